Context: an optimization exercise on an open-source flow, tuned for small area and a short achievable clock period. The choices shown serve that exercise and are no tape-out recipe. At most, simulation tests tie the RTL to the original design; equivalence was not proved. The runs stand in the order in which they began. Some may have run side by side, so a run need not build on the results above it, and the first need not be the original design. Some runs may be left out. An edit can pass the tests and still lose a function that they never use. Only the layout flow was run in runs 2, 5, 6 and 9; the RTL was not checked for function there. Power figures rest on the tool's default switching activity, not on a simulated workload.

`design/flow/config.mk`:
```
export PLATFORM = sky130hd
export DESIGN_NAME = apb_regbank_slave
export DESIGN_NICKNAME = apb_regbank_slave
export VERILOG_FILES = /design/flow/design.v
export SDC_FILE = /design/flow/constraint.sdc
export NUM_CORES = 4
export LEC_CHECK = 0
export CAP_MARGIN = 20
export CORE_MARGIN = 2
export CORE_UTILIZATION = 40
export SETUP_SLACK_MARGIN = 0.5
export SLEW_MARGIN = 20
```
`design/flow/constraint.sdc`:
```
create_clock -name core_clock -period 5.5 [get_ports {apb_clk}]
set_input_delay 1.1000 -clock core_clock [delete_from_list [all_inputs] [get_ports {apb_clk}]]
set_output_delay 1.1000 -clock core_clock [all_outputs]
set_load 0.01 [all_outputs]
```
`design/flow/design.v`:
```
package apb_pkg;
    typedef enum logic {
        IDLE   = 1'b0,
        ACCESS = 1'b1
    } state_t;
    localparam int unsigned DATA_W          = 32;
    localparam int unsigned ADDR_W          = 8;
    localparam int unsigned WAIT_W          = 4;
    localparam int unsigned PROT_CNT_W      = 8;
    localparam int unsigned WAIT_CFG_OFFSET = 2;
    localparam int unsigned ID_OFFSET       = 1;
    localparam logic [DATA_W-1:0] ID_VALUE_DEFAULT = 32'hA5B0_0001;
endpackage
module apb_wait_ctr
(
    input  logic              apb_clk,
    input  logic              sys_reset,
    input  logic              load,
    input  logic [apb_pkg::WAIT_W-1:0] load_val,
    input  logic              dec,
    output logic              zero_c
);
    logic [apb_pkg::WAIT_W-1:0] cnt;
    always_ff @(posedge apb_clk or negedge sys_reset) begin
        if (!sys_reset) begin
            cnt <= '0;
        end else if (load) begin
            cnt <= load_val;
        end else if (dec && cnt != '0) begin
            cnt <= cnt - apb_pkg::WAIT_W'(1);
        end
    end
    assign zero_c = (cnt == '0);
endmodule
module apb_regbank_slave
#(
    parameter int unsigned       NUM_REGS     = 32,
    parameter logic [apb_pkg::DATA_W-1:0] ID_VALUE     = apb_pkg::ID_VALUE_DEFAULT,
    parameter int unsigned       WAIT_DEFAULT = 0
) (
    input  logic                  apb_clk,
    input  logic                  sys_reset,
    input  logic                  apb_selx,
    input  logic                  apb_en,
    input  logic                  apb_write,
    input  logic [apb_pkg::ADDR_W-1:0]     apb_addr,
    input  logic [apb_pkg::DATA_W-1:0]     apb_wdata,
    output logic [apb_pkg::DATA_W-1:0]     apb_rdata,
    output logic                  apb_ready,
    output logic                  apb_slverr,
    output logic [apb_pkg::PROT_CNT_W-1:0] prot_err_cnt
);
    localparam int unsigned WAIT_IDX = NUM_REGS - apb_pkg::WAIT_CFG_OFFSET;
    localparam int unsigned ID_IDX   = NUM_REGS - apb_pkg::ID_OFFSET;
    localparam int unsigned GP_REGS  = NUM_REGS - 2;
    apb_pkg::state_t              state, state_next;
    logic [apb_pkg::ADDR_W-1:0]   cap_addr;
    logic                cap_write;
    logic [apb_pkg::DATA_W-1:0]   cap_wdata;
    logic [apb_pkg::WAIT_W-1:0]   wait_cfg;
    logic [apb_pkg::DATA_W-1:0]   regs [GP_REGS];
    logic [apb_pkg::DATA_W-1:0]   rd_val;
    logic                wait_load, wait_dec, wait_zero;
    logic                ready_c, addr_err, commit;
    always_ff @(posedge apb_clk or negedge sys_reset) begin
        if (!sys_reset) state <= apb_pkg::IDLE;
        else            state <= state_next;
    end
    always_comb begin
        state_next = state;
        wait_load  = 1'b0;
        wait_dec   = 1'b0;
        ready_c    = 1'b0;
        case (state)
            apb_pkg::IDLE: begin
                if (apb_selx && !apb_en) begin
                    state_next = apb_pkg::ACCESS;
                    wait_load  = 1'b1;
                end
            end
            apb_pkg::ACCESS: begin
                if (!apb_selx) begin
                    state_next = apb_pkg::IDLE;
                end else if (apb_en) begin
                    if (wait_zero) begin
                        ready_c    = 1'b1;
                        state_next = apb_pkg::IDLE;
                    end else begin
                        wait_dec = 1'b1;
                    end
                end
            end
            default: state_next = apb_pkg::IDLE;
        endcase
    end
    apb_wait_ctr u_wait_ctr (
        .apb_clk   (apb_clk),
        .sys_reset (sys_reset),
        .load      (wait_load),
        .load_val  (wait_cfg),
        .dec       (wait_dec),
        .zero_c    (wait_zero)
    );
    always_ff @(posedge apb_clk or negedge sys_reset) begin
        if (!sys_reset) begin
            cap_addr  <= '0;
            cap_write <= 1'b0;
            cap_wdata <= '0;
        end else if (wait_load) begin
            cap_addr  <= apb_addr;
            cap_write <= apb_write;
            cap_wdata <= apb_wdata;
        end
    end
    assign addr_err = (32'(cap_addr) >= NUM_REGS) || (cap_write && 32'(cap_addr) == ID_IDX);
    assign commit   = ready_c && cap_write && !addr_err;
    always_ff @(posedge apb_clk or negedge sys_reset) begin
        if (!sys_reset) begin
            for (int i = 0; i < GP_REGS; i++) regs[i] <= '0;
            wait_cfg <= apb_pkg::WAIT_W'(WAIT_DEFAULT);
        end else if (commit) begin
            for (int i = 0; i < GP_REGS; i++) begin
                if (32'(cap_addr) == 32'(i)) regs[i] <= cap_wdata;
            end
            if (32'(cap_addr) == WAIT_IDX) wait_cfg <= cap_wdata[apb_pkg::WAIT_W-1:0];
        end
    end
    always_comb begin
        rd_val = '0;
        if (32'(cap_addr) == ID_IDX) begin
            rd_val = ID_VALUE;
        end else if (32'(cap_addr) == WAIT_IDX) begin
            rd_val = apb_pkg::DATA_W'(wait_cfg);
        end else begin
            for (int i = 0; i < GP_REGS; i++) begin
                if (32'(cap_addr) == 32'(i)) rd_val = regs[i];
            end
        end
    end
    assign apb_ready  = ready_c;
    assign apb_slverr = ready_c && addr_err;
    assign apb_rdata  = (ready_c && !addr_err) ? rd_val : '0;
    logic                  violation_c;
    logic [apb_pkg::PROT_CNT_W-1:0] err_cnt;
    always_comb begin
        violation_c = 1'b0;
        if (state == apb_pkg::IDLE && apb_selx && apb_en) violation_c = 1'b1;
        if (state == apb_pkg::ACCESS && !apb_selx) violation_c = 1'b1;
        if (state == apb_pkg::ACCESS && apb_selx && (apb_write != cap_write || apb_addr != cap_addr))
            violation_c = 1'b1;
    end
    always_ff @(posedge apb_clk or negedge sys_reset) begin
        if (!sys_reset) begin
            err_cnt <= '0;
        end else if (violation_c && err_cnt != '1) begin
            err_cnt <= err_cnt + apb_pkg::PROT_CNT_W'(1);
        end
    end
    assign prot_err_cnt = err_cnt;
endmodule
```
`design/flow/run.sh`:
```
#!/bin/bash
# synth_recipe.tcl (not shown) runs the flow's synth.tcl, then flattens the netlist and writes it again
# the make line also repeats each setting of config.mk as NAME=value (left out here)
make -C /OpenROAD-flow-scripts/flow DESIGN_CONFIG=/design/flow/config.mk WORK_HOME=/design/flow/orfs CLKGATE_MAP_FILE= SYNTH_SCRIPT=/design/flow/synth_recipe.tcl finish
```
==> results of run 1 <==
[power by group through the flow]
stage	combinational (mW)	clock, mW	sequential [mW]
floorplan	1.15	0	7.81
global placement	1.85	0	8.23
detailed placement	1.85	0	8.23
CTS	2.08	7.77	8.07
global route	2.24	8.08	8.11
finish	2.18	7.68	8.07
[timing repair]
action	in CTS	in global routing
resized for setup	158	54
setup buffers	47	10
endpoints found under the setup margin	33	20
gates cloned	4	1
pin swaps	35	25
[per-layer routing]
| metal | share of wire | vias up |
|---|---|---|
| met2 | 0.44 | 1875 |
| met1 | 0.41 | 18180 |
| li1 | - | 13990 |
| met3 | 0.096 | 507 |
| met4 | 0.054 | 6 |
| met5 | 0.00022 | - |
[placed cells by master (no fill, tap or decap), types with 44 or more instances in the layout]
cell | netlist | routed
mux2_2 | 1007 | 1007
dfrtp_1 | 1018 | 1004
buf_4 | 2 | 225
o21ai_0 | 154 | 144
nand2_1 | 157 | 132
a21oi_1 | 128 | 121
clkbuf_16 | 0 | 112
nor2_1 | 113 | 93
a22oi_1 | 73 | 72
mux4_2 | 57 | 57
clkdlybuf4s50_1 | 0 | 55
buf_12 | 0 | 52
nand3_1 | 54 | 48
o22ai_1 | 47 | 44
[flip-flops by register name (all words and copies together), names as in the netlist]
| register | cells |
|---|---|
| regs | 960 |
| cap_addr | 8 |
| cap_write | 1 |
| state | 1 |
| wait_cfg | 4 |
| cap_wdata | 32 |
| err_cnt | 8 |
| u_wait_ctr.cnt | 4 |
[logic make-up after synthesis]
| kind of cell | share of synthesized area |
|---|---|
| multiplexers | 0.2809 |
| flip-flops | 0.5378 |
| AO/OA/AOI/OAI | 0.09621 |
| AND/OR/NAND/NOR | 0.04686 |
| buffers and inverters | 0.03445 |
| XOR/XNOR | 0.002959 |
| adder cells (fa/ha/maj) | 0.0007926 |
[critical path, delay by kind of cell, from the launching register on]
family	cells	cell delay [ns]
AOI/OAI and AO/OA	3	0.63
buffers and inverters	3	0.61
DFF	1	0.47
and+or+nand+nor	4	1.54
[through the flow]
stage / utilization / cells
6_report: 0.4785 / 5472
5_1_grt: 0.4785 / 5470
4_1_cts: 0.4756 / 5459
3_5_place_dp: 0.4347 / 5206
3_3_place_gp: 0.4347 / 5206
2_1_floorplan: - / 3686
[worst paths after layout]
kind	slack (ns)	end	cells past startpoint	startpoint
min in group core_clock	0.48	regs[25][12]$_DFFE_PN0P_	1	regs[25][12]$_DFFE_PN0P_
worst min register to register	0.48	regs[25][12]$_DFFE_PN0P_	1	regs[25][12]$_DFFE_PN0P_
worst max-delay path	0.45	apb_rdata[29]	10	cap_addr[7]$_DFFE_PN0P_
worst max register to register	1.35	regs[18][28]$_DFFE_PN0P_	9	cap_addr[7]$_DFFE_PN0P_
worst min-delay path	0.45	cap_wdata[5]$_DFFE_PN0P_	1	sys_reset
max in group asynchronous	3.65	cap_addr[4]$_DFFE_PN0P_	2	sys_reset
[layout make-up]
| class | instances | area, sq um | share of cell area |
|---|---|---|---|
| inverter | 23 | 88.84 | 0.001576 |
| timing repair buffer | 399 | 4134 | 0.07336 |
| clock buffer | 165 | 3261 | 0.05786 |
| multi-input combinational | 2292 | 21000 | 0.3726 |
| antenna | 2 | 5.005 | 0.00008881 |
| sequential | 1018 | 25500 | 0.4524 |
| clock inverter | 37 | 450.4 | 0.007993 |
| tap | 1536 | 1922 | 0.03410 |
==> summary.txt, run 1 <==
switching fraction of total power=0.2844; remaining max-slew budget at the tightest pin=0.2194; outcome=timing/DRC/antenna clean; Die Ht=348.1 um; largest cells by area after synthesis=dfrtp_1 54%, mux2_2 24%, mux4_2 2.7%; Final Hold Violating Endpoints=0; clock period minus final worst setup slack=5.054 ns; antenna violation net count after detailed routing=0; RePlAce Congestion=0.9098; final period utilization=0.9189; CP max stage cell=or4b_4; count of mapped cells out of synthesis=3686; total design power=17.93 mW; slowest cell delay on critical path=0.68 ns; Most common cell on crit path=buf_4; Detailed Route Iter0 Violations=3992; most used flip-flop cell after synthesis=dfrtp_1; async set or reset register ratio after synthesis=1.000; Worst-Margin Slew=1.171 ns; worst hold margin=0.4502 ns; post-synthesis instance area=47360 sq um; site row count=126; insertion delay to the later sink of the worst-skew pair=0.71 ns; classification of the worst setup path=flip-flop to output pin; final total negative setup slack=0 ns; Layout Skew=0.02114 ns; cell-internal power=12.83 mW; met1 track demand over resource in global routing=0.3879; maximum capacitance violations=0; router iterations before antenna repair=9; Finished Cell Area=56350 sq um; total of endpoints with negative setup slack in the final report=0; top-level I/O count=87; worst-path cell chain=or4b_4, buf_4, nor2_2, nand2_1, o211ai_1, a21oi_1, nor4_2, a221oi_4, buf_4, clkdlybuf4s15_1; Max FO, Critical Path=7; share of power burned in combinational logic=0.121; WP data arrival=3.95 ns; endpoint required time on the critical path=4.40 ns; global router's overall resource usage=0.2844; number of buffers created by CTS=110; met2 demand-to-capacity share in global routing=0.4287; DR DRC count=0; Initial Util=0.4022; worst-case clock buffer depth=3; unrepaired setup endpoints after global routing=true; area of the core=117800 sq um; achievable frequency=0.1979 GHz; crit path launch type=flip-flop; min setup slack post-route=0.4461 ns; number of enable flip-flop cells after synthesis=0; fraction of post-synthesis cell area in the top cell type by area=0.5378; Synth Warn #=3; sum of overflow across all layers after global routing=0; routed via count=34560; clock network power share=0.428; number of nets in the finished design=3892; total die area=121200 sq um; HPWL Detailed=108000 um; routing usage on met3=0.06496; clock net sink count=1018; global-route wire length before repair=250500 um; maximum number of pins on one net before global-route repair=132; Area after DPL=51190 sq um; mean area per synthesized cell=12.85 sq um; Final Slew Violations=0; number of unique standard cell types used by synthesis=77; sequential cell area fraction in the yosys report=0.5378; ratio of cells with drive above 1 in the final layout=0.4367; power spent charging and discharging nets=5.101 mW; most congested layer reported by global routing=met2; part of the power in registers=0.450; cell taking the most area after synthesis=dfrtp_1; WL/cell=31.80 um; horizontal extent of the die=348.1 um; Static Leakage=26.74 nW; crit path capture type=output pin; peak supply drop=264.6 uV; Tightest Hold Check Type=primary input to asynchronous set/reset pin; fillers=10450; worst slack at placement=-0.05837 ns; area growth from synthesis to layout=18.98%; Clk pin slew, worst setup/hold paths=0.06 ns; total of flip-flops plus latches after synthesis=1018; maximum level of the CTS H-tree=3; CTS Hold Bufs=0; leading cell types by count after synthesis=1018 x dfrtp_1, 1007 x mux2_2, 166 x clkbuf_1, 164 x buf_2, 157 x nand2_1; Detailed Route WL=174000 um; leading cell type by number of instances after synthesis=dfrtp_1; Clock Root Buffer=clkbuf_16; power density over cell area=318.2 nW/um^2; initial antenna violation count=6; post-DR vias/cell=6.315; vias in the first global route=34100; CTS tree=built; # port buffers=86
==> run 2, diff against run 1 <==
==> design/flow/design.v (replaced) <==
package apb_pkg;
    typedef enum logic {
        IDLE   = 1'b0,
        ACCESS = 1'b1
    } state_t;
    localparam int unsigned DATA_W          = 32;
    localparam int unsigned ADDR_W          = 8;
    localparam int unsigned WAIT_W          = 4;
    localparam int unsigned PROT_CNT_W      = 8;
    localparam int unsigned WAIT_CFG_OFFSET = 2;
    localparam int unsigned ID_OFFSET       = 1;
    localparam logic [DATA_W-1:0] ID_VALUE_DEFAULT = 32'hA5B0_0001;
endpackage
module apb_rd_mux
#(
    parameter int unsigned N = 32,
    parameter int unsigned W = 32
) (
    input  logic [N-1:0]   sel,
    input  logic [N*W-1:0] din,
    output logic [W-1:0]   dout
);
    always_comb begin
        dout = '0;
        for (int i = 0; i < N; i++) dout = dout | ({W{sel[i]}} & din[i*W +: W]);
    end
endmodule
module apb_regbank_slave
#(
    parameter int unsigned       NUM_REGS     = 32,
    parameter logic [apb_pkg::DATA_W-1:0] ID_VALUE     = apb_pkg::ID_VALUE_DEFAULT,
    parameter int unsigned       WAIT_DEFAULT = 0
) (
    input  logic                  apb_clk,
    input  logic                  sys_reset,
    input  logic                  apb_selx,
    input  logic                  apb_en,
    input  logic                  apb_write,
    input  logic [apb_pkg::ADDR_W-1:0]     apb_addr,
    input  logic [apb_pkg::DATA_W-1:0]     apb_wdata,
    output logic [apb_pkg::DATA_W-1:0]     apb_rdata,
    output logic                  apb_ready,
    output logic                  apb_slverr,
    output logic [apb_pkg::PROT_CNT_W-1:0] prot_err_cnt
);
    localparam int unsigned WAIT_IDX = NUM_REGS - apb_pkg::WAIT_CFG_OFFSET;
    localparam int unsigned ID_IDX   = NUM_REGS - apb_pkg::ID_OFFSET;
    localparam int unsigned GP_REGS  = NUM_REGS - 2;
    logic                         state;
    logic [apb_pkg::ADDR_W-1:0]   cap_addr;
    logic                         cap_write;
    logic [apb_pkg::DATA_W-1:0]   cap_wdata;
    logic [apb_pkg::WAIT_W-1:0]   wait_cfg;
    logic [apb_pkg::DATA_W-1:0]   regs [GP_REGS];
    logic [GP_REGS-1:0]           valid;
    logic [NUM_REGS-1:0]          dec;
    logic                         pend;
    logic                         wait_load, wait_dec, wait_zero;
    logic                         ready_c, hi_addr, addr_err;
    assign wait_load = !state && apb_selx && !apb_en;
    assign wait_dec  = state && apb_selx && apb_en && !wait_zero;
    assign ready_c   = state && apb_selx && apb_en && wait_zero;
    always_ff @(posedge apb_clk or negedge sys_reset) begin
        if (!sys_reset)                  state <= 1'b0;
        else if (wait_load)              state <= 1'b1;
        else if (!apb_selx || ready_c)   state <= 1'b0;
    end
    logic [apb_pkg::WAIT_W-1:0]   wait_cnt;
    always_ff @(posedge apb_clk) begin
        if (wait_load)     wait_cnt <= wait_cfg;
        else if (wait_dec) wait_cnt <= wait_cnt - apb_pkg::WAIT_W'(1);
    end
    assign wait_zero = (wait_cnt == '0);
    always_ff @(posedge apb_clk) begin
        if (wait_load) begin
            cap_addr  <= apb_addr;
            cap_write <= apb_write;
            cap_wdata <= apb_wdata;
        end
    end
    always_comb begin
        for (int i = 0; i < NUM_REGS; i++) dec[i] = (cap_addr[4:0] == 5'(i));
    end
    assign hi_addr  = |cap_addr[apb_pkg::ADDR_W-1:5];
    assign addr_err = hi_addr || (cap_write && dec[ID_IDX]);
    always_ff @(posedge apb_clk or negedge sys_reset) begin
        if (!sys_reset) pend <= 1'b0;
        else            pend <= ready_c && cap_write && !hi_addr && !dec[ID_IDX] && !dec[WAIT_IDX];
    end
    always_ff @(posedge apb_clk or negedge sys_reset) begin
        if (!sys_reset)
            wait_cfg <= apb_pkg::WAIT_W'(WAIT_DEFAULT);
        else if (ready_c && cap_write && !hi_addr && dec[WAIT_IDX])
            wait_cfg <= cap_wdata[apb_pkg::WAIT_W-1:0];
    end
    for (genvar i = 0; i < GP_REGS; i++) begin : g_reg
        always_ff @(posedge apb_clk or negedge sys_reset) begin
            if (!sys_reset)               valid[i] <= 1'b0;
            else if (pend && dec[i])      valid[i] <= 1'b1;
        end
        always_ff @(posedge apb_clk) begin
            if (pend && dec[i]) regs[i] <= cap_wdata;
        end
    end
    logic [NUM_REGS-1:0]                  rd_sel;
    logic [NUM_REGS*apb_pkg::DATA_W-1:0]  rd_din;
    always_comb begin
        for (int i = 0; i < GP_REGS; i++) begin
            rd_sel[i] = !hi_addr && dec[i] && valid[i];
            rd_din[i*apb_pkg::DATA_W +: apb_pkg::DATA_W] = regs[i];
        end
        rd_sel[WAIT_IDX] = !hi_addr && dec[WAIT_IDX];
        rd_din[WAIT_IDX*apb_pkg::DATA_W +: apb_pkg::DATA_W] = apb_pkg::DATA_W'(wait_cfg);
        rd_sel[ID_IDX] = !hi_addr && dec[ID_IDX] && !cap_write;
        rd_din[ID_IDX*apb_pkg::DATA_W +: apb_pkg::DATA_W] = ID_VALUE;
    end
    apb_rd_mux #(.N(NUM_REGS), .W(apb_pkg::DATA_W)) u_rd_mux (
        .sel  (rd_sel),
        .din  (rd_din),
        .dout (apb_rdata)
    );
    assign apb_ready  = ready_c;
    assign apb_slverr = addr_err;
    logic                  violation_c;
    logic [apb_pkg::PROT_CNT_W-1:0] err_cnt;
    assign violation_c = state ? (!apb_selx || apb_write != cap_write || apb_addr != cap_addr)
                               : (apb_selx && apb_en);
    always_ff @(posedge apb_clk or negedge sys_reset) begin
        if (!sys_reset) begin
            err_cnt <= '0;
        end else if (violation_c && err_cnt != '1) begin
            err_cnt <= err_cnt + apb_pkg::PROT_CNT_W'(1);
        end
    end
    assign prot_err_cnt = err_cnt;
endmodule
--- a/design/flow/config.mk
+++ b/design/flow/config.mk
@@ -11,2 +11,3 @@
 export SETUP_SLACK_MARGIN = 0.5
 export SLEW_MARGIN = 20
+export SYNTH_HIERARCHICAL = 1
==> run 2 against run 1 <==
  * Cell area shrank 20%
  * Area after synthesis shrank 20%
  * Still clean on timing, DRC and antenna
  * Via count shrank 36%
  * Setup slack lost 0.091 ns
  * Sequential power grew about 10%
  * Register-to-register slack gained 0.93 ns
  * Global-route usage shrank 7.0 points
  * Wire length shrank 33%
  * Largest power group unchanged
==> summary.txt, run 2 <==
outcome=timing/DRC/antenna clean; total of endpoints with negative setup slack in the final report=0 (unchanged); area growth from synthesis to layout=17.99%; maximum level of the CTS H-tree=3 (unchanged); crit path capture type=output pin; router iterations before antenna repair=5 (-4); cells on worst reg2reg path=3 (-6); sequential cell area fraction in the yosys report=0.8234 (+0.2856); async set or reset register ratio after synthesis=0.04194 (-0.9581); top-level I/O count=87 (unchanged); count of mapped cells out of synthesis=2043 (-45%); Max FO, Critical Path=16 (+9); Detailed Route WL=115900 um (-33%); post-DR vias/cell=6.064 (-4.0%); # port buffers=86 (unchanged); CTS Hold Bufs=0 (unchanged); worst-case clock buffer depth=3 (unchanged); CP delay by family, top=simple AND/OR/NAND/NOR gates; worst-path cell chain=buf_4, nand2b_1, nor3_2, and3_2, a22oi_1, nand4_1, or4_1, clkdlybuf4s50_1; insertion delay to the later sink of the worst-skew pair=0.68 ns (-0.03 ns); maximum number of pins on one net before global-route repair=45 (-66%); clock period minus final worst setup slack=5.145 ns (+0.09132 ns); initial antenna violation count=12 (+6); CTS tree=built; total of flip-flops plus latches after synthesis=1049 (+3.0%); unrepaired setup endpoints after global routing=true; CP max stage cell=and3_2; leading cell type by number of instances after synthesis=edfxtp_1; endpoint required time on the critical path=4.40 ns (about the same); final total negative setup slack=0 ns (unchanged); slowest cell delay on critical path=0.77 ns (+0.09 ns); Clk pin slew, worst setup/hold paths=0.07 ns (about the same); total die area=97450 sq um (-20%); largest cells by area after synthesis=edfxtp_1 79%, a22oi_1 10%, dfrtp_1 2.9%; crit path launch type=flip-flop; Detailed Route Iter0 Violations=3096 (-22%); Final Hold Violating Endpoints=0 (unchanged); area of the core=94590 sq um (-20%); registers with the most flip-flops=regs: 960 flops, cap_wdata: 32 flops, valid: 30 flops; peak supply drop=237.5 uV (-10%); commonest non-fill, non-tap cells in the layout=1005 x edfxtp_1, 512 x a22oi_1, 132 x nand4_1; ratio of cells with drive above 1 in the final layout=0.1541 (-0.2826); Die Ht=312.2 um (-10%); number of enable flip-flop cells after synthesis=1005 (+1005); maximum capacitance violations=0 (unchanged); Synth Warn #=9 (+6); non-filler cells in the finished layout=3639 (-33%); WP data arrival=4.05 ns (+0.10 ns); number of unique standard cell types used by synthesis=38 (-51%); power density over cell area=360.6 nW/um^2 (+13%); number of flip-flops in the largest register=960 (unchanged); remaining max-slew budget at the tightest pin=0.2293 (+0.009955); horizontal extent of the die=312.2 um (-10%); global-route wire length before repair=150400 um (-40%); Top reg by flops=regs; Clock Root Buffer=clkbuf_16; sum of overflow across all layers after global routing=0 (unchanged); classification of the worst setup path=flip-flop to output pin; Layout Skew=0.03796 ns (+0.01682 ns); reg2reg setup slack=2.28 ns (+0.93 ns); number of buffers and inverters on the critical path=2 (-1); Static Leakage=14.23 nW (-47%); cell taking the most area after synthesis=edfxtp_1; final period utilization=0.9355 (+0.01660); Initial Util=0.4016 (-0.0005611); post-synthesis instance area=37990 sq um (-20%); leading cell types by count after synthesis=1005 x edfxtp_1, 512 x a22oi_1, 132 x nand4_1, 55 x clkbuf_1, 45 x nor2_1; WL/cell=31.86 um (+0.19%); vias in the first global route=21380 (-37%); routed via count=22070 (-36%); Cells on Worst Hold Path=1; mean area per synthesized cell=18.59 sq um (+45%); cell count after placement=3398 (-35%); HPWL Detailed=59310 um (-45%); DR DRC count=0 (unchanged); depth of the critical timing path with buffers and inverters included=8 (-2); RePlAce Congestion=0.7916 (-13%); most common library cell in the layout ignoring fill and taps=edfxtp_1; Tightest Hold Check Type=flip-flop to flip-flop; site row count=113 (-10%); fraction of post-synthesis cell area in the top cell type by area=0.7944 (+0.2566); number of buffers created by CTS=103 (-6.4%); most used flip-flop cell after synthesis=edfxtp_1; clock net sink count=1049 (+3.0%); global router's overall resource usage=0.2144 (-0.06996); Final Slew Violations=0 (unchanged); antenna violation net count after detailed routing=0 (unchanged); Worst-Margin Slew=1.153 ns (-0.01767 ns); achievable frequency=0.1944 GHz (-1.8%); number of nets in the finished design=2328 (-40%)
-- run 2: changes by cell type in the layout (fill, tap and decap cells not counted), moves of 44 or more --
| cell | delta |
|---|---|
| nand2_1 | -111 |
| a21oi_1 | -115 |
| o21ai_0 | -139 |
| buf_12 | -48 |
| dfrtp_1 | -960 |
| mux2_2 | -1003 |
| conb_1 | +60 |
| o22ai_1 | -44 |
| buf_4 | -158 |
| nor2_1 | -81 |
| a22oi_1 | +440 |
| edfxtp_1 | +1005 |
| mux4_2 | -57 |
| nand4_1 | +119 |
-- run 2: logic make-up (layout without fill, tap and decap cells) --
kind of cell | count (synthesis) | after routing | share of synthesized area
AND/OR/NAND/NOR | 331 | 350 | 0.05184
buffers and inverters | 111 | 360 | 0.01469
flip-flops | 1049 | 1049 | 0.8234
other | 2 | 65 | 0.0001977
multiplexers | 6 | 6 | 0.001778
XOR/XNOR | 16 | 16 | 0.003689
adder cells (fa/ha/maj) | 3 | 3 | 0.0009882
AO/OA/AOI/OAI | 525 | 525 | 0.1034
-- run 2: metal layers --
metal  global-route usage  up-vias  routed length (um)
met4              0.07747        8                4875
li1                     -     9084                   -
met2               0.3582     1349               55710
met5             0.003385        -                  83
met1               0.2763    11360               42560
met3              0.04678      268               12720
-- run 2: worst register-to-register path: stages, from the launching register on --
cell      delay (ns)
edfxtp_1        0.58
nand2b_2        0.70
nor2_4          1.11
buf_4           0.50
-- run 2: per-stage QoR --
step / setup slack [ns] / power [mW] / util / cell area, sq um / hold WS [ns]
2_1_floorplan: 2.265 / 9.109 / - / 38210 / 0.4243
3_3_place_gp: 0.8267 / 9.267 / 0.4313 / 40800 / 0.4410
3_5_place_dp: 0.9866 / 9.282 / 0.4320 / 40860 / 0.4432
4_1_cts: 0.5228 / 16.20 / 0.4692 / 44380 / 0.4684
5_1_grt: 0.4465 / 16.56 / 0.4738 / 44820 / 0.4819
6_report: 0.3547 / 16.16 / 0.4739 / 44820 / 0.4764
-- run 2: timing repair --
item                                    4_1_cts  5_1_grt
resized for setup                            26       18
setup buffers                                 2       19
endpoints found under the hold margin         0        0
endpoints found under the setup margin       32       32
cloned                                        0       19
pin swaps                                     0       21
-- run 2: path summary, 6_finish.rpt --
check | start | to
min reg2reg | valid[19]$_DFFE_PN0P_ | valid[19]$_DFFE_PN0P_
max reg2reg | cap_addr[4]$_DFFE_PP_ | regs[1][14]$_DFFE_PP_
min | valid[19]$_DFFE_PN0P_ | valid[19]$_DFFE_PN0P_
min in group asynchronous | sys_reset | err_cnt[5]$_DFFE_PN0P_
max | cap_addr[2]$_DFFE_PP_ | apb_rdata[1]
max in group asynchronous | sys_reset | valid[16]$_DFFE_PN0P_
-- run 2: area by class of cell --
type | count | area [sq um]
fillers | 7793 | 49760
flip-flops and latches | 1049 | 31280
multi-input cells | 960 | 6994
clock buffers | 122 | 2743
well taps | 1265 | 1583
repair buffers | 162 | 1535
clock inverters | 72 | 661.9
inverters | 4 | 15.01
diodes | 5 | 12.51
-- run 2: report_power, final --
part           total, mW  leakage, nW  switching [mW]  internal (mW)
logic              0.238         2.91           0.119          0.119
registers           8.89         9.64           0.118           8.77
clock network       7.03         1.68            2.99           4.04
==> run 3, diff against run 2 <==
==> design/flow/design.v (replaced) <==
package apb_pkg;
    typedef enum logic {
        IDLE   = 1'b0,
        ACCESS = 1'b1
    } state_t;
    localparam int unsigned DATA_W          = 32;
    localparam int unsigned ADDR_W          = 8;
    localparam int unsigned WAIT_W          = 4;
    localparam int unsigned PROT_CNT_W      = 8;
    localparam int unsigned WAIT_CFG_OFFSET = 2;
    localparam int unsigned ID_OFFSET       = 1;
    localparam logic [DATA_W-1:0] ID_VALUE_DEFAULT = 32'hA5B0_0001;
endpackage
module apb_rd_mux
#(
    parameter int unsigned N = 32,
    parameter int unsigned W = 32
) (
    input  logic [N-1:0]   sel,
    input  logic [N*W-1:0] din,
    output logic [W-1:0]   dout
);
    always_comb begin
        dout = '0;
        for (int i = 0; i < N; i++) dout = dout | ({W{sel[i]}} & din[i*W +: W]);
    end
endmodule
module apb_row_upd
#(
    parameter int unsigned W = 32
) (
    input  logic         we,
    input  logic         hold,
    input  logic [W-1:0] q,
    input  logic [W-1:0] wd,
    output logic [W-1:0] d
);
    assign d = ({W{hold}} & q) | ({W{we}} & wd);
endmodule
module apb_regbank_slave
#(
    parameter int unsigned       NUM_REGS     = 32,
    parameter logic [apb_pkg::DATA_W-1:0] ID_VALUE     = apb_pkg::ID_VALUE_DEFAULT,
    parameter int unsigned       WAIT_DEFAULT = 0
) (
    input  logic                  apb_clk,
    input  logic                  sys_reset,
    input  logic                  apb_selx,
    input  logic                  apb_en,
    input  logic                  apb_write,
    input  logic [apb_pkg::ADDR_W-1:0]     apb_addr,
    input  logic [apb_pkg::DATA_W-1:0]     apb_wdata,
    output logic [apb_pkg::DATA_W-1:0]     apb_rdata,
    output logic                  apb_ready,
    output logic                  apb_slverr,
    output logic [apb_pkg::PROT_CNT_W-1:0] prot_err_cnt
);
    localparam int unsigned DW       = apb_pkg::DATA_W;
    localparam int unsigned WW       = apb_pkg::WAIT_W;
    localparam int unsigned WAIT_IDX = NUM_REGS - apb_pkg::WAIT_CFG_OFFSET;
    localparam int unsigned ID_IDX   = NUM_REGS - apb_pkg::ID_OFFSET;
    localparam int unsigned GP_REGS  = NUM_REGS - 2;
    logic                         state;       
    logic                         armed;       
    logic [WW-1:0]                wait_cnt;
    logic [WW-1:0]                wait_cfg;
    logic [apb_pkg::ADDR_W-1:0]   cap_addr;
    logic                         cap_write;
    logic [DW-1:0]                rd_q;
    logic                         err_q;
    logic [DW-1:0]                regs [GP_REGS];
    logic [GP_REGS-1:0]           valid;
    logic setup, abandon, ready_c;
    assign setup   = !state && apb_selx && !apb_en;
    assign abandon = state && !apb_selx;
    assign ready_c = armed && apb_selx && apb_en;
    always_ff @(posedge apb_clk or negedge sys_reset) begin
        if (!sys_reset) begin
            state <= 1'b0;
            armed <= 1'b0;
        end else if (setup) begin
            state <= 1'b1;
            armed <= (wait_cfg == '0);
        end else if (state && !(apb_selx && !apb_en)) begin
            state <= apb_selx && !armed;
            armed <= apb_selx && (wait_cnt == WW'(1));
        end
    end
    always_ff @(posedge apb_clk) begin
        if (setup)
            wait_cnt <= wait_cfg;
        else if (state && apb_selx && apb_en)
            wait_cnt <= wait_cnt - WW'(1);
    end
    logic [NUM_REGS-1:0] a_dec, c_dec;
    logic                a_hi, c_hi;
    always_comb begin
        for (int i = 0; i < NUM_REGS; i++) begin
            a_dec[i] = (apb_addr[4:0] == 5'(i));
            c_dec[i] = (cap_addr[4:0] == 5'(i));
        end
    end
    assign a_hi = |apb_addr[apb_pkg::ADDR_W-1:5];
    assign c_hi = |cap_addr[apb_pkg::ADDR_W-1:5];
    logic [GP_REGS-1:0]    rd_sel;
    logic [GP_REGS*DW-1:0] rd_din;
    logic [DW-1:0]         rd_gp, rd_c;
    always_comb begin
        for (int i = 0; i < GP_REGS; i++) begin
            rd_sel[i] = !a_hi && a_dec[i] && valid[i];
            rd_din[i*DW +: DW] = regs[i];
        end
    end
    apb_rd_mux #(.N(GP_REGS), .W(DW)) u_rd_mux (
        .sel  (rd_sel),
        .din  (rd_din),
        .dout (rd_gp)
    );
    assign rd_c = rd_gp
                | ({DW{!a_hi && a_dec[WAIT_IDX]}} & DW'(wait_cfg))
                | ({DW{!a_hi && a_dec[ID_IDX] && !apb_write}} & ID_VALUE);
    always_ff @(posedge apb_clk) begin
        if (!state) begin
            cap_addr  <= apb_addr;
            cap_write <= apb_write;
            rd_q      <= rd_c;
            err_q     <= a_hi || (apb_write && a_dec[ID_IDX]);
        end
    end
    logic          wr_new, wr_old;
    logic [DW-1:0] wd;
    assign wr_new = setup && apb_write && !a_hi;
    assign wr_old = abandon && cap_write && !c_hi;
    assign wd     = state ? rd_q : apb_wdata;
    for (genvar i = 0; i < GP_REGS; i++) begin : g_reg
        logic we;
        assign we = (wr_new && a_dec[i]) || (wr_old && c_dec[i]);
        always_ff @(posedge apb_clk or negedge sys_reset) begin
            if (!sys_reset) valid[i] <= 1'b0;
            else if (we)    valid[i] <= 1'b1;
        end
        logic [DW-1:0] d;
        apb_row_upd #(.W(DW)) u_upd (
            .we   (we),
            .hold (!we),
            .q    (regs[i]),
            .wd   (wd),
            .d    (d)
        );
        always_ff @(posedge apb_clk) regs[i] <= d;
    end
    always_ff @(posedge apb_clk or negedge sys_reset) begin
        if (!sys_reset)
            wait_cfg <= WW'(WAIT_DEFAULT);
        else if ((wr_new && a_dec[WAIT_IDX]) || (wr_old && c_dec[WAIT_IDX]))
            wait_cfg <= wd[WW-1:0];
    end
    assign apb_ready  = ready_c;
    assign apb_rdata  = rd_q;
    assign apb_slverr = err_q;
    logic                  violation_c;
    logic [apb_pkg::PROT_CNT_W-1:0] err_cnt;
    assign violation_c = state ? (!apb_selx || apb_write != cap_write || apb_addr != cap_addr)
                               : (apb_selx && apb_en);
    always_ff @(posedge apb_clk or negedge sys_reset) begin
        if (!sys_reset) begin
            err_cnt <= '0;
        end else if (violation_c && err_cnt != '1) begin
            err_cnt <= err_cnt + apb_pkg::PROT_CNT_W'(1);
        end
    end
    assign prot_err_cnt = err_cnt;
endmodule
--- a/design/flow/config.mk
+++ b/design/flow/config.mk
@@ -8,6 +8,9 @@
 export CAP_MARGIN = 20
 export CORE_MARGIN = 2
-export CORE_UTILIZATION = 40
-export SETUP_SLACK_MARGIN = 0.5
+export CORE_UTILIZATION = 60
+export CTS_BUF_LIST = sky130_fd_sc_hd__clkbuf_16
+export CTS_CLUSTER_DIAMETER = 50
+export CTS_CLUSTER_SIZE = 24
+export SETUP_SLACK_MARGIN = 2.8
 export SLEW_MARGIN = 20
 export SYNTH_HIERARCHICAL = 1
==> run 3 against run 2 <==
  * Still clean on timing, DRC and antenna
  * Critical path depth is 3 higher
  * Clock power is 4.3% higher
  * Worst hold slack worse by 0.041 ns
  * Cell area is 2.9% higher
  * Global-route usage is 22 points higher
  * Cell count is 19% higher
  * Combinational power grew to 3.6 times the previous value
  * Synthesized cell count is 60% higher
  * Maximum frequency is 82% higher
  * Wire length is 34% higher
  * Area after synthesis is 4.2% higher
  * Sequential power is 9.3% lower
  * Critical path type is now primary input to flip-flop
==> summary.txt, run 3 <==
outcome=timing/DRC/antenna clean; RePlAce Congestion=0.9238 (+17%); CTS Hold Bufs=0 (unchanged); WP data arrival=3.35 ns (-0.70 ns); worst-case clock buffer depth=3 (unchanged); top-level I/O count=87 (unchanged); mean area per synthesized cell=12.15 sq um (-35%); horizontal extent of the die=260.9 um (-16%); insertion delay to the later sink of the worst-skew pair=0.68 ns (about the same); Top reg by flops=regs; sum of overflow across all layers after global routing=0 (unchanged); global router's overall resource usage=0.4335 (+0.2191); leading cell type by number of instances after synthesis=dfxtp_1; min setup slack post-route=2.678 ns (+2.323 ns); number of flip-flops in the largest register=960 (unchanged); total of flip-flops plus latches after synthesis=1050 (+0.095%); DR DRC count=0 (unchanged); leading cell types by count after synthesis=960 x dfxtp_1, 932 x a22o_1, 405 x a22oi_1, 185 x buf_6, 103 x nand4_1; post-synthesis instance area=39600 sq um (+4.2%); maximum capacitance violations=0 (unchanged); Clock Root Buffer=clkbuf_16; CTS tree=built; router iterations before antenna repair=7 (+2); largest cells by area after synthesis=dfxtp_1 49%, a22o_1 21%, a22oi_1 7.7%; unrepaired setup endpoints after global routing=true; Clk pin slew, worst setup/hold paths=0.08 ns (about the same); maximum number of pins on one net before global-route repair=45 (unchanged); # port buffers=86 (unchanged); final period utilization=0.5131 (-0.4224); count of mapped cells out of synthesis=3259 (+60%); HPWL Detailed=82340 um (+39%); area of the core=65510 sq um (-31%); Layout Skew=0.03855 ns (+0.0005880 ns); clock period minus final worst setup slack=2.822 ns (-2.323 ns); Initial Util=0.6045 (+0.2028); crit path capture type=flip-flop; Max FO, Critical Path=11 (-5); number of unique standard cell types used by synthesis=59 (+55%); classification of the worst setup path=primary input to flip-flop; final total negative setup slack=0 ns (unchanged); total design power=16.24 mW (+0.51%); registers with the most flip-flops=regs: 960 flops, rd_q: 32 flops, valid: 30 flops; power density over cell area=352.3 nW/um^2 (-2.3%); async set or reset register ratio after synthesis=0.04190 (about the same); fraction of post-synthesis cell area in the top cell type by area=0.4853 (-0.3091); Worst-Margin Slew=1.105 ns (-0.04875 ns); reg2reg setup slack=2.83 ns (+0.55 ns); Final Slew Violations=0 (unchanged); maximum level of the CTS H-tree=3 (unchanged); peak supply drop=273.5 uV (+15%); number of buffers created by CTS=97 (-5.8%); worst slack at placement=0.9962 ns (+0.009581 ns); Detailed Route Iter0 Violations=4952 (+60%); total die area=68070 sq um (-30%); most used flip-flop cell after synthesis=dfxtp_1; number of nets in the finished design=3433 (+47%); remaining max-slew budget at the tightest pin=0.2626 (+0.03325); sequential cell area fraction in the yosys report=0.5480 (-0.2754); Synth Warn #=10 (+1); area growth from synthesis to layout=16.44%; cells on worst reg2reg path=7 (+4); vias in the first global route=31380 (+47%); Static Leakage=17.97 nW (+26%); crit path launch type=primary input; total of endpoints with negative setup slack in the final report=0 (unchanged); initial antenna violation count=11 (-1); antenna violation net count after detailed routing=0 (unchanged); global-route wire length before repair=216300 um (+44%); cell taking the most area after synthesis=dfxtp_1; post-DR vias/cell=7.697 (+27%); site row count=94 (-17%); ratio of cells with drive above 1 in the final layout=0.2105 (+0.05642); Tightest Hold Check Type=primary input to asynchronous set/reset pin; Die Ht=260.9 um (-16%); endpoint required time on the critical path=6.02 ns (+1.62 ns); commonest non-fill, non-tap cells in the layout=960 x dfxtp_1, 932 x a22o_1, 345 x a22oi_1; WL/cell=35.71 um (+12%); most common library cell in the layout ignoring fill and taps=dfxtp_1; clock net sink count=1050 (+0.095%); number of enable flip-flop cells after synthesis=46 (-95%); Detailed Route WL=155000 um (+34%); achievable frequency=0.3544 GHz (+82%); routed via count=33400 (+51%); Final Hold Violating Endpoints=0 (unchanged)
[run 3: cell types whose count changed after synthesis, moves of 29 or more]
cell,change
a22o_1,+932
inv_1,+31
a22oi_1,-107
mux2_2,+33
dfxtp_1,+960
a221oi_1,+48
buf_6,+173
edfxtp_1,-959
a22o_2,+60
nand4_1,-29
[run 3: layer usage]
layer  vias to the layer above  track usage  part of all wire
met2                      2718       0.6132              0.41
li1                      13420            -                 -
met4                        12       0.2394             0.066
met3                       575       0.1450              0.14
met5                         -     0.005556            0.0012
met1                     16680       0.5821              0.38
[run 3: path summary, 6_finish.rpt]
check,from,end
setup reg to reg,cap_addr[5]$_DFFE_PN_,regs[4][31]$_DFF_P_
max in group asynchronous,sys_reset,state$_DFFE_PN0P_
hold / removal,sys_reset,valid[4]$_DFFE_PN0P_
min in group core_clock,valid[0]$_DFFE_PN0P_,valid[0]$_DFFE_PN0P_
setup / recovery,apb_addr[1],rd_q[2]$_DFFE_PN_
hold reg to reg,valid[0]$_DFFE_PN0P_,valid[0]$_DFFE_PN0P_
[run 3: power by group]
part	leakage, nW	internal (mW)	switching (mW)
logic	7.43	0.355	0.506
registers	8.83	7.88	0.178
clock network	1.72	3.87	3.46
total	18.0	12.1	4.14
[run 3: per-stage QoR]
step	instance area [sq um]	std cells	utilization	hold slack, ns
4_1_cts	45290	4296	0.6914	0.4627
2_1_floorplan	40220	3259	-	0.4243
5_1_grt	46090	4332	0.7035	0.4751
6_report	46110	4340	0.7038	0.4352
3_3_place_gp	40270	4011	0.6148	0.4401
3_5_place_dp	40270	4011	0.6148	0.4424
[run 3: timing repair]
action,CTS,global route
setup endpoints to repair,1046,319
pin swaps,43,40
resized for setup,217,88
cloned,22,8
setup buffers,81,28
[run 3: critical path, cell delays in order]
cell and delay, ns:
buf_16 0.12, buf_12 0.13, buf_12 0.11, nor3_4 0.62, and3_4 0.52, buf_12 0.16
a22oi_2 0.08, nand4_1 0.16, nor2_4 0.10, nand4_1 0.12, a21o_1 0.09
[run 3: cells by family after synthesis]
family	Yosys count	synth area share
AOI/OAI and AO/OA	1486	0.3173
DFF	1050	0.5480
adders and majority gates	3	0.0009480
xor gates and xnor gates	14	0.003097
buffers and inverters	323	0.06762
muxes	42	0.01232
and+or+nand+nor	341	0.05071
[run 3: cell type report]
class                   count  area [sq um]
diodes                      8         20.02
clock buffers             102          2552
clock inverters            80         972.2
fillers                  4629         19400
inverters                  35         165.2
multi-input cells        1911         16590
flip-flops and latches   1050         21710
well taps                 864          1081
repair buffers            289          3017
repair inverters            1         7.507
==> run 4, diff against run 3 <==
--- a/design/flow/design.v
+++ b/design/flow/design.v
@@ -14,15 +14,43 @@
 module apb_rd_mux
 #(
-    parameter int unsigned N = 32,
-    parameter int unsigned W = 32
+    parameter int unsigned N    = 30,
+    parameter int unsigned W    = 32,
+    parameter int unsigned WW   = 4,
+    parameter logic [W-1:0] KVAL = '0
 ) (
     input  logic [N-1:0]   sel,
     input  logic [N*W-1:0] din,
+    input  logic           sel_w,
+    input  logic [WW-1:0]  wdin,
+    input  logic           sel_k,
     output logic [W-1:0]   dout
 );
-    always_comb begin
-        dout = '0;
-        for (int i = 0; i < N; i++) dout = dout | ({W{sel[i]}} & din[i*W +: W]);
-    end
+    localparam int unsigned G = N / 3;
+    for (genvar b = 0; b < W; b++) begin : g_bit
+        logic [G-1:0] grp_n;
+        for (genvar g = 0; g < G; g++) begin : g_grp
+            apb_aoi222 u_aoi (
+                .a0 (sel[3*g]),   .b0 (din[(3*g)*W + b]),
+                .a1 (sel[3*g+1]), .b1 (din[(3*g+1)*W + b]),
+                .a2 (sel[3*g+2]), .b2 (din[(3*g+2)*W + b]),
+                .y  (grp_n[g])
+            );
+        end
+        logic extra;
+        always_comb begin
+            extra = 1'b0;
+            for (int i = 3*G; i < N; i++) extra = extra | (sel[i] & din[i*W + b]);
+            if (b < WW) extra = extra | (sel_w & wdin[b % WW]);
+            if (KVAL[b]) extra = extra | sel_k;
+        end
+        assign dout[b] = !(&grp_n) || extra;
+    end
+endmodule
+module apb_aoi222
+(
+    input  logic a0, b0, a1, b1, a2, b2,
+    output logic y
+);
+    assign y = !((a0 && b0) || (a1 && b1) || (a2 && b2));
 endmodule
 module apb_row_upd
@@ -67,12 +95,13 @@
     logic [apb_pkg::ADDR_W-1:0]   cap_addr;
     logic                         cap_write;
+    logic [DW-1:0]                cap_wdata;
     logic [DW-1:0]                rd_q;
     logic                         err_q;
     logic [DW-1:0]                regs [GP_REGS];
     logic [GP_REGS-1:0]           valid;
-    logic setup, abandon, ready_c;
+    logic setup, go, ready_c;
     assign setup   = !state && apb_selx && !apb_en;
-    assign abandon = state && !apb_selx;
-    assign ready_c = armed && apb_selx && apb_en;
+    assign go      = apb_selx && apb_en;
+    assign ready_c = armed && go;
     always_ff @(posedge apb_clk or negedge sys_reset) begin
         if (!sys_reset) begin
@@ -90,5 +119,5 @@
         if (setup)
             wait_cnt <= wait_cfg;
-        else if (state && apb_selx && apb_en)
+        else if (state && go)
             wait_cnt <= wait_cnt - WW'(1);
     end
@@ -105,5 +134,5 @@
     logic [GP_REGS-1:0]    rd_sel;
     logic [GP_REGS*DW-1:0] rd_din;
-    logic [DW-1:0]         rd_gp, rd_c;
+    logic [DW-1:0]         rd_c;
     always_comb begin
         for (int i = 0; i < GP_REGS; i++) begin
@@ -112,28 +141,26 @@
         end
     end
-    apb_rd_mux #(.N(GP_REGS), .W(DW)) u_rd_mux (
-        .sel  (rd_sel),
-        .din  (rd_din),
-        .dout (rd_gp)
+    apb_rd_mux #(.N(GP_REGS), .W(DW), .WW(WW), .KVAL(ID_VALUE)) u_rd_mux (
+        .sel   (rd_sel),
+        .din   (rd_din),
+        .sel_w (!a_hi && a_dec[WAIT_IDX]),
+        .wdin  (wait_cfg),
+        .sel_k (!a_hi && a_dec[ID_IDX] && !apb_write),
+        .dout  (rd_c)
     );
-    assign rd_c = rd_gp
-                | ({DW{!a_hi && a_dec[WAIT_IDX]}} & DW'(wait_cfg))
-                | ({DW{!a_hi && a_dec[ID_IDX] && !apb_write}} & ID_VALUE);
     always_ff @(posedge apb_clk) begin
         if (!state) begin
             cap_addr  <= apb_addr;
             cap_write <= apb_write;
+            cap_wdata <= apb_wdata;
             rd_q      <= rd_c;
             err_q     <= a_hi || (apb_write && a_dec[ID_IDX]);
         end
     end
-    logic          wr_new, wr_old;
-    logic [DW-1:0] wd;
-    assign wr_new = setup && apb_write && !a_hi;
-    assign wr_old = abandon && cap_write && !c_hi;
-    assign wd     = state ? rd_q : apb_wdata;
+    logic wr_arm;
+    assign wr_arm = armed && cap_write && !c_hi;
     for (genvar i = 0; i < GP_REGS; i++) begin : g_reg
         logic we;
-        assign we = (wr_new && a_dec[i]) || (wr_old && c_dec[i]);
+        assign we = wr_arm && c_dec[i] && go;
         always_ff @(posedge apb_clk or negedge sys_reset) begin
             if (!sys_reset) valid[i] <= 1'b0;
@@ -145,5 +172,5 @@
             .hold (!we),
             .q    (regs[i]),
-            .wd   (wd),
+            .wd   (cap_wdata),
             .d    (d)
         );
@@ -153,6 +180,6 @@
         if (!sys_reset)
             wait_cfg <= WW'(WAIT_DEFAULT);
-        else if ((wr_new && a_dec[WAIT_IDX]) || (wr_old && c_dec[WAIT_IDX]))
-            wait_cfg <= wd[WW-1:0];
+        else if (wr_arm && c_dec[WAIT_IDX] && go)
+            wait_cfg <= cap_wdata[WW-1:0];
     end
     assign apb_ready  = ready_c;
==> design/flow/flow/run.sh (new file) <==
#!/bin/bash
# The standard layout, with plain buffers (not delay cells) on the ports.
set -euo pipefail
export BUFFER_PORTS_ARGS="-buffer_cell sky130_fd_sc_hd__buf_2"
bash standard.sh > standard.log 2>&1
==> design/flow/standard.sh (new file) <==
#!/bin/bash
# synth_recipe.tcl (not shown) runs the flow's synth.tcl, then flattens the netlist and writes it again
# the make line also repeats each setting of config.mk as NAME=value (left out here)
make -C /OpenROAD-flow-scripts/flow DESIGN_CONFIG=/design/flow/config.mk WORK_HOME=/design/flow/orfs CLKGATE_MAP_FILE= SYNTH_SCRIPT=/design/flow/synth_recipe.tcl "${@:-finish}"
--- a/design/flow/config.mk
+++ b/design/flow/config.mk
@@ -8,8 +8,8 @@
 export CAP_MARGIN = 20
 export CORE_MARGIN = 2
-export CORE_UTILIZATION = 60
+export CORE_UTILIZATION = 55
 export CTS_BUF_LIST = sky130_fd_sc_hd__clkbuf_16
-export CTS_CLUSTER_DIAMETER = 50
-export CTS_CLUSTER_SIZE = 24
+export CTS_CLUSTER_DIAMETER = 90
+export CTS_CLUSTER_SIZE = 28
 export SETUP_SLACK_MARGIN = 2.8
 export SLEW_MARGIN = 20
removed: design/flow/run.sh
==> run 4 against run 3 <==
  * Still clean on timing, DRC and antenna
  * Wire length is 7.5% lower
  * Combinational power is 34% lower
  * Critical path depth is 2 lower
  * Cell area is 8.4% lower
  * Core utilization is 9.9 points lower
  * Maximum frequency is 5.3% lower
  * Clock power is 45% lower
  * Global-route usage is 5.0 points lower
  * Clock skew is 0.020 ns lower
  * Cell count is 6.0% lower
  * Via count is 8.5% lower
==> summary.txt, run 4 <==
total of flip-flops plus latches after synthesis=1082 (+3.0%); peak supply drop=265.5 uV (-2.9%); count of mapped cells out of synthesis=2926 (-10%); number of nets in the finished design=3160 (-8.0%); number of buffers and inverters on the critical path=2 (-2); WP data arrival=3.36 ns (about the same); number of flip-flops in the largest register=960 (unchanged); cell-internal power=9.804 mW (-19%); min setup slack post-route=2.519 ns (-0.1588 ns); Synth Warn #=10 (unchanged); initial antenna violation count=6 (-5); routed via count=30560 (-8.5%); slowest cell delay on critical path=0.78 ns (+0.16 ns); Initial Util=0.5539 (-0.05060); Final Hold Violating Endpoints=0 (unchanged); antenna violation net count after detailed routing=0 (unchanged); clock net sink count=1082 (+3.0%); Most common cell on crit path=nor3_4; maximum level of the CTS H-tree=2 (-1); power density over cell area=302.6 nW/um^2 (-14%); global-route wire length before repair=203600 um (-5.9%); number of buffers created by CTS=45 (-54%); largest cells by area after synthesis=dfxtp_1 50%, a22o_1 20%, a222oi_1 8.3%; Die Ht=269.1 um (+3.1%); fraction of post-synthesis cell area in the top cell type by area=0.4972 (+0.01189); power spent charging and discharging nets=2.971 mW (-28%); Final Slew Violations=0 (unchanged); Max FO, Critical Path=7 (-4); area of the core=69790 sq um (+6.5%); number of unique standard cell types used by synthesis=45 (-24%); registers with the most flip-flops=regs: 960 flops, cap_wdata: 32 flops, rd_q: 32 flops; total design power=12.78 mW (-21%); switching fraction of total power=0.2326 (-0.02235); leading cell types by count after synthesis=960 x dfxtp_1, 900 x a22o_1, 320 x a222oi_1, 182 x buf_6, 78 x edfxtp_1; crit path launch type=primary input; vias in the first global route=28640 (-8.7%); clock network power share=0.314 (-0.137); CP max stage cell=a222oi_1; worst-path cell chain=buf_8, nor3_4, nand2_4, nor3_4, buf_12, and3_4, a222oi_1, nand4_1, a2111o_1; endpoint required time on the critical path=5.88 ns (-0.14 ns); worst slack at placement=1.595 ns (+0.5988 ns); async set or reset register ratio after synthesis=0.04067 (-0.001239); global router's overall resource usage=0.3831 (-0.05040); RePlAce Congestion=0.8781 (-4.9%); DR DRC count=0 (unchanged); horizontal extent of the die=269.1 um (+3.1%); Worst-Margin Slew=0.9133 ns (-0.1912 ns); total die area=72410 sq um (+6.4%); leading cell type by number of instances after synthesis=dfxtp_1; Area after DPL=39040 sq um (-3.1%); part of the power in registers=0.642 (+0.146); maximum capacitance violations=0 (unchanged); final period utilization=0.5420 (+0.02887); mean area per synthesized cell=13.21 sq um (+8.7%); number of enable flip-flop cells after synthesis=78 (+70%); area growth from synthesis to layout=9.226%; worst-case clock buffer depth=3 (unchanged); CP delay by family, top=compound AO/OA/AOI/OAI gates; post-DR vias/cell=7.491 (-2.7%); insertion delay to the later sink of the worst-skew pair=0.63 ns (-0.05 ns); most used flip-flop cell after synthesis=dfxtp_1; sum of overflow across all layers after global routing=0 (unchanged); commonest non-fill, non-tap cells in the layout=960 x dfxtp_1, 900 x a22o_1, 320 x a222oi_1; Top reg by flops=regs; sequential cell area fraction in the yosys report=0.5863 (+0.03829); WL/cell=35.16 um (-1.5%); crit path capture type=flip-flop; unrepaired setup endpoints after global routing=true; maximum number of pins on one net before global-route repair=58 (+29%); final total negative setup slack=0 ns (unchanged); Static Leakage=16.48 nW (-8.3%); # port buffers=86 (unchanged); post-synthesis instance area=38650 sq um (-2.4%); cell taking the most area after synthesis=dfxtp_1; ratio of cells with drive above 1 in the final layout=0.1734 (-0.03714); router iterations before antenna repair=9 (+2); achievable frequency=0.3355 GHz (-5.3%); total of endpoints with negative setup slack in the final report=0 (unchanged); worst hold margin=0.4833 ns (+0.04811 ns); most common library cell in the layout ignoring fill and taps=dfxtp_1; Clock Root Buffer=clkbuf_16; Clk pin slew, worst setup/hold paths=0.11 ns (+0.03 ns); Detailed Route Iter0 Violations=5778 (+17%); fillers=5586 (+21%); top-level I/O count=87 (unchanged); Layout Skew=0.01836 ns (-0.02019 ns); Finished Cell Area=42220 sq um (-8.4%); outcome=timing/DRC/antenna clean; clock period minus final worst setup slack=2.981 ns (+0.1588 ns); Tightest Hold Check Type=flip-flop to flip-flop; share of power burned in combinational logic=0.044 (-0.009); CTS tree=built; classification of the worst setup path=primary input to flip-flop; Detailed Route WL=143400 um (-7.5%); HPWL Detailed=76800 um (-6.7%); remaining max-slew budget at the tightest pin=0.3911 (+0.1285); site row count=97 (+3.2%)
==> run 4: cell count changes in the layout (fill, tap and decap cells not counted), moves of 30 or more <==
cell and change:
edfxtp_1 +32, a221oi_1 -31, a222oi_1 +320, nand4_1 -46, clkdlybuf4s50_1 -40, a22oi_1 -345
mux2_2 -30, a22o_1 -32, a22oi_2 -60, clkbuf_16 -60, buf_2 +74
==> run 4: what timing repair did <==
action                     4_1_cts  5_1_grt
hold endpoints to repair         0        0
pin swaps                      111       90
gates cloned                    30        4
setup endpoints to repair      432      469
setup buffers                   67       42
hold buffers                     0        0
gates resized for setup        110       36
==> run 4: layer usage <==
metal	track usage	vias up	part of all wire
li1	-	12660	-
met1	0.5357	15480	0.40
met2	0.5547	2096	0.43
met3	0.1059	305	0.13
met4	0.1665	10	0.048
met5	0	-	0.00056
==> run 4: final timing paths <==
check / startpoint / endpoint / slack, ns / cells after the start
max reg2reg: cap_write$_DFFE_PN_ / regs[5][31]$_DFF_P_ / 2.80 / 9
min: valid[26]$_DFFE_PN0P_ / valid[26]$_DFFE_PN0P_ / 0.48 / 1
min in group asynchronous: sys_reset / valid[14]$_DFFE_PN0P_ / 0.55 / 2
min reg2reg: valid[26]$_DFFE_PN0P_ / valid[26]$_DFFE_PN0P_ / 0.48 / 1
max in group asynchronous: sys_reset / err_cnt[0]$_DFFE_PN0P_ / 4.50 / 2
max: apb_addr[5] / rd_q[3]$_DFFE_PN_ / 2.52 / 9
==> run 4: worst register-to-register path, cell delays in order, from the launching register on <==
cell and delay [ns]:
edfxtp_1 0.44, and4bb_1 0.27, nor3b_4 0.16, buf_4 0.17, buf_4 0.14, nand3_1 0.06, buf_4 0.46, clkinvlp_4 0.36
buf_4 0.30, a22o_2 0.26
==> run 4: final cells by class <==
class,count,area (sq um),share of cell area
flip-flops and latches,1082,22660,0.5368
multi-input cells,1655,14470,0.3427
repair buffers,291,2429,0.05753
well taps,940,1176,0.02786
clock buffers,45,1126,0.02667
inverters,35,209.0,0.004949
clock inverters,28,133.9,0.003171
repair inverters,2,12.51,0.0002964
diodes,1,2.502,0.00005928
==> run 4: stage by stage <==
stage | std cells | utilization
after floorplan | 2926 | -
after global placement | 3850 | 0.5590
after detailed placement | 3852 | 0.5595
after CTS | 4022 | 0.5956
after global routing | 4078 | 0.6049
final | 4079 | 0.6049
==> run 4: power by group through the flow <==
stage	registers, mW	clock network, mW	logic [mW]
2_1_floorplan	8.43	0	0.178
3_3_place_gp	8.40	0	0.441
3_5_place_dp	8.40	0	0.457
4_1_cts	8.23	4.04	0.498
5_1_grt	8.22	4.32	0.600
6_report	8.20	4.01	0.565
==> run 4: kinds of logic after synthesis <==
| kind of cell | count (synthesis) | synth area share |
|---|---|---|
| buf+inv | 220 | 0.05704 |
| compound gates | 1296 | 0.3055 |
| xor+xnor | 17 | 0.003852 |
| mux | 8 | 0.002299 |
| fa+ha+maj | 3 | 0.0009713 |
| flops | 1082 | 0.5863 |
| simple gates | 300 | 0.04399 |
==> run 4: per-module statistics from Yosys (local to each module, per instance), excerpt <==
module,area [sq um],copies in the design
apb_regbank_slave,24170,1
apb_aoi222,10.01,320
==> run 5, diff against run 4 <==
--- a/design/flow/design.v
+++ b/design/flow/design.v
@@ -24,9 +24,15 @@
     input  logic [WW-1:0]  wdin,
     input  logic           sel_k,
-    output logic [W-1:0]   dout
+    output logic [W-1:0]   dout_n
 );
     localparam int unsigned G = N / 3;
     for (genvar b = 0; b < W; b++) begin : g_bit
-        logic [G-1:0] grp_n;
+        localparam int unsigned XW = (b < WW) ? 1 : 0;
+        localparam int unsigned XK = KVAL[b] ? 1 : 0;
+        localparam int unsigned T  = G + XW + XK;
+        localparam int unsigned P0 = (T + 2) / 3;
+        localparam int unsigned P1 = (T + 1) / 3;
+        localparam int unsigned P2 = T / 3;
+        logic [T-1:0] grp_n;
         for (genvar g = 0; g < G; g++) begin : g_grp
             apb_aoi222 u_aoi (
@@ -37,13 +43,32 @@
             );
         end
-        logic extra;
-        always_comb begin
-            extra = 1'b0;
-            for (int i = 3*G; i < N; i++) extra = extra | (sel[i] & din[i*W + b]);
-            if (b < WW) extra = extra | (sel_w & wdin[b % WW]);
-            if (KVAL[b]) extra = extra | sel_k;
-        end
-        assign dout[b] = !(&grp_n) || extra;
-    end
+        if (XW) begin : g_xw
+            assign grp_n[G] = !(sel_w && wdin[b % WW]);
+        end
+        if (XK) begin : g_xk
+            assign grp_n[G+XW] = !sel_k;
+        end
+        logic [2:0] part;
+        apb_nand #(.N(P0)) u_nand0 (.a(grp_n[P0-1:0]),        .y(part[0]));
+        apb_nand #(.N(P1)) u_nand1 (.a(grp_n[P0+P1-1:P0]),    .y(part[1]));
+        apb_nand #(.N(P2)) u_nand2 (.a(grp_n[T-1:P0+P1]),     .y(part[2]));
+        apb_nor3 u_nor (.a(part[0]), .b(part[1]), .c(part[2]), .y(dout_n[b]));
+    end
+endmodule
+module apb_nand
+#(
+    parameter int unsigned N = 4
+) (
+    input  logic [N-1:0] a,
+    output logic         y
+);
+    assign y = !(&a);
+endmodule
+module apb_nor3
+(
+    input  logic a, b, c,
+    output logic y
+);
+    assign y = !(a || b || c);
 endmodule
 module apb_aoi222
@@ -96,5 +121,5 @@
     logic                         cap_write;
     logic [DW-1:0]                cap_wdata;
-    logic [DW-1:0]                rd_q;
+    logic [DW-1:0]                rd_qn;       
     logic                         err_q;
     logic [DW-1:0]                regs [GP_REGS];
@@ -134,5 +159,5 @@
     logic [GP_REGS-1:0]    rd_sel;
     logic [GP_REGS*DW-1:0] rd_din;
-    logic [DW-1:0]         rd_c;
+    logic [DW-1:0]         rd_cn;
     always_comb begin
         for (int i = 0; i < GP_REGS; i++) begin
@@ -147,5 +172,5 @@
         .wdin  (wait_cfg),
         .sel_k (!a_hi && a_dec[ID_IDX] && !apb_write),
-        .dout  (rd_c)
+        .dout_n (rd_cn)
     );
     always_ff @(posedge apb_clk) begin
@@ -154,13 +179,30 @@
             cap_write <= apb_write;
             cap_wdata <= apb_wdata;
-            rd_q      <= rd_c;
+            rd_qn     <= rd_cn;
             err_q     <= a_hi || (apb_write && a_dec[ID_IDX]);
         end
     end
-    logic wr_arm;
-    assign wr_arm = armed && cap_write && !c_hi;
+    logic warm, warm_n, warm_c;
+    always_comb begin
+        if (setup)
+            warm_c = (wait_cfg == '0) && apb_write && !a_hi;
+        else if (state && !(apb_selx && !apb_en))
+            warm_c = apb_selx && (wait_cnt == WW'(1)) && cap_write && !c_hi;
+        else
+            warm_c = armed && cap_write && !c_hi;
+    end
+    always_ff @(posedge apb_clk or negedge sys_reset) begin
+        if (!sys_reset) begin
+            warm   <= 1'b0;
+            warm_n <= 1'b1;
+        end else begin
+            warm   <= warm_c;
+            warm_n <= !warm_c;
+        end
+    end
     for (genvar i = 0; i < GP_REGS; i++) begin : g_reg
-        logic we;
-        assign we = wr_arm && c_dec[i] && go;
+        logic we, hold;
+        assign we   = warm && c_dec[i] && go;
+        assign hold = warm_n || !c_dec[i] || !go;
         always_ff @(posedge apb_clk or negedge sys_reset) begin
             if (!sys_reset) valid[i] <= 1'b0;
@@ -170,5 +212,5 @@
         apb_row_upd #(.W(DW)) u_upd (
             .we   (we),
-            .hold (!we),
+            .hold (hold),
             .q    (regs[i]),
             .wd   (cap_wdata),
@@ -180,9 +222,9 @@
         if (!sys_reset)
             wait_cfg <= WW'(WAIT_DEFAULT);
-        else if (wr_arm && c_dec[WAIT_IDX] && go)
+        else if (warm && c_dec[WAIT_IDX] && go)
             wait_cfg <= cap_wdata[WW-1:0];
     end
     assign apb_ready  = ready_c;
-    assign apb_rdata  = rd_q;
+    assign apb_rdata  = ~rd_qn;
     assign apb_slverr = err_q;
     logic                  violation_c;
==> run 5 against run 4 <==
  * Maximum frequency up 3.1%
  * Clock-buffer cell count up 2
  * Via count up 3.9%
  * Still clean
==> summary.txt, run 5 <==
outcome=timing/DRC/antenna clean; largest cells by area after synthesis=dfxtp_1 49%, a22o_1 20%, a222oi_1 8.2%; cells on worst reg2reg path=5 (-4); CP max stage cell=a222oi_1; crit path launch type=primary input; number of buffers created by CTS=45 (unchanged); global router's overall resource usage=0.4003 (+0.01716); Setup crit start=apb_addr[0]; number of unique standard cell types used by synthesis=41 (-8.9%); top-level I/O count=87 (unchanged); commonest non-fill, non-tap cells in the layout=960 x dfxtp_1, 900 x a22o_1, 320 x a222oi_1; Finished Cell Area=43190 sq um (+2.3%); cell taking the most area after synthesis=dfxtp_1; vias in the first global route=29650 (+3.5%); Die Ht=270.4 um (+0.50%); routed via count=31760 (+3.9%); leading cell types by count after synthesis=960 x dfxtp_1, 900 x a22o_1, 320 x a222oi_1, 180 x buf_6, 78 x edfxtp_1; Final Slew Violations=0 (unchanged); end-of-flow core utilization=0.6157 (+0.01077); final period utilization=0.5258 (-0.01613); most used flip-flop cell after synthesis=dfxtp_1; ratio of cells with drive above 1 in the final layout=0.1899 (+0.01654); initial antenna violation count=5 (-1); maximum level of the CTS H-tree=2 (unchanged); total of endpoints with negative setup slack in the final report=0 (unchanged); clock period minus final worst setup slack=2.892 ns (-0.08869 ns); startpoint of the most critical hold path=regs[5][23]$_DFF_P_; global-route wire length before repair=215300 um (+5.7%); slowest cell delay on critical path=0.99 ns (+0.21 ns); final total negative setup slack=0 ns (unchanged); Cells on Worst Hold Path=1 (unchanged); multiplexer fraction of the synthesized cell area=0.002692 (+0.0003936); Tightest Hold Check Type=flip-flop to flip-flop; Max FO, Critical Path=6 (-1); power density over cell area=298.9 nW/um^2 (-1.2%); count of mapped cells out of synthesis=3004 (+2.7%); worst-path cell chain=buf_6, nor2_1, clkbuf_8, and3_4, buf_4, a222oi_1, nand3_1, nor3_2; peak supply drop=360.9 uV (+36%); Clock Root Buffer=clkbuf_16; CP delay by family, top=compound AO/OA/AOI/OAI gates; clock net sink count=1084 (+0.18%); sum of overflow across all layers after global routing=0 (unchanged); number of buffers and inverters on the critical path=3 (+1); total die area=73130 sq um (+1.0%); Area after DPL=39670 sq um (+1.6%); achievable frequency=0.3458 GHz (+3.1%); maximum number of pins on one net before global-route repair=55 (-5.2%); CTS tree=built; Clk pin slew, worst setup/hold paths=0.11 ns (about the same); XOR/XNOR Fraction of Synth Area=0.002916 (-0.0009360); reg-to-reg endpoint=rd_qn[14]$_DFFE_PN_; startpoint of the worst register-to-register path=valid[24]$_DFFE_PN0P_; horizontal extent of the die=270.4 um (+0.50%); HPWL Detailed=80340 um (+4.6%); crit path capture type=flip-flop; Hold Path Sink=regs[5][23]$_DFF_P_; remaining max-slew budget at the tightest pin=0.1957 (-0.1955); reg2reg setup slack=2.93 ns (+0.13 ns); fillers=5593 (+0.13%); insertion delay to the later sink of the worst-skew pair=0.67 ns (+0.04 ns); adder and majority gate portion of the synthesized area=0.0009614 (-0.000009741); antenna violation net count after detailed routing=0 (unchanged); post-synthesis instance area=39040 sq um (+1.0%); Synth Warn #=9 (-1); number of flip-flops in the largest register=960 (unchanged); WL/cell=36.73 um (+4.5%); most common library cell in the layout ignoring fill and taps=dfxtp_1; unrepaired setup endpoints after global routing=true; fraction of post-synthesis cell area in the top cell type by area=0.4922 (-0.004988); # port buffers=86 (unchanged); simple-gate area share of the yosys netlist=0.05297 (+0.008981); Static Leakage=16.83 nW (+2.1%); area of the core=70150 sq um (+0.52%); async set or reset register ratio after synthesis=0.04244 (+0.001770); maximum capacitance violations=0 (unchanged); router iterations before antenna repair=7 (-2); number of enable flip-flop cells after synthesis=78 (unchanged); Detailed Route Iter0 Violations=5917 (+2.4%); Top reg by flops=regs; WP data arrival=3.40 ns (+0.04 ns); DR DRC count=0 (unchanged); post-DR vias/cell=7.614 (+1.6%); main combinational cell family by area after synthesis=compound AO/OA/AOI/OAI gates; total of flip-flops plus latches after synthesis=1084 (+0.18%); site row count=97 (unchanged); Detailed Route WL=153200 um (+6.8%); worst hold margin=0.4944 ns (+0.01103 ns); total design power=12.91 mW (+1.1%); Final Hold Violating Endpoints=0 (unchanged); CTS Hold Bufs=0 (unchanged); RePlAce Congestion=0.8621 (-1.8%); number of nets in the finished design=3249 (+2.8%); registers with the most flip-flops=regs: 960 flops, cap_wdata: 32 flops, rd_qn: 32 flops; area growth from synthesis to layout=10.63%; endpoint required time on the critical path=6.01 ns (+0.13 ns); Worst-Margin Slew=1.204 ns (+0.2903 ns); Layout Skew=0.03322 ns (+0.01486 ns); Initial Util=0.5566 (+0.002708); post-synthesis compound-gate area fraction=0.3019 (-0.003674); classification of the worst setup path=primary input to flip-flop; leading cell type by number of instances after synthesis=dfxtp_1; worst-case clock buffer depth=3 (unchanged); mean area per synthesized cell=13.00 sq um (-1.6%); sequential cell area fraction in the yosys report=0.5818 (-0.004567)
## run 5: metal layers
metal | track usage | share of wire | up-vias | wire, um
met1 | 0.5298 | 0.38 | 16020 | 58530
li1 | - | - | 12930 | -
met5 | 0 | 0.00018 | - | 27
met3 | 0.1056 | 0.12 | 461 | 19050
met2 | 0.5892 | 0.42 | 2347 | 65100
met4 | 0.2363 | 0.068 | 4 | 10490
## run 5: layout make-up
class | instances | area [sq um] | area share
timing repair buffer | 311 | 2890 | 0.06692
clock inverter | 27 | 142.6 | 0.003302
tap | 940 | 1176 | 0.02723
multi-input combinational | 1720 | 14940 | 0.3458
sequential | 1084 | 22710 | 0.5259
clock buffer | 47 | 1176 | 0.02723
antenna | 3 | 7.507 | 0.0001738
inverter | 39 | 150.1 | 0.003476
## run 5: how the worst max path moves through the flow
stage,end,cells past startpoint
3_5_place_dp,rd_qn[14]$_DFFE_PN_,8
4_1_cts,rd_qn[14]$_DFFE_PN_,7
6_report,rd_qn[14]$_DFFE_PN_,8
2_1_floorplan,rd_qn[0]$_DFFE_PN_,6
3_3_place_gp,rd_qn[14]$_DFFE_PN_,8
5_1_grt,rd_qn[12]$_DFFE_PN_,8
## run 5: kinds of logic after synthesis
group                      count (synthesis)
AOI/OAI and AO/OA                       1298
xor gates and xnor gates                  13
adders and majority gates                  3
buffers and inverters                    230
DFF                                     1084
muxes                                      9
and+or+nand+nor                          367
## run 5: stage by stage
step           instances  setup WS, ns
3_3_place_gp        3926         1.202
3_5_place_dp        3934         1.153
4_1_cts             4091         2.671
2_1_floorplan       3004         2.738
6_report            4171         2.608
5_1_grt             4168         2.690
## run 5: repair_timing
action,4_1_cts,5_1_grt
pin swaps,59,46
resized for setup,80,47
setup endpoints to repair,219,34
setup buffers,53,74
cloned,30,0
## run 5: Yosys stat by module, one instance, submodules excluded, excerpt
module	area, sq um	times used	flip-flops and latches	cells inside
apb_aoi222	10.01	320	0	1
apb_nor3	10.01	32	0	1
apb_regbank_slave	24450	1	1084	1411
## run 5: power breakdown
| part | internal, mW | switching [mW] | leakage [nW] | total [mW] |
|---|---|---|---|---|
| Sequential | 8.07 | 0.103 | 9.05 | 8.18 |
| Combinational | 0.199 | 0.410 | 7.06 | 0.610 |
| Clock | 1.58 | 2.54 | 0.726 | 4.13 |
| Total | 9.85 | 3.06 | 16.8 | 12.9 |
==> run 6, diff against run 5 <==
--- a/design/flow/config.mk
+++ b/design/flow/config.mk
@@ -12,5 +12,5 @@
 export CTS_CLUSTER_DIAMETER = 90
 export CTS_CLUSTER_SIZE = 28
-export SETUP_SLACK_MARGIN = 2.8
+export SETUP_SLACK_MARGIN = 3.0
 export SLEW_MARGIN = 20
 export SYNTH_HIERARCHICAL = 1
==> run 6 against run 5 <==
  * Still clean
  * Highest routed layer unchanged
  * Maximum frequency down 3.4%
  * Clock power about the same
  * Critical path type unchanged
  * Flip-flop and latch count did not move
  * Sequential share of layout area decreased by 1.2 points
  * Clock skew increased by 0.0032 ns
==> summary.txt, run 6 <==
RePlAce Congestion=0.8601 (-0.23%); insertion delay to the later sink of the worst-skew pair=0.65 ns (-0.02 ns); Tightest Hold Check Type=flip-flop to flip-flop; DR DRC count=0 (unchanged); Max FO, Critical Path=8 (+2); cell-internal power=9.857 mW (about the same); remaining max-slew budget at the tightest pin=0.1384 (-0.05729); initial antenna violation count=3 (-2); registers with the most flip-flops=regs: 960 flops, cap_wdata: 32 flops, rd_qn: 32 flops; share of power burned in combinational logic=0.050 (+0.003); global router's overall resource usage=0.4077 (+0.007383); Worst-Margin Slew=1.292 ns (+0.08879 ns); global-route wire length before repair=218900 um (+1.7%); Area after DPL=39530 sq um (-0.36%); area of the core=70150 sq um (unchanged); Initial Util=0.5566 (unchanged); Static Leakage=17.25 nW (+2.5%); number of buffers created by CTS=45 (unchanged); maximum number of pins on one net before global-route repair=47 (-15%); cell taking the most area after synthesis=dfxtp_1; number of unique standard cell types used by synthesis=41 (unchanged); largest cells by area after synthesis=dfxtp_1 49%, a22o_1 20%, a222oi_1 8.2%; crit path capture type=flip-flop; antenna violation net count after detailed routing=0 (unchanged); clock net sink count=1084 (unchanged); post-DR vias/cell=7.642 (+0.37%); horizontal extent of the die=270.4 um (unchanged); area growth from synthesis to layout=13.27%; worst-case clock buffer depth=3 (unchanged); WL/cell=37.03 um (+0.82%); crit path launch type=primary input; CTS tree=built; most used flip-flop cell after synthesis=dfxtp_1; outcome=timing/DRC/antenna clean; async set or reset register ratio after synthesis=0.04244 (unchanged); total of flip-flops plus latches after synthesis=1084 (unchanged); Finished Cell Area=44220 sq um (+2.4%); achievable frequency=0.3341 GHz (-3.4%); sequential cell area fraction in the yosys report=0.5818 (unchanged); top-level I/O count=87 (unchanged); router iterations before antenna repair=10 (+3); number of nets in the finished design=3319 (+2.2%); number of enable flip-flop cells after synthesis=78 (unchanged); number of flip-flops in the largest register=960 (unchanged); maximum capacitance violations=0 (unchanged); Synth Warn #=9 (unchanged); ratio of cells with drive above 1 in the final layout=0.2143 (+0.02436); fraction of post-synthesis cell area in the top cell type by area=0.4922 (unchanged); # port buffers=86 (unchanged); site row count=97 (unchanged); sum of overflow across all layers after global routing=0 (unchanged); Layout Skew=0.03645 ns (+0.003221 ns); total of endpoints with negative setup slack in the final report=0 (unchanged); switching fraction of total power=0.2365 (-0.0002975); final total negative setup slack=0 ns (unchanged); HPWL Detailed=78870 um (-1.8%); classification of the worst setup path=primary input to flip-flop; leading cell types by count after synthesis=960 x dfxtp_1, 900 x a22o_1, 320 x a222oi_1, 180 x buf_6, 78 x edfxtp_1; Final Hold Violating Endpoints=0 (unchanged); Die Ht=270.4 um (unchanged); Clk pin slew, worst setup/hold paths=0.11 ns (about the same); vias in the first global route=29850 (+0.71%); clock period minus final worst setup slack=2.994 ns (+0.1014 ns); CTS Hold Bufs=0 (unchanged); unrepaired setup endpoints after global routing=true; mean area per synthesized cell=13.00 sq um (unchanged); clock network power share=0.317 (-0.003); total die area=73130 sq um (unchanged); commonest non-fill, non-tap cells in the layout=960 x dfxtp_1, 900 x a22o_1, 320 x a222oi_1; count of mapped cells out of synthesis=3004 (unchanged); Clock Root Buffer=clkbuf_16; total design power=12.91 mW (about the same); routed via count=32370 (+1.9%); Top reg by flops=regs; part of the power in registers=0.633 (about the same); peak supply drop=265.3 uV (-26%); leading cell type by number of instances after synthesis=dfxtp_1; power spent charging and discharging nets=3.053 mW (-0.14%); maximum level of the CTS H-tree=2 (unchanged); Final Slew Violations=0 (unchanged); WP data arrival=3.47 ns (+0.07 ns); post-synthesis instance area=39040 sq um (unchanged); Detailed Route WL=156900 um (+2.4%); most common library cell in the layout ignoring fill and taps=dfxtp_1; final period utilization=0.5443 (+0.01844); endpoint required time on the critical path=5.98 ns (-0.03 ns); power density over cell area=291.9 nW/um^2 (-2.3%); Detailed Route Iter0 Violations=6741 (+14%)
[run 6: changes by cell type in the layout (fill, tap and decap cells not counted), moves of 3 or more]
cell,before,now
buf_12,41,72
nand3_2,8,22
and3_2,5,2
inv_2,0,7
and3_4,54,62
buf_6,6,17
buf_16,8,4
buf_4,171,190
inv_1,61,51
nand3_1,55,41
nor2_4,25,41
[run 6: what timing repair did]
item / in CTS / in global routing
pin swaps: 132 / 108
gates cloned: 43 / 6
setup endpoints to repair: 607 / 785
resized for setup: 155 / 20
setup buffers: 115 / 70
[run 6: metrics by stage]
step	setup slack, ns	hold WS [ns]	utilization	instances
2_1_floorplan	2.738	0.4296	-	3004
3_3_place_gp	1.451	0.4419	0.5627	3925
3_5_place_dp	1.426	0.4435	0.5635	3927
4_1_cts	2.854	0.4886	0.6152	4156
5_1_grt	2.650	0.5046	0.6304	4235
6_report	2.506	0.4931	0.6304	4236
[run 6: power by group through the flow]
stage               sequential [mW]  combinational [mW]  clock (mW)
global route                   8.19               0.669        4.38
global placement               8.34               0.543           0
finish                         8.17               0.641        4.10
detailed placement             8.34               0.557           0
CTS                            8.17               0.618        4.09
floorplan                      8.42               0.200           0
[run 6: cell families after synthesis]
family / count (synthesis) / share of synthesized area
fa+ha+maj: 3 / 0.0009615
buf+inv: 230 / 0.05685
mux: 9 / 0.002692
xor+xnor: 13 / 0.002916
compound gates: 1298 / 0.3019
simple gates: 367 / 0.05297
flops: 1084 / 0.5818
[run 6: Yosys stat by module, one instance, submodules excluded, a selection]
module,area [sq um],cells inside
apb_aoi222,10.01,1
apb_nor3,10.01,1
apb_regbank_slave,24450,1411
[run 6: critical path, cell delays in order]
cell      delay (ns)
buf_4           0.18
nand2_4         0.13
nor2_4          0.08
and3_4          0.25
a222oi_1        1.04
nand3_1         0.42
nor3_2          0.26
[run 6: worst paths after layout]
kind	start	end	slack (ns)	cells past startpoint
worst min-delay path	regs[25][19]$_DFF_P_	regs[25][19]$_DFF_P_	0.49	1
max in group asynchronous	sys_reset	valid[22]$_DFFE_PN0P_	4.45	2
min in group asynchronous	sys_reset	err_cnt[0]$_DFFE_PN0P_	0.55	2
worst max-delay path	apb_addr[3]	rd_qn[30]$_DFFE_PN_	2.51	7
worst min register to register	regs[25][19]$_DFF_P_	regs[25][19]$_DFF_P_	0.49	1
worst max register to register	valid[27]$_DFFE_PN0P_	rd_qn[30]$_DFFE_PN_	2.81	4
[run 6: area by class of cell]
| type | instances | area, sq um |
|---|---|---|
| antenna | 1 | 2.502 |
| clock buffer | 47 | 1176 |
| timing repair buffer | 364 | 3655 |
| sequential | 1084 | 22710 |
| clock inverter | 24 | 110.1 |
| tap | 940 | 1176 |
| inverter | 39 | 150.1 |
| fill | 5527 | 25930 |
| multi-input combinational | 1737 | 15240 |
[run 6: layer usage]
layer	up-vias	share of wire	global-route usage
met1	16320	0.38	0.5503
met4	6	0.066	0.2259
met2	2478	0.42	0.5936
li1	13090	-	-
met3	477	0.13	0.1088
met5	-	0.00026	0
==> run 7, diff against run 6 <==
--- a/design/flow/design.v
+++ b/design/flow/design.v
@@ -183,26 +183,9 @@
         end
     end
-    logic warm, warm_n, warm_c;
-    always_comb begin
-        if (setup)
-            warm_c = (wait_cfg == '0) && apb_write && !a_hi;
-        else if (state && !(apb_selx && !apb_en))
-            warm_c = apb_selx && (wait_cnt == WW'(1)) && cap_write && !c_hi;
-        else
-            warm_c = armed && cap_write && !c_hi;
-    end
-    always_ff @(posedge apb_clk or negedge sys_reset) begin
-        if (!sys_reset) begin
-            warm   <= 1'b0;
-            warm_n <= 1'b1;
-        end else begin
-            warm   <= warm_c;
-            warm_n <= !warm_c;
-        end
-    end
+    logic wr_arm;
+    assign wr_arm = armed && cap_write && !c_hi;
     for (genvar i = 0; i < GP_REGS; i++) begin : g_reg
-        logic we, hold;
-        assign we   = warm && c_dec[i] && go;
-        assign hold = warm_n || !c_dec[i] || !go;
+        logic we;
+        assign we = wr_arm && c_dec[i] && go;
         always_ff @(posedge apb_clk or negedge sys_reset) begin
             if (!sys_reset) valid[i] <= 1'b0;
@@ -212,5 +195,5 @@
         apb_row_upd #(.W(DW)) u_upd (
             .we   (we),
-            .hold (hold),
+            .hold (!we),
             .q    (regs[i]),
             .wd   (cap_wdata),
@@ -222,5 +205,5 @@
         if (!sys_reset)
             wait_cfg <= WW'(WAIT_DEFAULT);
-        else if (warm && c_dec[WAIT_IDX] && go)
+        else if (wr_arm && c_dec[WAIT_IDX] && go)
             wait_cfg <= cap_wdata[WW-1:0];
     end
--- a/design/flow/config.mk
+++ b/design/flow/config.mk
@@ -12,5 +12,5 @@
 export CTS_CLUSTER_DIAMETER = 90
 export CTS_CLUSTER_SIZE = 28
-export SETUP_SLACK_MARGIN = 3.0
+export SETUP_SLACK_MARGIN = 2.8
 export SLEW_MARGIN = 20
 export SYNTH_HIERARCHICAL = 1
==> run 7 against run 6 <==
  * Cell count decreased by 2.8%
  * Non-clock buffer count decreased by 78
  * Setup slack improved by 0.19 ns
  * Global-route usage decreased by 0.66 points
  * Sequential power about the same
  * Still clean on timing, DRC and antenna
  * Worst hold slack improved by 0.0013 ns
  * Critical path type unchanged
==> summary.txt, run 7 <==
outcome=timing/DRC/antenna clean; Clk pin slew, worst setup/hold paths=0.11 ns (about the same); count of mapped cells out of synthesis=2965 (-1.3%); achievable frequency=0.3568 GHz (+6.8%); final total negative setup slack=0 ns (unchanged); CTS Hold Bufs=0 (unchanged); end-of-flow core utilization=0.6092 (-0.02121); total of endpoints with negative setup slack in the final report=0 (unchanged); area of the core=70030 sq um (-0.17%); number of enable flip-flop cells after synthesis=78 (unchanged); Static Leakage=16.67 nW (-3.4%); total of flip-flops plus latches after synthesis=1082 (-0.18%); global-route wire length before repair=216500 um (-1.1%); Initial Util=0.5554 (-0.001162); Max FO, Critical Path=6 (-2); maximum number of pins on one net before global-route repair=45 (-4.3%); antenna violation net count after detailed routing=0 (unchanged); number of buffers and inverters on the critical path=2 (+1); cell taking the most area after synthesis=dfxtp_1; most used flip-flop cell after synthesis=dfxtp_1; WP data arrival=3.29 ns (-0.18 ns); final period utilization=0.5096 (-0.03464); maximum capacitance violations=0 (unchanged); worst-case clock buffer depth=3 (unchanged); Tightest Hold Check Type=flip-flop to flip-flop; mean area per synthesized cell=13.12 sq um (+0.93%); peak supply drop=397.1 uV (+50%); routed via count=31830 (-1.7%); sequential cell area fraction in the yosys report=0.5827 (+0.0009081); total die area=72860 sq um (-0.37%); clock period minus final worst setup slack=2.803 ns (-0.1905 ns); router iterations before antenna repair=10 (unchanged); worst-path cell chain=buf_4, nor3_4, nand2b_4, buf_12, nor2_4, and3_4, a222oi_1, nand4_1, nor3_2; Detailed Route Iter0 Violations=6436 (-4.5%); global router's overall resource usage=0.4011 (-0.006586); Worst-Margin Slew=0.8799 ns (-0.4125 ns); leading cell type by number of instances after synthesis=dfxtp_1; # port buffers=86 (unchanged); Top reg by flops=regs; leading cell types by count after synthesis=960 x dfxtp_1, 900 x a22o_1, 320 x a222oi_1, 182 x buf_6, 78 x edfxtp_1; CP delay by family, top=simple AND/OR/NAND/NOR gates; most common library cell in the layout ignoring fill and taps=dfxtp_1; slowest cell delay on critical path=0.66 ns (-0.38 ns); top-level I/O count=87 (unchanged); registers with the most flip-flops=regs: 960 flops, cap_wdata: 32 flops, rd_qn: 32 flops; Die Ht=269.9 um (-0.19%); commonest non-fill, non-tap cells in the layout=960 x dfxtp_1, 900 x a22o_1, 320 x a222oi_1; post-synthesis instance area=38890 sq um (-0.38%); HPWL Detailed=81660 um (+3.5%); insertion delay to the later sink of the worst-skew pair=0.66 ns (about the same); post-DR vias/cell=7.730 (+1.2%); number of unique standard cell types used by synthesis=47 (+15%); Synth Warn #=9 (unchanged); Final Slew Violations=0 (unchanged); vias in the first global route=29760 (-0.30%); initial antenna violation count=3 (unchanged); endpoint required time on the critical path=5.98 ns (about the same); remaining max-slew budget at the tightest pin=0.4134 (+0.2750); CP max stage cell=a222oi_1; ratio of cells with drive above 1 in the final layout=0.1819 (-0.03233); async set or reset register ratio after synthesis=0.04067 (-0.001770); horizontal extent of the die=269.9 um (-0.19%); Layout Skew=0.03773 ns (+0.001284 ns); Clock Root Buffer=clkbuf_16; area growth from synthesis to layout=9.690%; reg2reg setup slack=2.81 ns (about the same); WL/cell=37.24 um (+0.57%); Detailed Route WL=153400 um (-2.2%); number of buffers created by CTS=45 (unchanged); crit path capture type=flip-flop; clock net sink count=1082 (-0.18%); Final Hold Violating Endpoints=0 (unchanged); power density over cell area=303.9 nW/um^2 (+4.1%); number of flip-flops in the largest register=960 (unchanged); sum of overflow across all layers after global routing=0 (unchanged); largest cells by area after synthesis=dfxtp_1 49%, a22o_1 20%, a222oi_1 8.2%; fraction of post-synthesis cell area in the top cell type by area=0.4941 (+0.001884); DR DRC count=0 (unchanged); number of nets in the finished design=3196 (-3.7%); unrepaired setup endpoints after global routing=true; classification of the worst setup path=primary input to flip-flop; maximum level of the CTS H-tree=2 (unchanged); crit path launch type=primary input; CTS tree=built; site row count=97 (unchanged); RePlAce Congestion=0.8589 (-0.14%)
==> run 7: cell count changes in the layout (fill, tap and decap cells not counted), sizes merged, moves of 7 or more <==
| cell | previous run | this run |
|---|---|---|
| nand3 | 63 | 71 |
| nor2 | 68 | 23 |
| clkinvlp | 1 | 19 |
| nand2b | 11 | 25 |
| buf | 362 | 282 |
| nand2 | 59 | 34 |
| nor3 | 48 | 41 |
| inv | 60 | 76 |
| or2 | 30 | 9 |
==> run 7: where the power goes <==
| group | total (mW) | internal [mW] | leakage (nW) | switching [mW] |
|---|---|---|---|---|
| logic | 0.585 | 0.188 | 6.89 | 0.398 |
| clock network | 4.22 | 1.67 | 0.759 | 2.55 |
| registers | 8.16 | 8.06 | 9.02 | 0.105 |
==> run 7: cells by family (layout without fill, tap and decap cells) <==
kind of cell	count (synthesis)	in the layout	synth area share
compound gates	1296	1296	0.3031
flops	1082	1082	0.5827
simple gates	305	341	0.04771
buf+inv	256	432	0.05993
xor+xnor	15	15	0.003378
mux	8	8	0.002284
fa+ha+maj	3	3	0.0009652
other cells	0	1	0
==> run 7: worst register-to-register path: stages (launching register included) <==
cell and delay (ns):
dfrtp_1 0.45, and4bb_2 0.27, nor3b_2 0.16, buf_4 0.20, nand3_2 0.09, buf_4 0.50, clkinvlp_4 0.40, buf_4 0.29
a22o_1 0.23
==> run 7: final cells by class <==
type / instances / area (sq um)
fill: 5640 / 27370
inverter: 69 / 329.1
multi-input combinational: 1663 / 14660
timing repair buffer: 286 / 2449
tap: 940 / 1176
clock buffer: 50 / 1251
clock inverter: 26 / 128.9
timing repair inverter: 1 / 7.507
antenna: 1 / 2.502
sequential: 1082 / 22660
==> run 7: path summary, 6_finish.rpt <==
kind / from / to / depth (start not counted)
max: apb_addr[7] / rd_qn[30]$_DFFE_PN_ / 9
min: regs[2][18]$_DFF_P_ / regs[2][18]$_DFF_P_ / 1
max reg2reg: armed$_DFFE_PN0P_ / regs[0][5]$_DFF_P_ / 8
min reg2reg: regs[2][18]$_DFF_P_ / regs[2][18]$_DFF_P_ / 1
max in group asynchronous: sys_reset / valid[27]$_DFFE_PN0P_ / 2
min in group asynchronous: sys_reset / err_cnt[4]$_DFFE_PN0P_ / 2
==> run 7: routing by layer <==
| layer | global-route usage | share of wire | vias to the layer above |
|---|---|---|---|
| met5 | 0 | 0.00018 | - |
| met4 | 0.2374 | 0.072 | 4 |
| met3 | 0.1029 | 0.12 | 497 |
| met2 | 0.5952 | 0.43 | 2436 |
| met1 | 0.5288 | 0.38 | 16130 |
| li1 | - | - | 12760 |
==> run 7: what timing repair did <==
| item | in CTS | in global routing |
|---|---|---|
| gates cloned | 34 | 4 |
| endpoints found under the setup margin | 564 | 371 |
| setup buffers | 34 | 63 |
| pin swaps | 45 | 29 |
| gates resized for setup | 107 | 47 |
==> run 7: through the flow <==
stage          power [mW]  cells  instance area [sq um]  hold WS [ns]  setup WS (ns)
2_1_floorplan       8.585   2965                  38950        0.4247          2.772
5_1_grt             13.29   4117                  42660        0.5067          2.763
4_1_cts             12.93   4050                  41750        0.4941          2.788
3_5_place_dp        8.854   3906                  39310        0.4434          1.436
6_report            12.97   4118                  42660        0.4944          2.697
3_3_place_gp        8.830   3905                  39300        0.4405          1.423
==> run 7: per-module statistics from Yosys, one instance, submodules excluded, a selection <==
module             copies in the design  flip-flops and latches
apb_aoi222                          320                       0
apb_nor3                             32                       0
apb_regbank_slave                     1                    1082
==> run 8, diff against run 7 <==
--- a/design/flow/config.mk
+++ b/design/flow/config.mk
@@ -9,7 +9,7 @@
 export CORE_MARGIN = 2
 export CORE_UTILIZATION = 55
-export CTS_BUF_LIST = sky130_fd_sc_hd__clkbuf_16
-export CTS_CLUSTER_DIAMETER = 90
-export CTS_CLUSTER_SIZE = 28
+export CTS_BUF_LIST = sky130_fd_sc_hd__clkbuf_8
+export CTS_CLUSTER_DIAMETER = 60
+export CTS_CLUSTER_SIZE = 16
 export SETUP_SLACK_MARGIN = 2.8
 export SLEW_MARGIN = 20
==> run 8 against run 7 <==
  * Flip-flop and latch count stayed put
  * Total power is 0.75% lower
  * First-iteration DRC count is 1.3% lower
  * Synthesized cell count stayed put
  * Global-route usage is 0.43 points lower
  * Clock skew is 0.0044 ns lower
  * Critical path depth is 2 lower
  * Core utilization is 1.3 points lower
  * Maximum frequency is 4.0% lower
  * Sequential power hardly changed
  * Critical path type unchanged
  * Critical endpoint unchanged
==> summary.txt, run 8 <==
outcome=timing/DRC/antenna clean; WL/cell=36.81 um (-1.2%); worst-case clock buffer depth=3 (unchanged); unrepaired setup endpoints after global routing=true; total of endpoints with negative setup slack in the final report=0 (unchanged); sum of overflow across all layers after global routing=0 (unchanged); remaining max-slew budget at the tightest pin=0.4217 (+0.008331); most used flip-flop cell after synthesis=dfxtp_1; WP data arrival=3.50 ns (+0.21 ns); number of buffers and inverters on the critical path=2 (unchanged); reg-to-reg endpoint=regs[0][11]$_DFF_P_; final period utilization=0.5306 (+0.02098); insertion delay to the later sink of the worst-skew pair=0.75 ns (+0.09 ns); initial antenna violation count=4 (+1); crit path capture type=flip-flop; Synth Warn #=9 (unchanged); most common library cell in the layout ignoring fill and taps=dfxtp_1; reg2reg setup slack=2.84 ns (+0.03 ns); HPWL Detailed=81660 um (unchanged); post-synthesis instance area=38890 sq um (unchanged); Initial Util=0.5554 (unchanged); number of nets in the finished design=3173 (-0.72%); CP delay by family, top=simple AND/OR/NAND/NOR gates; Max FO, Critical Path=16 (+10); worst-path cell chain=buf_2, nor2b_1, buf_4, and3_4, a222oi_1, nand4_1, nor3_2; critical path capture point=rd_qn[30]$_DFFE_PN_; commonest non-fill, non-tap cells in the layout=960 x dfxtp_1, 900 x a22o_1, 320 x a222oi_1; fraction of post-synthesis cell area in the top cell type by area=0.4941 (unchanged); total of flip-flops plus latches after synthesis=1082 (unchanged); clock period minus final worst setup slack=2.918 ns (+0.1154 ns); cell taking the most area after synthesis=dfxtp_1; crit path launch type=primary input; global-route wire length before repair=214400 um (-0.95%); maximum level of the CTS H-tree=3 (+1); Clk pin slew, worst setup/hold paths=0.11 ns (about the same); router iterations before antenna repair=10 (unchanged); Final Hold Violating Endpoints=0 (unchanged); area of the core=70030 sq um (unchanged); Die Ht=269.9 um (unchanged); vias in the first global route=29870 (+0.37%); number of enable flip-flop cells after synthesis=78 (unchanged); async set or reset register ratio after synthesis=0.04067 (unchanged); CTS Hold Bufs=0 (unchanged); Setup crit start=apb_addr[1]; Top reg by flops=regs; leading cell type by number of instances after synthesis=dfxtp_1; post-DR vias/cell=7.655 (-0.97%); slowest cell delay on critical path=0.75 ns (+0.09 ns); Static Leakage=16.33 nW (-2.0%); Detailed Route Iter0 Violations=6351 (-1.3%); count of mapped cells out of synthesis=2965 (unchanged); achievable frequency=0.3427 GHz (-4.0%); Detailed Route WL=151400 um (-1.3%); largest cells by area after synthesis=dfxtp_1 49%, a22o_1 20%, a222oi_1 8.2%; top-level I/O count=87 (unchanged); depth of the critical timing path with buffers and inverters included=7 (-2); sequential cell area fraction in the yosys report=0.5827 (unchanged); Tightest Hold Check Type=primary input to asynchronous set/reset pin; maximum number of pins on one net before global-route repair=45 (unchanged); ratio of cells with drive above 1 in the final layout=0.1755 (-0.006389); Worst-Margin Slew=0.8674 ns (-0.01250 ns); routed via count=31490 (-1.1%); leading cell types by count after synthesis=960 x dfxtp_1, 900 x a22o_1, 320 x a222oi_1, 182 x buf_6, 78 x edfxtp_1; final total negative setup slack=0 ns (unchanged); cell count after placement=3906 (unchanged); registers with the most flip-flops=regs: 960 flops, cap_wdata: 32 flops, rd_qn: 32 flops; CTS tree=built; Layout Skew=0.03332 ns (-0.004405 ns); RePlAce Congestion=0.8589 (unchanged); clock net sink count=1082 (unchanged); area growth from synthesis to layout=7.418%; total die area=72860 sq um (unchanged); number of unique standard cell types used by synthesis=47 (unchanged); peak supply drop=247.3 uV (-38%); cells on worst reg2reg path=8 (unchanged); startpoint of the worst register-to-register path=armed$_DFFE_PN0P_; non-filler cells in the finished layout=4114 (-0.097%); antenna violation net count after detailed routing=0 (unchanged); CP max stage cell=a222oi_1; number of flip-flops in the largest register=960 (unchanged); Clock Root Buffer=clkbuf_8; mean area per synthesized cell=13.12 sq um (unchanged); number of buffers created by CTS=79 (+76%); DR DRC count=0 (unchanged); horizontal extent of the die=269.9 um (unchanged); site row count=97 (unchanged); power density over cell area=308.0 nW/um^2 (+1.4%); classification of the worst setup path=primary input to flip-flop; maximum capacitance violations=0 (unchanged); global router's overall resource usage=0.3967 (-0.004334); endpoint required time on the critical path=6.08 ns (+0.10 ns); # port buffers=86 (unchanged); Final Slew Violations=0 (unchanged)
-- run 8: changes by cell type in the layout (fill, tap and decap cells not counted), sizes merged, moves of 2 or more --
cell,delta
and3,-3
buf,-49
clkbuf,+33
clkinv,+3
clkinvlp,+2
inv,+10
-- run 8: layout make-up --
type | count | area (sq um)
Sequential cell | 1082 | 22660
Multi-Input combinational cell | 1659 | 14560
Tap cell | 940 | 1176
Clock inverter | 42 | 209.0
Antenna cell | 1 | 2.502
Inverter | 69 | 325.3
Fill cell | 5758 | 28250
Timing Repair inverter | 1 | 7.507
Clock buffer | 87 | 1197
Timing Repair Buffer | 233 | 1639
-- run 8: logic make-up (layout without fill, tap and decap cells) --
group           Yosys count  in the layout  share of synthesized area
compound gates         1296           1296                     0.3031
xor+xnor                 15             15                   0.003378
buf+inv                 256            432                    0.05993
other cells               0              1                          0
flops                  1082           1082                     0.5827
fa+ha+maj                 3              3                  0.0009652
simple gates            305            337                    0.04771
mux                       8              8                   0.002284
-- run 8: worst min path at each step --
stage,end,cells past startpoint,from
6_report,err_cnt[7]$_DFFE_PN0P_,2,sys_reset
3_5_place_dp,valid[18]$_DFFE_PN0P_,1,valid[18]$_DFFE_PN0P_
5_1_grt,err_cnt[5]$_DFFE_PN0P_,2,sys_reset
4_1_cts,valid[24]$_DFFE_PN0P_,2,sys_reset
2_1_floorplan,valid[0]$_DFFE_PN0P_,1,valid[0]$_DFFE_PN0P_
3_3_place_gp,valid[28]$_DFFE_PN0P_,1,valid[28]$_DFFE_PN0P_
-- run 8: metrics by stage --
stage | cell area, sq um | setup WS [ns] | hold WS [ns] | power (mW) | utilization
2_1_floorplan | 38950 | 2.772 | 0.4247 | 8.585 | -
3_3_place_gp | 39300 | 1.423 | 0.4405 | 8.830 | 0.5611
3_5_place_dp | 39310 | 1.436 | 0.4434 | 8.854 | 0.5613
4_1_cts | 41450 | 2.782 | 0.4369 | 12.86 | 0.5920
5_1_grt | 41780 | 2.787 | 0.4767 | 13.22 | 0.5966
6_report | 41780 | 2.582 | 0.4386 | 12.87 | 0.5966
-- run 8: Yosys stat by module, one instance, submodules excluded, excerpt --
module | cell area (sq um) | cells | flip-flops and latches | times used
apb_aoi222 | 10.01 | 1 | 0 | 320
apb_nor3 | 10.01 | 1 | 0 | 32
apb_regbank_slave | 24310 | 1372 | 1082 | 1
-- run 8: where the power goes --
group          switching [mW]  internal [mW]
sequential              0.104           8.05
combinational           0.390          0.173
clock                    2.64           1.51
total                    3.13           9.74
-- run 8: routing by layer --
| layer | vias to the layer above | global-route usage | part of all wire |
|---|---|---|---|
| met5 | - | 0 | 0.000086 |
| met4 | 2 | 0.2325 | 0.066 |
| met3 | 430 | 0.1096 | 0.12 |
| met2 | 2337 | 0.5858 | 0.43 |
| met1 | 16020 | 0.5214 | 0.38 |
| li1 | 12700 | - | - |
-- run 8: timing repair --
action | in CTS | in global routing
hold endpoints to repair | 0 | 0
gates cloned | 27 | 6
resized for setup | 88 | 26
pin swaps | 30 | 19
setup buffers | 21 | 24
endpoints found under the setup margin | 440 | 342
==> run 9, diff against run 8 <==
--- a/design/flow/design.v
+++ b/design/flow/design.v
@@ -183,9 +183,26 @@
         end
     end
-    logic wr_arm;
-    assign wr_arm = armed && cap_write && !c_hi;
+    logic warm, warm_n, warm_c;
+    always_comb begin
+        if (setup)
+            warm_c = (wait_cfg == '0) && apb_write && !a_hi;
+        else if (state && !(apb_selx && !apb_en))
+            warm_c = apb_selx && (wait_cnt == WW'(1)) && cap_write && !c_hi;
+        else
+            warm_c = armed && cap_write && !c_hi;
+    end
+    always_ff @(posedge apb_clk or negedge sys_reset) begin
+        if (!sys_reset) begin
+            warm   <= 1'b0;
+            warm_n <= 1'b1;
+        end else begin
+            warm   <= warm_c;
+            warm_n <= !warm_c;
+        end
+    end
     for (genvar i = 0; i < GP_REGS; i++) begin : g_reg
-        logic we;
-        assign we = wr_arm && c_dec[i] && go;
+        logic we, hold;
+        assign we   = warm && c_dec[i] && go;
+        assign hold = warm_n || !c_dec[i] || !go;
         always_ff @(posedge apb_clk or negedge sys_reset) begin
             if (!sys_reset) valid[i] <= 1'b0;
@@ -195,5 +212,5 @@
         apb_row_upd #(.W(DW)) u_upd (
             .we   (we),
-            .hold (!we),
+            .hold (hold),
             .q    (regs[i]),
             .wd   (cap_wdata),
@@ -205,5 +222,5 @@
         if (!sys_reset)
             wait_cfg <= WW'(WAIT_DEFAULT);
-        else if (wr_arm && c_dec[WAIT_IDX] && go)
+        else if (warm && c_dec[WAIT_IDX] && go)
             wait_cfg <= cap_wdata[WW-1:0];
     end
--- a/design/flow/config.mk
+++ b/design/flow/config.mk
@@ -9,8 +9,8 @@
 export CORE_MARGIN = 2
 export CORE_UTILIZATION = 55
-export CTS_BUF_LIST = sky130_fd_sc_hd__clkbuf_8
-export CTS_CLUSTER_DIAMETER = 60
-export CTS_CLUSTER_SIZE = 16
+export CTS_BUF_LIST = sky130_fd_sc_hd__clkbuf_16
+export CTS_CLUSTER_DIAMETER = 90
+export CTS_CLUSTER_SIZE = 28
 export SETUP_SLACK_MARGIN = 2.8
-export SLEW_MARGIN = 20
+export SLEW_MARGIN = 50
 export SYNTH_HIERARCHICAL = 1
==> run 9 against run 8 <==
  * Cell count increased by 1.8%
  * Highest routed layer unchanged
  * Flip-flop and latch count increased by 2
  * Sequential share of layout area decreased by 2.0 points
  * Via count increased by 1.9%
  * Critical path type unchanged
  * Combinational power increased by 7.1%
  * Cell area increased by 4.1%
==> summary.txt, run 9 <==
outcome=timing/DRC/antenna clean; non-filler cells in the finished layout=4188 (+1.8%); leading cell types by count after synthesis=960 x dfxtp_1, 900 x a22o_1, 320 x a222oi_1, 180 x buf_6, 78 x edfxtp_1; peak supply drop=307.9 uV (+25%); Storage cell area=22710 sq um (+0.23%); horizontal extent of the die=270.4 um (+0.19%); area of the core=70150 sq um (+0.17%); mean area per synthesized cell=13.00 sq um (-0.92%); cell count after placement=3967 (+1.6%); WL/cell=36.56 um (-0.68%); post-DR vias/cell=7.661 (about the same); Final Slew Violations=0 (unchanged); initial antenna violation count=4 (unchanged); maximum level of the CTS H-tree=2 (-1); CP delay by family, top=simple AND/OR/NAND/NOR gates; insertion delay to the later sink of the worst-skew pair=0.65 ns (-0.10 ns); sum of overflow across all layers after global routing=0 (unchanged); number of buffers created by CTS=45 (-43%); cell taking the most area after synthesis=dfxtp_1; Max FO, Critical Path=8 (-8); remaining max-slew budget at the tightest pin=0.3238 (-0.09794); clock period minus final worst setup slack=2.844 ns (-0.07428 ns); count of mapped cells out of synthesis=3004 (+1.3%); fillers=5547 (-3.7%); registers with the most flip-flops=regs: 960 flops, cap_wdata: 32 flops, rd_qn: 32 flops; Top reg by flops=regs; WP data arrival=3.34 ns (-0.16 ns); power density over cell area=298.0 nW/um^2 (-3.3%); unrepaired setup endpoints after global routing=true; crit path capture type=flip-flop; CP max stage cell=a222oi_1; RePlAce Congestion=0.8621 (+0.37%); crit path launch type=primary input; worst hold margin=0.4936 ns (+0.05495 ns); CTS tree=built; post-synthesis instance area=39040 sq um (+0.38%); endpoint required time on the critical path=6.00 ns (-0.08 ns); final total negative setup slack=0 ns (unchanged); Tightest Hold Check Type=primary input to asynchronous set/reset pin; largest cells by area after synthesis=dfxtp_1 49%, a22o_1 20%, a222oi_1 8.2%; CTS Hold Bufs=0 (unchanged); most common library cell in the layout ignoring fill and taps=dfxtp_1; routed via count=32090 (+1.9%); leading cell type by number of instances after synthesis=dfxtp_1; Static Leakage=16.96 nW (+3.8%); area growth from synthesis to layout=11.40%; # port buffers=86 (unchanged); ratio of cells with drive above 1 in the final layout=0.1965 (+0.02095); final period utilization=0.5171 (-0.01351); vias in the first global route=29770 (-0.36%); Worst-Margin Slew=1.014 ns (+0.1469 ns); total of flip-flops plus latches after synthesis=1084 (+0.18%); slowest cell delay on critical path=0.90 ns (+0.15 ns); achievable frequency=0.3516 GHz (+2.6%); Clock Root Buffer=clkbuf_16; number of flip-flops in the largest register=960 (unchanged); Die Ht=270.4 um (+0.19%); Most common cell on crit path=buf_4; worst-case clock buffer depth=3 (unchanged); classification of the worst setup path=primary input to flip-flop; total of endpoints with negative setup slack in the final report=0 (unchanged); number of nets in the finished design=3267 (+3.0%); global router's overall resource usage=0.3971 (about the same); Synth Warn #=9 (unchanged); global-route wire length before repair=214200 um (about the same); site row count=97 (unchanged); number of enable flip-flop cells after synthesis=78 (unchanged); worst-path cell chain=buf_2, and2_4, buf_4, buf_4, and3_4, a222oi_1, nand3_2, nor3_2; number of unique standard cell types used by synthesis=41 (-13%); total die area=73130 sq um (+0.37%); Layout Skew=0.03109 ns (-0.002235 ns); DR DRC count=0 (unchanged); router iterations before antenna repair=10 (unchanged); top-level I/O count=87 (unchanged); fraction of post-synthesis cell area in the top cell type by area=0.4922 (-0.001884); clock net sink count=1084 (+0.18%); sequential cell area fraction in the yosys report=0.5818 (-0.0009081); Detailed Route Iter0 Violations=6188 (-2.6%); number of buffers and inverters on the critical path=3 (+1); async set or reset register ratio after synthesis=0.04244 (+0.001770); commonest non-fill, non-tap cells in the layout=960 x dfxtp_1, 900 x a22o_1, 320 x a222oi_1; antenna violation net count after detailed routing=0 (unchanged); maximum capacitance violations=0 (unchanged); most used flip-flop cell after synthesis=dfxtp_1; HPWL Detailed=82390 um (+0.89%); maximum number of pins on one net before global-route repair=55 (+22%); Clk pin slew, worst setup/hold paths=0.12 ns (about the same); Final Hold Violating Endpoints=0 (unchanged); Detailed Route WL=153100 um (+1.1%); area of the multi-input gates=15000 sq um (+3.0%); Initial Util=0.5566 (+0.001162)
[run 9: cell types whose count changed after synthesis, moves of 4 or more]
cell	delta
and3_1	-4
nor3_1	+7
nand3_1	-6
or2_2	+21
inv_1	-30
clkbuf_1	+5
nand2_1	+25
nor2_1	+33
nand2b_1	-14
[run 9: metrics by stage]
step	power [mW]	cell area, sq um	setup WS, ns	utilization
floorplan	8.620	39110	2.738	-
global placement	8.875	39460	1.202	0.5626
detailed placement	8.899	40150	1.350	0.5723
CTS	12.94	42380	2.800	0.6041
global route	13.29	43490	2.763	0.6199
finish	12.96	43490	2.656	0.6200
[run 9: timing repair]
item | in CTS | in global routing
gates resized for setup | 58 | 40
cloned | 28 | 4
endpoints found under the setup margin | 33 | 33
pin swaps | 44 | 57
setup buffers | 37 | 68
[run 9: per-layer routing]
layer  GRT usage  share of wire
met5           0       0.000085
met4      0.2480          0.064
met3     0.09237           0.11
met2      0.5777           0.43
met1      0.5342           0.39
[run 9: kinds of logic (layout without fill, tap and decap cells)]
kind of cell,count (synthesis),in the layout,share of synthesized area
muxes,9,9,0.002692
and+or+nand+nor,367,399,0.05297
adders and majority gates,3,3,0.0009615
xor gates and xnor gates,13,13,0.002916
AOI/OAI and AO/OA,1298,1298,0.3019
buffers and inverters,230,441,0.05685
other,0,1,0
DFF,1084,1084,0.5818
[run 9: modules after synthesis, one instance, submodules excluded, a selection]
module | cells inside | copies in the design
apb_aoi222 | 1 | 320
apb_nor3 | 1 | 32
apb_regbank_slave | 1411 | 1
[run 9: final timing paths]
path	from	end	slack (ns)	depth (start not counted)
min in group core_clock	valid[15]$_DFFE_PN0P_	valid[15]$_DFFE_PN0P_	0.49	1
worst min-delay path	sys_reset	err_cnt[2]$_DFFE_PN0P_	0.49	2
max in group asynchronous	sys_reset	warm_n$_DFF_PN1_	4.64	2
worst min register to register	valid[15]$_DFFE_PN0P_	valid[15]$_DFFE_PN0P_	0.49	1
worst max-delay path	apb_addr[1]	rd_qn[16]$_DFFE_PN_	2.66	8
worst max register to register	cap_addr[1]$_DFFE_PN_	regs[10][19]$_DFF_P_	2.90	5
[run 9: area by class of cell]
cell class | instances | share of cell area
Antenna cell | 1 | 0.00005754
Clock buffer | 48 | 0.02762
Clock inverter | 27 | 0.003654
Inverter | 39 | 0.003452
Multi-Input combinational cell | 1722 | 0.3448
Sequential cell | 1084 | 0.5222
Tap cell | 940 | 0.02704
Timing Repair Buffer | 327 | 0.07109
[run 9: power by group]
part	total [mW]	internal (mW)	switching, mW
Sequential	8.17	8.07	0.101
Combinational	0.602	0.192	0.410
Clock	4.18	1.66	2.53
Total	13.0	9.92	3.04
==> run 10, diff against run 9 <==
--- a/design/flow/design.v
+++ b/design/flow/design.v
@@ -183,26 +183,9 @@
         end
     end
-    logic warm, warm_n, warm_c;
-    always_comb begin
-        if (setup)
-            warm_c = (wait_cfg == '0) && apb_write && !a_hi;
-        else if (state && !(apb_selx && !apb_en))
-            warm_c = apb_selx && (wait_cnt == WW'(1)) && cap_write && !c_hi;
-        else
-            warm_c = armed && cap_write && !c_hi;
-    end
-    always_ff @(posedge apb_clk or negedge sys_reset) begin
-        if (!sys_reset) begin
-            warm   <= 1'b0;
-            warm_n <= 1'b1;
-        end else begin
-            warm   <= warm_c;
-            warm_n <= !warm_c;
-        end
-    end
+    logic wr_arm;
+    assign wr_arm = armed && cap_write && !c_hi;
     for (genvar i = 0; i < GP_REGS; i++) begin : g_reg
-        logic we, hold;
-        assign we   = warm && c_dec[i] && go;
-        assign hold = warm_n || !c_dec[i] || !go;
+        logic we;
+        assign we = wr_arm && c_dec[i] && go;
         always_ff @(posedge apb_clk or negedge sys_reset) begin
             if (!sys_reset) valid[i] <= 1'b0;
@@ -212,5 +195,5 @@
         apb_row_upd #(.W(DW)) u_upd (
             .we   (we),
-            .hold (hold),
+            .hold (!we),
             .q    (regs[i]),
             .wd   (cap_wdata),
@@ -222,5 +205,5 @@
         if (!sys_reset)
             wait_cfg <= WW'(WAIT_DEFAULT);
-        else if (warm && c_dec[WAIT_IDX] && go)
+        else if (wr_arm && c_dec[WAIT_IDX] && go)
             wait_cfg <= cap_wdata[WW-1:0];
     end
--- a/design/flow/config.mk
+++ b/design/flow/config.mk
@@ -12,5 +12,5 @@
 export CTS_CLUSTER_DIAMETER = 90
 export CTS_CLUSTER_SIZE = 28
-export SETUP_SLACK_MARGIN = 2.8
+export SETUP_SLACK_MARGIN = 2.95
 export SLEW_MARGIN = 50
 export SYNTH_HIERARCHICAL = 1
==> run 10 against run 9 <==
  * Die area fell by 0.37%
  * First-iteration DRC count down 1.8%
  * Register-to-register slack better by 0.10 ns
  * Critical path depth grew 5
  * Largest cell class unchanged
  * Core utilization is 0.26 points higher
  * Via count fell by 1.6%
  * Wire length fell by 1.7%
  * Worst hold slack better by 0.00062 ns
  * Highest routed layer is now met4
  * Clock power decreased by 5%
  * Clock skew shrank 0.0026 ns
==> summary.txt, run 10 <==
area of the core=70030 sq um (-0.17%); Clock Root Buffer=clkbuf_16; reg2reg setup slack=3.00 ns (+0.10 ns); registers with the most flip-flops=regs: 960 flops, cap_wdata: 32 flops, rd_qn: 32 flops; global router's overall resource usage=0.3962 (-0.0009174); sequential cell area fraction in the yosys report=0.5827 (+0.0009081); cells on worst reg2reg path=8 (+3); top-level I/O count=87 (unchanged); multiplexer fraction of the synthesized cell area=0.002284 (-0.0004079); outcome=timing/DRC/antenna clean; post-synthesis instance area=38890 sq um (-0.38%); WP data arrival=3.34 ns (about the same); Detailed Route Iter0 Violations=6077 (-1.8%); DR DRC count=0 (unchanged); router iterations before antenna repair=11 (+1); final period utilization=0.5174 (about the same); commonest non-fill, non-tap cells in the layout=960 x dfxtp_1, 900 x a22o_1, 320 x a222oi_1; area growth from synthesis to layout=12.10%; vias in the first global route=29930 (+0.54%); routed via count=31580 (-1.6%); worst hold margin=0.4942 ns (+0.0006170 ns); maximum level of the CTS H-tree=2 (unchanged); Hold Path Sink=regs[11][16]$_DFF_P_; Final Hold Violating Endpoints=0 (unchanged); remaining max-slew budget at the tightest pin=0.4715 (+0.1477); reg-to-reg endpoint=regs[9][14]$_DFF_P_; leading cell type by number of instances after synthesis=dfxtp_1; slowest cell delay on critical path=0.53 ns (-0.37 ns); CP max stage cell=a222oi_1; clock period minus final worst setup slack=2.845 ns (+0.001350 ns); RePlAce Congestion=0.8553 (-0.79%); power density over cell area=292.4 nW/um^2 (-1.9%); count of mapped cells out of synthesis=2965 (-1.3%); number of unique standard cell types used by synthesis=47 (+15%); number of buffers created by CTS=44 (-2.2%); Static Leakage=17.14 nW (+1.1%); maximum number of pins on one net before global-route repair=45 (-18%); number of nets in the finished design=3274 (+0.21%); async set or reset register ratio after synthesis=0.04067 (-0.001770); CTS tree=built; count of antenna diodes in the layout=0 (-1); Detailed Route WL=150500 um (-1.7%); startpoint of the worst register-to-register path=cap_addr[6]$_DFFE_PN_; antenna violation net count after detailed routing=0 (unchanged); adder and majority gate portion of the synthesized area=0.0009651 (+0.000003681); crit path capture type=flip-flop; fraction of post-synthesis cell area in the top cell type by area=0.4941 (+0.001884); Worst-Margin Slew=0.7928 ns (-0.2215 ns); initial antenna violation count=0 (-4); peak supply drop=287.0 uV (-6.8%); post-synthesis compound-gate area fraction=0.3031 (+0.001220); leading cell types by count after synthesis=960 x dfxtp_1, 900 x a22o_1, 320 x a222oi_1, 182 x buf_6, 78 x edfxtp_1; Top reg by flops=regs; main combinational cell family by area after synthesis=compound AO/OA/AOI/OAI gates; final total negative setup slack=0 ns (unchanged); HPWL Detailed=80080 um (-2.8%); number of enable flip-flop cells after synthesis=78 (unchanged); endpoint required time on the critical path=6.00 ns (about the same); Max FO, Critical Path=5 (-3); Final Slew Violations=0 (unchanged); unrepaired setup endpoints after global routing=true; Cells on Worst Hold Path=1; crit path launch type=primary input; mean area per synthesized cell=13.12 sq um (+0.93%); global-route wire length before repair=214700 um (+0.21%); largest cells by area after synthesis=dfxtp_1 49%, a22o_1 20%, a222oi_1 8.2%; most common library cell in the layout ignoring fill and taps=dfxtp_1; horizontal extent of the die=269.9 um (-0.19%); post-DR vias/cell=7.534 (-1.7%); total of endpoints with negative setup slack in the final report=0 (unchanged); cell count after placement=3907 (-1.5%); Clk pin slew, worst setup/hold paths=0.11 ns (about the same); Layout Skew=0.02848 ns (-0.002608 ns); Finished Cell Area=43600 sq um (+0.25%); achievable frequency=0.3514 GHz (about the same); total of flip-flops plus latches after synthesis=1082 (-0.18%); sum of overflow across all layers after global routing=0 (unchanged); clock net sink count=1082 (-0.18%); number of flip-flops in the largest register=960 (unchanged); classification of the worst setup path=primary input to flip-flop; maximum capacitance violations=0 (unchanged); ratio of cells with drive above 1 in the final layout=0.2039 (+0.007448); worst-case clock buffer depth=3 (unchanged); non-filler cells in the finished layout=4191 (+0.072%); XOR/XNOR Fraction of Synth Area=0.003378 (+0.0004615); worst-path cell chain=buf_8, nor3_4, buf_6, nand2b_4, buf_4, nor2_4, buf_12, buf_6, and3_4, buf_12, a222oi_1, nand4_1, nor3_2; cell taking the most area after synthesis=dfxtp_1; insertion delay to the later sink of the worst-skew pair=0.65 ns (about the same); Tightest Hold Check Type=flip-flop to flip-flop; Synth Warn #=9 (unchanged); Die Ht=269.9 um (-0.19%); simple-gate area share of the yosys netlist=0.04771 (-0.005266); most used flip-flop cell after synthesis=dfxtp_1; site row count=97 (unchanged); startpoint of the most critical hold path=regs[11][16]$_DFF_P_; Initial Util=0.5554 (-0.001162); # port buffers=86 (unchanged); total die area=72860 sq um (-0.37%); total design power=12.75 mW (-1.6%); WL/cell=35.92 um (-1.8%); Area after DPL=39450 sq um (-1.7%)
[run 10: cell count changes after synthesis, sizes merged, moves of 7 or more]
cell / previous run / this run
nand2: 59 / 34
nand2b: 11 / 25
nor2: 55 / 22
or2: 30 / 9
nor3: 48 / 41
inv: 39 / 69
nand3: 63 / 71
[run 10: critical path: cells and delay by family]
family	cells	cell delay, ns
AOI/OAI and AO/OA	1	0.53
buffers and inverters	6	0.73
and+or+nand+nor	6	0.97
[run 10: final cells by class]
type	count	area, sq um
sequential	1082	22660
tap	940	1176
clock inverter	26	100.1
inverter	69	337.8
timing repair buffer	365	3436
multi-input combinational	1664	14760
clock buffer	45	1126
fill	5485	26430
[run 10: timing repair]
action	4_1_cts	5_1_grt
gates resized for setup	129	41
hold buffers	0	0
pin swaps	137	64
setup endpoints to repair	441	440
gates cloned	36	3
setup buffers	123	49
[run 10: worst max-delay path by stage]
stage	to	cells past startpoint	from	slack (ns)
floorplan	rd_qn[0]$_DFFE_PN_	6	apb_addr[7]	2.77
global placement	rd_qn[3]$_DFFE_PN_	8	apb_addr[7]	1.44
detailed placement	rd_qn[20]$_DFFE_PN_	8	apb_addr[7]	1.64
CTS	rd_qn[13]$_DFFE_PN_	12	apb_addr[7]	2.83
global route	rd_qn[20]$_DFFE_PN_	10	apb_addr[6]	2.69
finish	rd_qn[31]$_DFFE_PN_	13	apb_addr[5]	2.65
[run 10: layer usage]
layer | GRT usage | routed length (um)
met3 | 0.1005 | 18330
met4 | 0.2363 | 9968
met2 | 0.5750 | 63960
met1 | 0.5333 | 58270
met5 | 0 | 0
[run 10: logic make-up (layout without fill, tap and decap cells)]
kind of cell               after synthesis  after routing
DFF                                   1082           1082
buffers and inverters                  256            505
AOI/OAI and AO/OA                     1296           1296
xor gates and xnor gates                15             15
and+or+nand+nor                        305            342
muxes                                    8              8
adders and majority gates                3              3
[run 10: modules after synthesis, one instance, submodules excluded, excerpt]
| module | times used | flip-flops and latches | cell area, sq um |
|---|---|---|---|
| apb_nor3 | 32 | 0 | 10.01 |
| apb_regbank_slave | 1 | 1082 | 24310 |
| apb_aoi222 | 320 | 0 | 10.01 |
[run 10: through the flow]
step | setup WS [ns] | util
after detailed placement | 1.636 | 0.5634
after global placement | 1.441 | 0.5615
after global routing | 2.690 | 0.6226
after CTS | 2.826 | 0.6134
final | 2.655 | 0.6226
after floorplan | 2.772 | -
[run 10: report_power, final]
| group | leakage [nW] | switching (mW) | internal (mW) |
|---|---|---|---|
| Sequential | 9.02 | 0.104 | 8.06 |
| Combinational | 7.43 | 0.401 | 0.201 |
| Clock | 0.690 | 2.48 | 1.50 |
| Total | 17.1 | 2.99 | 9.76 |
==> run 11, diff against run 10 <==
--- a/design/flow/config.mk
+++ b/design/flow/config.mk
@@ -9,8 +9,8 @@
 export CORE_MARGIN = 2
 export CORE_UTILIZATION = 55
-export CTS_BUF_LIST = sky130_fd_sc_hd__clkbuf_16
-export CTS_CLUSTER_DIAMETER = 90
-export CTS_CLUSTER_SIZE = 28
-export SETUP_SLACK_MARGIN = 2.95
+export CTS_BUF_LIST = sky130_fd_sc_hd__clkbuf_8
+export CTS_CLUSTER_DIAMETER = 60
+export CTS_CLUSTER_SIZE = 16
+export SETUP_SLACK_MARGIN = 2.8
 export SLEW_MARGIN = 50
 export SYNTH_HIERARCHICAL = 1
==> run 11 against run 10 <==
  * Clock skew is 0.0023 ns higher
  * Via count fell by 0.34%
  * Setup slack gained 0.070 ns
  * Sequential power hardly changed
  * Synthesized cell count unchanged
  * Cell area fell by 3.6%
==> summary.txt, run 11 <==
remaining max-slew budget at the tightest pin=0.4906 (+0.01910); Die Ht=269.9 um (unchanged); WP data arrival=3.35 ns (about the same); unrepaired setup endpoints after global routing=true; most common library cell in the layout ignoring fill and taps=dfxtp_1; sequential cell area fraction in the yosys report=0.5827 (unchanged); clock period minus final worst setup slack=2.775 ns (-0.07006 ns); power spent charging and discharging nets=3.144 mW (+5.2%); part of the power in registers=0.627 (-0.013); outcome=timing/DRC/antenna clean; antenna violation net count after detailed routing=0 (unchanged); maximum level of the CTS H-tree=3 (+1); CTS Hold Bufs=0 (unchanged); Area after DPL=39420 sq um (about the same); post-synthesis instance area=38890 sq um (unchanged); WL/cell=36.66 um (+2.1%); total die area=72860 sq um (unchanged); Routed met1 length=57790 um (-0.83%); mean area per synthesized cell=13.12 sq um (unchanged); final total negative setup slack=0 ns (unchanged); crit path launch type=primary input; number of nets in the finished design=3178 (-2.9%); detailed-routed wire length on met2=64990 um (+1.6%); largest cells by area after synthesis=dfxtp_1 49%, a22o_1 20%, a222oi_1 8.2%; total of flip-flops plus latches after synthesis=1082 (unchanged); number of enable flip-flop cells after synthesis=78 (unchanged); HPWL Detailed=81770 um (+2.1%); area growth from synthesis to layout=8.104%; maximum capacitance violations=0 (unchanged); global-route wire length before repair=214300 um (-0.19%); Initial Util=0.5554 (unchanged); highest metal layer used by the detailed router=met5; Worst-Margin Slew=0.7641 ns (-0.02864 ns); global router's overall resource usage=0.3963 (about the same); Max FO, Critical Path=16 (+11); Detailed Route Iter0 Violations=5975 (-1.7%); clock net sink count=1082 (unchanged); power density over cell area=309.2 nW/um^2 (+5.7%); DR DRC count=0 (unchanged); Clock Root Buffer=clkbuf_8; cell taking the most area after synthesis=dfxtp_1; Final Hold Violating Endpoints=0 (unchanged); total design power=13.00 mW (+2.0%); worst hold margin=0.4488 ns (-0.04539 ns); number of flip-flops in the largest register=960 (unchanged); leading cell type by number of instances after synthesis=dfxtp_1; Synth Warn #=9 (unchanged); fraction of post-synthesis cell area in the top cell type by area=0.4941 (unchanged); maximum number of pins on one net before global-route repair=45 (unchanged); commonest non-fill, non-tap cells in the layout=960 x dfxtp_1, 900 x a22o_1, 320 x a222oi_1; switching fraction of total power=0.2418 (+0.007452); Tightest Hold Check Type=primary input to asynchronous set/reset pin; peak supply drop=335.3 uV (+17%); site row count=97 (unchanged); share of power burned in combinational logic=0.043 (-0.004); CTS tree=built; Final Slew Violations=0 (unchanged); total of endpoints with negative setup slack in the final report=0 (unchanged); Top reg by flops=regs; endpoint required time on the critical path=6.07 ns (+0.07 ns); end-of-flow core utilization=0.6004 (-0.02221); achievable frequency=0.3603 GHz (+2.5%); number of buffers created by CTS=81 (+84%); post-DR vias/cell=7.634 (+1.3%); routed via count=31470 (-0.34%); number of unique standard cell types used by synthesis=47 (unchanged); Static Leakage=16.45 nW (-4.1%); vias in the first global route=30030 (+0.36%); final period utilization=0.5046 (-0.01274); initial antenna violation count=7 (+7); count of mapped cells out of synthesis=2965 (unchanged); most used flip-flop cell after synthesis=dfxtp_1; area of the core=70030 sq um (unchanged); clock network power share=0.329 (+0.016); leading cell types by count after synthesis=960 x dfxtp_1, 900 x a22o_1, 320 x a222oi_1, 182 x buf_6, 78 x edfxtp_1; Layout Skew=0.03082 ns (+0.002337 ns); wire length on met3=18590 um (+1.5%); async set or reset register ratio after synthesis=0.04067 (unchanged); # port buffers=86 (unchanged); router iterations before antenna repair=10 (-1); Finished Cell Area=42050 sq um (-3.6%); crit path capture type=flip-flop; cell-internal power=9.857 mW (+0.98%); ratio of cells with drive above 1 in the final layout=0.1787 (-0.02521); insertion delay to the later sink of the worst-skew pair=0.74 ns (+0.09 ns); horizontal extent of the die=269.9 um (unchanged); RePlAce Congestion=0.8589 (+0.42%); reg2reg setup slack=2.78 ns (-0.22 ns); worst-case clock buffer depth=3 (unchanged); Detailed Route WL=151100 um (+0.39%); top-level I/O count=87 (unchanged); Clk pin slew, worst setup/hold paths=0.09 ns (-0.02 ns); registers with the most flip-flops=regs: 960 flops, cap_wdata: 32 flops, rd_qn: 32 flops; sum of overflow across all layers after global routing=0 (unchanged); classification of the worst setup path=primary input to flip-flop
[run 11: stage by stage]
| stage | std cells | worst slack [ns] |
|---|---|---|
| floorplan | 2965 | 2.772 |
| global placement | 3905 | 1.423 |
| detailed placement | 3907 | 1.696 |
| CTS | 4082 | 2.773 |
| global route | 4120 | 2.785 |
| finish | 4122 | 2.725 |
[run 11: cells by family after synthesis]
| logic type | synth area share |
|---|---|
| adders and majority gates | 0.0009652 |
| and+or+nand+nor | 0.04771 |
| AOI/OAI and AO/OA | 0.3031 |
| muxes | 0.002284 |
| DFF | 0.5827 |
| xor gates and xnor gates | 0.003378 |
| buffers and inverters | 0.05993 |
[run 11: final timing paths]
kind / endpoint / start / depth (start not counted)
worst max-delay path: rd_qn[15]$_DFFE_PN_ / apb_addr[1] / 8
worst min-delay path: err_cnt[4]$_DFFE_PN0P_ / sys_reset / 2
worst max register to register: regs[18][8]$_DFF_P_ / cap_addr[4]$_DFFE_PN_ / 6
worst min register to register: regs[26][3]$_DFF_P_ / regs[26][3]$_DFF_P_ / 1
max in group asynchronous: valid[17]$_DFFE_PN0P_ / sys_reset / 2
min in group core_clock: regs[26][3]$_DFF_P_ / regs[26][3]$_DFF_P_ / 1
[run 11: timing repair]
action / in CTS / in global routing
setup endpoints to repair: 421 / 319
gates resized for setup: 61 / 25
gates cloned: 26 / 5
pin swaps: 34 / 22
endpoints found under the hold margin: 0 / 0
setup buffers: 18 / 27
[run 11: power by group through the flow]
stage | combinational [mW] | clock (mW) | sequential (mW)
6_report | 0.564 | 4.28 | 8.16
5_1_grt | 0.588 | 4.60 | 8.17
4_1_cts | 0.545 | 4.30 | 8.15
3_5_place_dp | 0.529 | 0 | 8.33
3_3_place_gp | 0.505 | 0 | 8.33
2_1_floorplan | 0.178 | 0 | 8.41
[run 11: layout make-up]
| class | instances | area [sq um] |
|---|---|---|
| fill | 5727 | 27980 |
| sequential | 1082 | 22660 |
| multi-input combinational | 1658 | 14540 |
| timing repair buffer | 238 | 1848 |
| clock buffer | 88 | 1211 |
| tap | 940 | 1176 |
| inverter | 69 | 321.6 |
| clock inverter | 43 | 277.8 |
| antenna | 4 | 10.01 |
[run 11: modules after synthesis (local to each module, per instance), a selection]
module	flip-flops and latches	cell area, sq um	copies in the design
apb_aoi222	0	10.01	320
apb_nor3	0	10.01	32
apb_regbank_slave	1082	24310	1
[run 11: worst max-delay path, stage by stage]
cell and delay [ns]:
buf_2 0.15, nor2b_1 0.14, buf_4 0.26, and3_4 0.29
buf_12 0.17, a222oi_1 0.57, nand4_1 0.41, nor3_2 0.25
[run 11: per-layer routing]
layer  up-vias  track usage
met5         -            0
met4         4       0.2211
met3       440       0.1046
met2      2334       0.5894
met1     15960       0.5250
li1      12740            -
==> run 12, diff against run 11 <==
--- a/design/flow/config.mk
+++ b/design/flow/config.mk
@@ -8,5 +8,5 @@
 export CAP_MARGIN = 20
 export CORE_MARGIN = 2
-export CORE_UTILIZATION = 55
+export CORE_UTILIZATION = 60
 export CTS_BUF_LIST = sky130_fd_sc_hd__clkbuf_8
 export CTS_CLUSTER_DIAMETER = 60
==> run 12 against run 11 <==
  * Maximum frequency fell by 0.73%
  * Combinational power rose by 2%
  * First-iteration DRC count rose by 8.6%
==> summary.txt, run 12 <==
outcome=timing/DRC/antenna clean; routing usage on met3=0.1396 (+0.03502); post-synthesis instance area=38890 sq um (unchanged); maximum capacitance violations=0 (unchanged); leading cell type by number of instances after synthesis=dfxtp_1; DR DRC count=0 (unchanged); classification of the worst setup path=primary input to flip-flop; post-DR vias/cell=7.844 (+2.8%); crit path capture type=flip-flop; met1 track demand over resource in global routing=0.5531 (+0.02813); cell taking the most area after synthesis=dfxtp_1; worst-case clock buffer depth=3 (unchanged); CTS Hold Bufs=0 (unchanged); number of enable flip-flop cells after synthesis=78 (unchanged); remaining max-slew budget at the tightest pin=0.4356 (-0.05494); startpoint of the worst register-to-register path=cap_addr[6]$_DFFE_PN_; Worst-Margin Slew=0.8466 ns (+0.08241 ns); RePlAce Congestion=0.8662 (+0.85%); initial antenna violation count=6 (-1); Tightest Hold Check Type=primary input to asynchronous set/reset pin; clock net sink count=1082 (unchanged); achievable frequency=0.3577 GHz (-0.73%); antenna violation net count after detailed routing=0 (unchanged); CTS tree=built; global-route wire length before repair=209400 um (-2.3%); WP data arrival=3.26 ns (-0.09 ns); Final Hold Violating Endpoints=0 (unchanged); number of flip-flops in the largest register=960 (unchanged); number of unique standard cell types used by synthesis=47 (unchanged); peak supply drop=279.6 uV (-17%); WL/cell=36.02 um (-1.7%); commonest non-fill, non-tap cells in the layout=960 x dfxtp_1, 900 x a22o_1, 320 x a222oi_1; area of the core=64230 sq um (-8.3%); end-of-flow core utilization=0.6566 (+0.05621); ratio of cells with drive above 1 in the final layout=0.1838 (+0.005047); most congested layer reported by global routing=met2; insertion delay to the later sink of the worst-skew pair=0.73 ns (about the same); sequential cell area fraction in the yosys report=0.5827 (unchanged); total of endpoints with negative setup slack in the final report=0 (unchanged); global router's overall resource usage=0.4244 (+0.02808); router iterations before antenna repair=9 (-1); leading cell types by count after synthesis=960 x dfxtp_1, 900 x a22o_1, 320 x a222oi_1, 182 x buf_6, 78 x edfxtp_1; endpoint required time on the critical path=5.97 ns (-0.10 ns); number of nets in the finished design=3214 (+1.1%); sum of overflow across all layers after global routing=0 (unchanged); Static Leakage=16.61 nW (+0.99%); most used flip-flop cell after synthesis=dfxtp_1; total die area=66870 sq um (-8.2%); Setup crit start=apb_addr[5]; unrepaired setup endpoints after global routing=true; clock period minus final worst setup slack=2.796 ns (+0.02030 ns); final period utilization=0.5083 (+0.003691); Top reg by flops=regs; crit path launch type=primary input; HPWL Detailed=77260 um (-5.5%); power density over cell area=300.6 nW/um^2 (-2.8%); Die Ht=258.6 um (-4.2%); top-level I/O count=87 (unchanged); total design power=12.68 mW (-2.5%); count of mapped cells out of synthesis=2965 (unchanged); number of buffers created by CTS=79 (-2.5%); Final Slew Violations=0 (unchanged); Detailed Route WL=146300 um (-3.2%); mean area per synthesized cell=13.12 sq um (unchanged); Clk pin slew, worst setup/hold paths=0.10 ns (about the same); fraction of post-synthesis cell area in the top cell type by area=0.4941 (unchanged); Max FO, Critical Path=16 (unchanged); horizontal extent of the die=258.6 um (-4.2%); most common library cell in the layout ignoring fill and taps=dfxtp_1; maximum level of the CTS H-tree=3 (unchanged); total of flip-flops plus latches after synthesis=1082 (unchanged); registers with the most flip-flops=regs: 960 flops, cap_wdata: 32 flops, rd_qn: 32 flops; area growth from synthesis to layout=8.438%; fillers=4901 (-14%); Clock Root Buffer=clkbuf_8; # port buffers=86 (unchanged); worst hold margin=0.3637 ns (-0.08509 ns); maximum number of pins on one net before global-route repair=45 (unchanged); Detailed Route Iter0 Violations=6490 (+8.6%); met2 demand-to-capacity share in global routing=0.6085 (+0.01914); site row count=93 (-4.1%); Layout Skew=0.03081 ns (-0.000009900 ns); vias in the first global route=30160 (+0.43%); routed via count=31860 (+1.2%); Initial Util=0.6055 (+0.05012); largest cells by area after synthesis=dfxtp_1 49%, a22o_1 20%, a222oi_1 8.2%; Synth Warn #=9 (unchanged); async set or reset register ratio after synthesis=0.04067 (unchanged); final total negative setup slack=0 ns (unchanged)
[run 12: kinds of logic (layout without fill, tap and decap cells)]
kind of cell | Yosys count | in the layout | share of synthesized area
adders and majority gates | 3 | 3 | 0.0009652
xor gates and xnor gates | 15 | 15 | 0.003378
and+or+nand+nor | 305 | 334 | 0.04771
muxes | 8 | 8 | 0.002284
other | 0 | 1 | 0
buffers and inverters | 256 | 467 | 0.05993
AOI/OAI and AO/OA | 1296 | 1296 | 0.3031
DFF | 1082 | 1082 | 0.5827
[run 12: modules after synthesis (local to each module, per instance), a selection]
module / flops+latches / cells inside
apb_regbank_slave: 1082 / 1372
apb_aoi222: 0 / 1
apb_nor3: 0 / 1
[run 12: metrics by stage]
| stage | instance area (sq um) | setup slack [ns] | cells |
|---|---|---|---|
| 2_1_floorplan | 38950 | 2.772 | 2965 |
| 3_3_place_gp | 39130 | 1.521 | 3812 |
| 5_1_grt | 42180 | 2.766 | 4061 |
| 6_report | 42180 | 2.704 | 4061 |
| 4_1_cts | 41580 | 2.796 | 4010 |
| 3_5_place_dp | 39290 | 1.676 | 3814 |
[run 12: final timing paths]
kind	endpoint	slack, ns	depth (start not counted)
max	rd_qn[2]$_DFFE_PN_	2.70	10
min	armed$_DFFE_PN0P_	0.36	1
max reg2reg	regs[24][31]$_DFF_P_	2.85	8
min reg2reg	regs[8][24]$_DFF_P_	0.49	1
max in group asynchronous	valid[14]$_DFFE_PN0P_	4.71	1
min in group core_clock	regs[8][24]$_DFF_P_	0.49	1
[run 12: repair_timing]
action                                  CTS  global route
gates cloned                             29             0
endpoints found under the setup margin  315           252
pin swaps                                22            20
resized for setup                        74            26
setup buffers                            47            42
[run 12: metal layers]
layer,share of wire,up-vias
li1,-,12810
met1,0.37,15940
met2,0.42,2540
met3,0.14,564
met4,0.071,10
met5,0.00049,-
[run 12: power by group]
part / total, mW / internal (mW) / leakage [nW] / switching (mW)
registers: 8.16 / 8.05 / 9.02 / 0.103
clock network: 3.95 / 1.37 / 0.785 / 2.57
logic: 0.574 / 0.184 / 6.80 / 0.390
[run 12: final cells by class]
type	instances	area (sq um)	area share
Sequential cell	1082	22660	0.5373
Timing Repair Buffer	278	2256	0.05349
Inverter	69	317.8	0.007535
Multi-Input combinational cell	1656	14580	0.3457
Clock buffer	81	1115	0.02643
Tap cell	855	1070	0.02537
Antenna cell	1	2.502	0.00005933
Clock inverter	39	172.7	0.004094
[run 12: critical path, cell delays in order]
cell,delay [ns]
buf_8,0.10
nor3_4,0.28
buf_6,0.15
nand2b_4,0.10
buf_4,0.16
nor2_4,0.33
and3_4,0.46
a222oi_1,0.19
nand4_1,0.29
nor3_2,0.08

==> port drivers added, routing unchanged <==
The results above use ideal ports. As a check the final layouts listed here were re-extracted and re-timed, cells and wires unchanged. Step 1, drivers: a clkbuf_16 drives apb_clk and a buf_2 each remaining input, both assumed. Step 2 moves the port delays by t, midway between the first and last clock arrival at a register: inputs arrive t later, outputs are due t later. That takes back most of the time a late clock gives input paths. Slacks: ideal / step 1 / step 2; pairs: ideal / step 1.
run | t, ns | slack for setup (ns) | worst setup path at the end | worst register clock-pin slew, ns
run 1 | 0.772 | 0.446 / 0.372 / 0.680 | input to output | 0.06 / 0.06
run 2 | 0.718 | 0.355 / 0.294 / 1.012 | register to output | 0.07 / 0.07
run 3 | 0.734 | 2.678 / 2.689 / 1.955 | input to register | 0.09 / 0.09
run 4 | 0.692 | 2.519 / 2.522 / 1.830 | input to register | 0.11 / 0.11
run 5 | 0.711 | 2.608 / 2.623 / 1.912 | input to register | 0.11 / 0.11
run 6 | 0.706 | 2.506 / 2.511 / 1.805 | input to register | 0.12 / 0.12
run 7 | 0.712 | 2.697 / 2.729 / 2.017 | input to register | 0.11 / 0.11
run 8 | 0.796 | 2.582 / 2.619 / 1.823 | input to register | 0.12 / 0.12
run 9 | 0.703 | 2.656 / 2.698 / 1.995 | input to register | 0.12 / 0.12
run 10 | 0.700 | 2.655 / 2.669 / 1.969 | input to register | 0.11 / 0.11
run 11 | 0.789 | 2.725 / 2.762 / 1.973 | input to register | 0.11 / 0.11
run 12 | 0.778 | 2.704 / 2.729 / 1.951 | input to register | 0.11 / 0.11
After both steps every run listed still meets setup and hold. The setup slack of run 8, which loses most, moves by +0.037 ns with the drivers and by -0.759 ns with both steps.
